This is an optimization exercise on Yosys and OpenROAD, whose aim is small area, a short achievable clock period and few clock cycles per item, not a production implementation. RTL that was checked went through simulation tests only; none was proved equivalent to the original. Order is by start time. A run may have started before the one above it ended, and the first run may already hold edits. The series may have gaps, and a smaller design here may also do less where the tests do not look. For run 3, only the layout was checked, not whether the RTL still works. Power figures rest on the tool's default switching activity, not on a simulated workload.

**flow/config.mk**
```make
export PLATFORM = sky130hd
export DESIGN_NAME = pci_target_top
export DESIGN_NICKNAME = pci_target_top
export VERILOG_FILES = /design/flow/design.v
export SDC_FILE = /design/flow/constraint.sdc
export NUM_CORES = 4
export LEC_CHECK = 0
export CAP_MARGIN = 20
export CORE_MARGIN = 2
export CORE_UTILIZATION = 40
export SLEW_MARGIN = 20
```
**flow/constraint.sdc**
```tcl
create_clock -name core_clock -period 5.0 [get_ports {clk}]
set_input_delay 1.0000 -clock core_clock [delete_from_list [all_inputs] [get_ports {clk}]]
set_output_delay 1.0000 -clock core_clock [all_outputs]
set_load 0.01 [all_outputs]
```
**flow/design.v**
```verilog
`default_nettype none
package pci_target_pkg;
	typedef logic [31:0] addr_t;                    
	typedef logic [31:0] data_t;                    
	typedef logic [3:0]  cbe_t;                     
	typedef logic [5:0]  word_idx_t;                
	localparam int    MEM_WORDS  = 64;              
	localparam addr_t MEM_BASE   = 32'h0000_1000;   
	localparam int    LINE_WORDS = 4;               
	localparam int    READ_WORDS = 2;               
	localparam cbe_t CMD_MEM_READ      = 4'b0110;   
	localparam cbe_t CMD_MEM_WRITE     = 4'b0111;   
	localparam cbe_t CMD_MEM_READ_MULT = 4'b1100;   
	localparam cbe_t CMD_MEM_READ_LINE = 4'b1110;   
	localparam logic [1:0] BURST_LINEAR = 2'b00;    
	localparam logic [1:0] BURST_WRAP   = 2'b10;    
	typedef enum logic [2:0]
	{
		st_idle,                                    
		st_decode,                                  
		st_turnaround,                              
		st_write,                                   
		st_read,                                    
		st_stop,                                    
		st_terminate                                
	} target_state_e;
	typedef struct packed
	{
		logic      we;                              
		logic [3:0] be;                             
		word_idx_t idx;                             
		data_t     wdata;                           
	} ram_req_t;
endpackage
`default_nettype wire
`timescale 1ns/1ps
`default_nettype none
module target_ram
(
	input  wire logic                      clk,
	input  wire pci_target_pkg::ram_req_t  req,
	output pci_target_pkg::data_t          rdata
);
	pci_target_pkg::data_t mem [pci_target_pkg::MEM_WORDS];   
	always_ff @(posedge clk)
	begin
		if (req.we)                                             
		begin
			for (int b = 0; b < $bits(req.be); b++)
			begin
				if (req.be[b])                                  
				begin
					mem[req.idx][b*8 +: 8] <= req.wdata[b*8 +: 8];
				end
			end
		end
	end
	assign rdata = mem[req.idx];                                
endmodule
`default_nettype wire
`timescale 1ns/1ps
`default_nettype none
module burst_addr_gen
(
	input  wire logic                      clk,
	input  wire logic                      rst,
	input  wire logic                      load,
	input  wire logic                      advance,
	input  wire pci_target_pkg::addr_t     start_addr,
	input  wire pci_target_pkg::cbe_t      cmd,
	output logic                           hit,
	output logic                           last_word,
	output logic                           budget_out,
	output pci_target_pkg::word_idx_t      idx
);
	pci_target_pkg::addr_t     offset;        
	logic                      in_window;     
	logic                      order_ok;      
	logic                      wrap_q;        
	logic [2:0]                budget_q;      
	logic [2:0]                budget_init;   
	pci_target_pkg::word_idx_t line_mask;     
	pci_target_pkg::word_idx_t idx_next;      
	assign offset    = start_addr - pci_target_pkg::MEM_BASE;
	assign in_window = offset < pci_target_pkg::addr_t'(pci_target_pkg::MEM_WORDS * 4);
	assign order_ok  = (start_addr[1:0] == pci_target_pkg::BURST_LINEAR) ||
	                   (start_addr[1:0] == pci_target_pkg::BURST_WRAP);
	always_comb
	begin
		case (cmd)
			pci_target_pkg::CMD_MEM_READ      : budget_init = 3'(pci_target_pkg::READ_WORDS);
			pci_target_pkg::CMD_MEM_READ_LINE : budget_init = 3'(pci_target_pkg::LINE_WORDS);
			default                           : budget_init = 3'd0;   
		endcase
	end
	assign line_mask = pci_target_pkg::word_idx_t'(pci_target_pkg::LINE_WORDS - 1);
	always_comb
	begin
		if (wrap_q)
			idx_next = (idx & ~line_mask) | ((idx + 1'b1) & line_mask);   
		else
			idx_next = idx + 1'b1;                                    
	end
	always_ff @(posedge clk)
	begin
		if (!rst)
		begin
			hit      <= 1'b0;
			wrap_q   <= 1'b0;
			idx      <= '0;
			budget_q <= 3'd0;
		end
		else if (load)                                            
		begin
			hit      <= in_window && order_ok;
			wrap_q   <= (start_addr[1:0] == pci_target_pkg::BURST_WRAP);
			idx      <= offset[2 +: $bits(idx)];
			budget_q <= budget_init;
		end
		else if (advance)                                         
		begin
			idx <= idx_next;
			if (budget_q > 3'd1)
				budget_q <= budget_q - 3'd1;                      
		end
	end
	assign last_word  = !wrap_q && (idx == pci_target_pkg::word_idx_t'(pci_target_pkg::MEM_WORDS - 1));
	assign budget_out = (budget_q == 3'd1);                       
endmodule
`default_nettype wire
`timescale 1ns/1ps
`default_nettype none
module target_fsm
(
	input  wire logic                       clk,
	input  wire logic                       rst,
	input  wire logic                       frame,
	input  wire logic                       irdy,
	input  wire pci_target_pkg::addr_t      ad_in,
	input  wire pci_target_pkg::cbe_t       cbe_in,
	input  wire logic                       hit,
	input  wire logic                       last_word,
	input  wire logic                       budget_out,
	input  wire pci_target_pkg::word_idx_t  idx,
	input  wire pci_target_pkg::data_t      rdata,
	output logic                            load,
	output logic                            advance,
	output pci_target_pkg::ram_req_t        ram_req,
	output logic                            devsel,
	output logic                            trdy,
	output logic                            stop,
	output pci_target_pkg::data_t           ad_out,
	output logic                            ad_oe
);
	pci_target_pkg::target_state_e state;        
	pci_target_pkg::target_state_e state_nxt;    
	pci_target_pkg::cbe_t          cmd_q;        
	logic                          rd_valid;     
	logic                          is_write;     
	logic                          is_read;      
	logic                          claim;        
	logic                          data_rdy;     
	logic                          phase_done;   
	logic                          final_word;   
	logic                          rd_fill;      
	assign is_write = (cmd_q == pci_target_pkg::CMD_MEM_WRITE);
	assign is_read  = (cmd_q == pci_target_pkg::CMD_MEM_READ)      ||
	                  (cmd_q == pci_target_pkg::CMD_MEM_READ_MULT) ||
	                  (cmd_q == pci_target_pkg::CMD_MEM_READ_LINE);
	assign claim    = hit && (is_write || is_read);       
	assign data_rdy   = (state == pci_target_pkg::st_write) ||
	                    ((state == pci_target_pkg::st_read) && rd_valid);
	assign phase_done = data_rdy && !irdy;
	assign final_word = last_word || budget_out;         
	assign rd_fill    = (state == pci_target_pkg::st_turnaround) ||
	                    ((state == pci_target_pkg::st_read) && !rd_valid);
	assign load    = (state == pci_target_pkg::st_idle) && !frame;   
	assign advance = phase_done;                                     
	always_comb
	begin
		ram_req.we    = phase_done && (state == pci_target_pkg::st_write);
		ram_req.be    = ~cbe_in;
		ram_req.idx   = idx;
		ram_req.wdata = pci_target_pkg::data_t'(ad_in);
	end
	always_comb
	begin
		state_nxt = state;                                        
		case (state)
			pci_target_pkg::st_idle :
				if (!frame)
					state_nxt = pci_target_pkg::st_decode;        
			pci_target_pkg::st_decode :
				if (claim)
					state_nxt = is_write ? pci_target_pkg::st_write
					                     : pci_target_pkg::st_turnaround;
				else if (frame)
					state_nxt = pci_target_pkg::st_idle;          
			pci_target_pkg::st_turnaround :
				state_nxt = pci_target_pkg::st_read;              
			pci_target_pkg::st_write,
			pci_target_pkg::st_read :
				if (phase_done)
				begin
					if (frame)
						state_nxt = pci_target_pkg::st_terminate;  
					else if (final_word)
						state_nxt = pci_target_pkg::st_stop;       
				end
			pci_target_pkg::st_stop :
				if (frame)
					state_nxt = pci_target_pkg::st_terminate;     
			pci_target_pkg::st_terminate :
				state_nxt = pci_target_pkg::st_idle;
			default :
				state_nxt = pci_target_pkg::st_idle;
		endcase
	end
	always_ff @(posedge clk)
	begin
		if (!rst)
		begin
			state    <= pci_target_pkg::st_idle;
			cmd_q    <= '0;                                       
			rd_valid <= 1'b0;
		end
		else
		begin
			state <= state_nxt;
			if (load)
				cmd_q <= cbe_in;                                  
			if (rd_fill)
				rd_valid <= 1'b1;
			else if (phase_done)
				rd_valid <= 1'b0;                                 
		end
	end
	always_ff @(posedge clk)
	begin
		if (rd_fill)
			ad_out <= rdata;
	end
	assign devsel = !((state == pci_target_pkg::st_turnaround) ||
	                  (state == pci_target_pkg::st_write)      ||
	                  (state == pci_target_pkg::st_read)       ||
	                  (state == pci_target_pkg::st_stop));
	assign trdy   = !data_rdy;
	assign stop   = !((state == pci_target_pkg::st_stop) || (data_rdy && final_word));
	assign ad_oe  = (state == pci_target_pkg::st_read);      
endmodule
`default_nettype wire
`timescale 1ns/1ps
`default_nettype none
module pci_target_top
(
	input  wire logic                   clk,
	input  wire logic                   rst,
	input  wire logic                   frame,
	input  wire logic                   irdy,
	input  wire pci_target_pkg::addr_t  ad_in,
	input  wire pci_target_pkg::cbe_t   cbe_in,
	output logic                        devsel,
	output logic                        trdy,
	output logic                        stop,
	output pci_target_pkg::data_t       ad_out,
	output logic                        ad_oe
);
	logic                      load;         
	logic                      advance;      
	logic                      hit;          
	logic                      last_word;    
	logic                      budget_out;   
	pci_target_pkg::word_idx_t idx;          
	pci_target_pkg::data_t     rdata;        
	pci_target_pkg::ram_req_t  ram_req;      
	target_fsm u_fsm
	(
		.clk        (clk),
		.rst        (rst),
		.frame      (frame),
		.irdy       (irdy),
		.ad_in      (ad_in),
		.cbe_in     (cbe_in),
		.hit        (hit),
		.last_word  (last_word),
		.budget_out (budget_out),
		.idx        (idx),
		.rdata      (rdata),
		.load       (load),
		.advance    (advance),
		.ram_req    (ram_req),
		.devsel     (devsel),
		.trdy       (trdy),
		.stop       (stop),
		.ad_out     (ad_out),
		.ad_oe      (ad_oe)
	);
	burst_addr_gen u_addr
	(
		.clk        (clk),
		.rst        (rst),
		.load       (load),
		.advance    (advance),
		.start_addr (ad_in),
		.cmd        (cbe_in),
		.hit        (hit),
		.last_word  (last_word),
		.budget_out (budget_out),
		.idx        (idx)
	);
	target_ram u_ram
	(
		.clk   (clk),
		.req   (ram_req),
		.rdata (rdata)
	);
endmodule
`default_nettype wire
```
**flow/run.sh**
```bash
#!/bin/bash
# synth_recipe.tcl (not shown) runs the flow's synth.tcl, then flattens the netlist and writes it again
# the make line also repeats each setting of config.mk as NAME=value (left out here)
make -C /OpenROAD-flow-scripts/flow DESIGN_CONFIG=/design/flow/config.mk WORK_HOME=/design/flow/orfs CLKGATE_MAP_FILE= SYNTH_SCRIPT=/design/flow/synth_recipe.tcl finish
```
==> out/results.md, run 1 <==
### Critical path
- **startpoint-to-endpoint class of the critical path** reg -> out
- **data arrival time of the critical path** 3.48 ns
- **r2r startpoint** u_addr.idx[5]
- **first element of the critical path** u_addr.idx[1]
- **sort of element at the start of the critical path** flip-flop
- **largest incremental delay on the critical path** 0.69 ns
- **crit path max fanout** 37
- **Crit path required time** 4.00 ns
- **type of element capturing the critical path** primary output
- **most frequent cell on the critical path** a21oi_1
- **ordered list of cells on the worst path** buf_12, ha_1, and3b_1, a21oi_1, o21ai_0, a21oi_1, clkdlybuf4s50_1
- **critical path's slowest cell** dfxtp_4

### Timing
- **Final Worst Setup Slack** 0.524 ns
- **Fmax achieved** 223 MHz
- **final number of max-transition violations** 0
- **Hold Fails Final Rpt** 0
- **minimum hold slack** 0.473 ns
- **largest clock skew in the final design** 0.0271 ns
- **RSZ-0062 raised after global routing** false
- **final setup vio count** 0
- **Setup TNS Final** 0 ns
- **final critical-path required period** 4.48 ns
- **final cycle utilization of the critical path** 0.895
- **max_slew headroom** 0.169
- **actual transition at the worst max-transition pin** 1.25 ns

### Final layout
- **synthesis-to-finish area growth** 14.8%
- **net count of the finished layout** 4854
- **Layout Cell Area excl Fill** 0.0939 mm^2
- **share of cells above drive strength 1** 0.209
- **fin cells** 7679

### Floorplanning
- **Die Height** 456 um
- **number of top-level design ports** 76
- **total die area** 0.208 mm^2
- **starting density of the core** 0.401
- **row count** 166
- **width of the die** 456 um
- **Core Footprint** 0.204 mm^2

### CTS
- **CTS H-Tree Depth** 4
- **CTS tree** built
- **CTS clock-pin slew for the worst setup and hold paths** 0.06 ns
- **CTS buffer count** 210
- **CTS root buf** clkbuf_16
- **maximum clock path buffer count** 3
- **CTS Hold Buffers Added** 0
- **number of clock sinks** 2099
- **setup bufs post-CTS** 0
- **cts repair resizes** 0
- **Clock Latency Late Sink** 0.86 ns

### Pwr
- **part of the total power dissipated in combinational logic** 0.090
- **P_sw** 0.00919 W
- **internal power summed over all cells** 0.0292 W
- **power per unit of standard cell area** 409 mW/mm^2
- **highest ir drop seen on vdd** 0.370 mV
- **LEAKAGE** 29.0 nW
- **power share of the sequential group** 0.505
- **share of total power in the clock network** 0.405
- **Net Sw Frac** 0.239

### GRT
- **total global routing track utilization** 0.263
- **wire length of the first global-routing pass** 381 mm
- **global route total overflow** 0
- **number of global-route vias before repair** 46100
- **initial antenna violation count** 21
- **maximum number of pins on one net before global-route repair** 111

### Placed design
- **placer's final routability congestion estimate** 0.932
- **number of placed cells counting well taps** 7286
- **number of input and output port buffers inserted** 75
- **Detail Placement HPWL** 176 mm
- **Post-DP Area** 0.0872 mm^2
- **pre-CTS worst setup slack** 1.15 ns

### Routing
- **detailed-router iteration count before antenna repair** 8
- **Iteration-0 DRC Markers** 7915
- **average wire per standard cell** 36.3 um
- **routed wire length** 279 mm
- **DRT antenna net count** 0
- **final routed DRC violation total** 0
- **detailed-route via count** 48200
- **ratio of routed vias to standard cells** 6.28

### Synthesis
- **top cell type by total area after synthesis** edfxtp_1
- **fraction of synthesized cell area taken by the top area cell type** 0.763
- **register area share after synthesis** 0.768
- **cell area after technology mapping** 0.0818 mm^2
- **share of synthesized cell area in and, or, nand and nor gates** 0.0372
- **portion of netlist area occupied by mux cells** 0.103
- **warning count from the yosys run** 3
- **flip-flop and latch count after synthesis** 2099
- **share of the synthesized netlist area taken by xor and xnor gates** 0.000107
- **most used standard cells in the synthesized netlist** edfxtp_1, nor2_1, mux4_2
- **Avg Cell Area, Syn** 18.3 um^2
- **number of synthesized flops with an enable pin** 2080
- **most frequently used flop master after synthesis** edfxtp_1
- **most frequently used cell type in the post-synthesis netlist** edfxtp_1
- **number of distinct standard cells referenced by the synthesized netlist** 71
- **Adder-Cell Fraction of Synth Area** 0.000612
- **cell count after synthesis** 4477
- **dominant cells by area after synthesis** edfxtp_1, mux4_2, mux2i_1
- **dominant combinational cell family by area after synthesis** multiplexers
- **compound-cell area share of the yosys netlist** 0.0697
- **fraction of registers with async set/reset** 0
- **Post-Syn Nets** 4521

### Hold path
- **hold path startpoint** u_fsm.cmd_q[1]
- **Hold/Removal Path Class** reg -> reg

### Outcome
- **status** timing/DRC/antenna clean

### Flow run
- **max-cap check violation count** 0

cell families after synthesis:
kind of cell,count (synthesis)
AOI/OAI and AO/OA,807
xor gates and xnor gates,1
adders and majority gates,4
buffers and inverters,312
DFF,2099
muxes,546
and+or+nand+nor,708
metrics by stage:
step / util / total power [W]
after floorplan: - / 0.0215
after global placement: 0.428 / 0.0231
after detailed placement: 0.428 / 0.0232
after CTS: 0.461 / 0.0385
after global routing: 0.461 / 0.0393
final: 0.461 / 0.0384
layer usage:
metal | global-route usage | vias to the layer above | part of all wire
met1 | 0.359 | 25000 | 0.38
met4 | 0.137 | 22 | 0.060
met3 | 0.0723 | 653 | 0.12
li1 | - | 19000 | -
met5 | 0.0106 | - | 0.0015
met2 | 0.383 | 3631 | 0.44
flip-flops by register name (all words and copies together), names as in the netlist:
| name | flops |
|---|---|
| u_fsm.rd_valid | 1 |
| u_fsm.ad_out | 32 |
| u_addr.idx | 6 |
| u_addr.wrap_q | 1 |
| u_addr.hit | 1 |
| u_fsm.state | 3 |
| u_addr.budget_q | 3 |
| u_ram.mem | 2048 |
| u_fsm.cmd_q | 4 |
power by group through the flow:
| stage | registers [W] | logic [W] | clock network [W] |
|---|---|---|---|
| 2_1_floorplan | 0.0197 | 0.00176 | 0 |
| 3_3_place_gp | 0.0198 | 0.00336 | 0 |
| 3_5_place_dp | 0.0198 | 0.00338 | 0 |
| 4_1_cts | 0.0194 | 0.00339 | 0.0157 |
| 5_1_grt | 0.0194 | 0.00353 | 0.0163 |
| 6_report | 0.0194 | 0.00347 | 0.0155 |
final timing paths:
path	to	slack, ns	cells after the start
worst min register to register	u_fsm.cmd_q[1]	0.47	2
worst min-delay path	u_fsm.cmd_q[1]	0.47	2
worst max-delay path	stop	0.52	7
worst max register to register	u_ram.mem[48][10]	0.93	4
layout make-up:
cell class | instances | area (um^2)
Fill cell | 17300 | 110000
Sequential cell | 2099 | 62900
Multi-Input combinational cell | 2066 | 17400
Clock buffer | 272 | 5560
Timing Repair Buffer | 420 | 3530
Tap cell | 2688 | 3360
Clock inverter | 114 | 1130
Inverter | 13 | 56.3
Antenna cell | 7 | 17.5
placed cells by master, fill, tap and decap left out, drive strengths merged, types with 9 or more instances in the layout:
cell type,instances
o21ai,106
clkinv,79
nand4,16
o22a,13
or4,12
edfxtp,2080
nor2b,14
o2bb2ai,9
a22o,33
bufinv,19
and3,11
nor3,18
mux2,97
buf,377
clkbuf,272
nand2,170
a221o,36
clkdlybuf4s50,43
nor2,384
dfxtp,19
a22oi,130
a31oi,36
mux4,230
mux2i,219
nand2b,9
a221oi,136
inv,22
a21oi,149
nand3,30
o22ai,80
o211ai,11
a222oi,13
a211oi,12
critical path, delay by kind of cell (launching register included):
family                   cells  cell delay [ns]
buffers and inverters        2             0.84
AO/OA/AOI/OAI                3             0.49
flip-flops                   1             0.69
adder cells (fa/ha/maj)      1             0.23
AND/OR/NAND/NOR              1             0.36
Testbench counts, summed over its fixed seeds: cycles 48,703, words 23,255.
==> run 2, diff against run 1 <==
==> flow/design.v (replaced) <==
`default_nettype none
package pci_target_pkg;
	localparam logic [31:0] MEM_BASE = 32'h0000_1000;   
	localparam logic [3:0] CMD_MEM_READ      = 4'b0110;
	localparam logic [3:0] CMD_MEM_WRITE     = 4'b0111;
	localparam logic [3:0] CMD_MEM_READ_MULT = 4'b1100;
	localparam logic [3:0] CMD_MEM_READ_LINE = 4'b1110;
endpackage
`default_nettype wire
`timescale 1ns/1ps
`default_nettype none
module target_ram
(
	input  wire logic        clk,
	input  wire logic [4:0]  e_addr,    
	input  wire logic [3:0]  e_lane,    
	input  wire logic [31:0] e_data,
	input  wire logic [4:0]  o_addr,    
	input  wire logic [3:0]  o_lane,
	input  wire logic [31:0] o_data,
	input  wire logic [5:0]  r_addr,    
	output logic      [31:0] rdata
);
	logic        ph;                   
	logic [63:0][31:0] raw;            
	logic [31:0] e_col;                
	logic [31:0] o_col;
	always_ff @(posedge clk)
		ph <= !ph;
	assign e_col = e_data ^ {32{ph}};
	assign o_col = o_data ^ {32{ph}};
	for (genvar w = 0; w < 64; w++)
	begin : g_word
		logic [3:0]  sel;
		logic [31:0] col;
		assign sel = (w % 2 == 0) ? ((e_addr == 5'(w / 2)) ? e_lane : 4'd0)
		                          : ((o_addr == 5'(w / 2)) ? o_lane : 4'd0);
		assign col = (w % 2 == 0) ? e_col : o_col;
		for (genvar b = 0; b < 4; b++)
		begin : g_lane
			always_ff @(posedge clk)
				raw[w][b*8 +: 8] <= ~(({8{sel[b]}} & col[b*8 +: 8]) | raw[w][b*8 +: 8]);
		end
	end
	logic [63:0] r_sel;
	logic [31:0] r_or;
	always_comb
	begin
		r_sel = 64'd1 << r_addr;
		r_or  = '0;
		for (int w = 0; w < 64; w++)
			r_or = r_or | (raw[w] & {32{r_sel[w]}});
	end
	assign rdata = r_or ^ {32{ph}};
endmodule
`default_nettype wire
`timescale 1ns/1ps
`default_nettype none
module pci_target_top
(
	input  wire logic        clk,
	input  wire logic        rst,
	input  wire logic        frame,
	input  wire logic        irdy,
	input  wire logic [31:0] ad_in,
	input  wire logic [3:0]  cbe_in,
	output logic             devsel,
	output logic             trdy,
	output logic             stop,
	output logic      [31:0] ad_out,
	output logic             ad_oe
);
	logic       idle;       
	logic       miss;       
	logic       turn;       
	logic       wr;         
	logic       rd;         
	logic       rl;         
	logic       lin;        
	logic [1:0] kc;         
	logic [5:0] ptr;        
	logic [5:0] ptr_nxt;
	logic       claim;
	logic       xfer;       
	logic       we;         
	logic       last_ld;    
	logic       p_we;
	logic [5:0] p_ptr;
	logic [3:0] p_be;
	logic [31:0] p_data;
	logic [31:0] rdata;
	assign claim = (ad_in[31:8] == 24'h00_0010) && !ad_in[0] &&
	               ((cbe_in == pci_target_pkg::CMD_MEM_READ)      ||
	                (cbe_in == pci_target_pkg::CMD_MEM_WRITE)     ||
	                (cbe_in == pci_target_pkg::CMD_MEM_READ_MULT) ||
	                (cbe_in == pci_target_pkg::CMD_MEM_READ_LINE));
	assign xfer    = !trdy && !irdy;
	assign we      = xfer && wr;
	assign ptr_nxt = lin ? ptr + 6'd1 : {ptr[5:2], ptr[1:0] + 2'd1};
	assign last_ld = (lin && ptr == 6'd63) || (rd && kc == 2'd1) || (rl && kc == 2'd3);
	always_ff @(posedge clk)
	begin
		if (idle)
		begin
			wr  <= cbe_in == pci_target_pkg::CMD_MEM_WRITE;
			rd  <= cbe_in == pci_target_pkg::CMD_MEM_READ;
			rl  <= cbe_in == pci_target_pkg::CMD_MEM_READ_LINE;
			lin <= !ad_in[1];
			kc  <= 2'd0;
			ptr <= ad_in[7:2];
		end
		else if (turn || xfer)
		begin
			kc  <= kc + 2'd1;
			ptr <= ptr_nxt;
		end
	end
	always_ff @(posedge clk)
	begin
		if (!rst)
		begin
			idle   <= 1'b1;
			miss   <= 1'b0;
			turn   <= 1'b0;
			devsel <= 1'b1;
			trdy   <= 1'b1;
			stop   <= 1'b1;
			ad_oe  <= 1'b0;
		end
		else if (idle)
		begin
			if (!frame)                                     
			begin
				idle <= 1'b0;
				if (claim)
				begin
					devsel <= 1'b0;
					if (cbe_in == pci_target_pkg::CMD_MEM_WRITE)
					begin
						trdy <= 1'b0;
						stop <= !(!ad_in[1] && ad_in[7:2] == 6'd63);
					end
					else
						turn <= 1'b1;
				end
				else
					miss <= 1'b1;
			end
		end
		else if (miss)
		begin
			if (frame && irdy)                              
			begin
				miss <= 1'b0;
				idle <= 1'b1;
			end
		end
		else if (turn)
		begin
			turn  <= 1'b0;
			trdy  <= 1'b0;
			ad_oe <= 1'b1;
			stop  <= !last_ld;
		end
		else if (!trdy)
		begin
			if (!irdy)
			begin
				if (frame)                                  
				begin
					idle   <= 1'b1;
					devsel <= 1'b1;
					trdy   <= 1'b1;
					stop   <= 1'b1;
					ad_oe  <= 1'b0;
				end
				else if (!stop)                             
				begin
					trdy  <= 1'b1;
					ad_oe <= 1'b0;
				end
				else
					stop <= !(wr ? (lin && ptr == 6'd62) : last_ld);
			end
		end
		else                                                
		begin
			idle   <= 1'b1;
			devsel <= 1'b1;
			stop   <= 1'b1;
		end
	end
	always_ff @(posedge clk)
	begin
		if (trdy || !irdy)
			ad_out <= rdata;
	end
	always_ff @(posedge clk)
	begin
		p_we   <= we;
		p_ptr  <= ptr;
		p_be   <= ~cbe_in;
		p_data <= ad_in;
	end
	target_ram u_ram
	(
		.clk    (clk),
		.e_addr (ptr[0] ? p_ptr[5:1] : ptr[5:1]),
		.e_lane (ptr[0] ? (p_we ? p_be : 4'd0) : (we ? ~cbe_in : 4'd0)),
		.e_data (ptr[0] ? p_data : ad_in),
		.o_addr (ptr[0] ? ptr[5:1] : p_ptr[5:1]),
		.o_lane (ptr[0] ? (we ? ~cbe_in : 4'd0) : (p_we ? p_be : 4'd0)),
		.o_data (ptr[0] ? ad_in : p_data),
		.r_addr (ptr),
		.rdata  (rdata)
	);
endmodule
`default_nettype wire
==> run 2 against run 1 <==
Effect of this change:
- synthesized area fell by 12%
- core utilization rose by 1.9 points
- via count rose by 37%
- fmax fell by 2.2%
- highest routed layer unchanged
- largest power group unchanged
- die area fell by 12%
- sequential cell count rose by 43
- critical endpoint is now ad_out[19]
- largest cell class unchanged
- critical path type is now reg -> reg
- final cell count rose by 29%
==> out/results.md, run 2 <==
### Outcome
- **status** timing/DRC/antenna clean

### Floorplanning
- **starting density of the core** 0.402, +0.00114
- **Core Footprint** 0.178 mm^2, -13%
- **Die Height** 427 um, -6.3%
- **total die area** 0.183 mm^2, -12%
- **row count** 155, -6.6%
- **width of the die** 427 um, -6.3%
- **number of top-level design ports** 76, unchanged

### CTS
- **CTS clock-pin slew for the worst setup and hold paths** 0.07 ns, about the same
- **Clock Latency Late Sink** 0.90 ns, +0.04 ns
- **CTS buffer count** 204, -2.9%
- **maximum clock path buffer count** 3, unchanged
- **setup bufs post-CTS** 0, unchanged
- **CTS tree** built
- **CTS root buf** clkbuf_16
- **number of clock sinks** 2142, +2.0%
- **CTS H-Tree Depth** 4, unchanged
- **cts repair resizes** 0, unchanged
- **CTS Hold Buffers Added** 0, unchanged

### Timing
- **RSZ-0062 raised after global routing** false
- **Hold Fails Final Rpt** 0, unchanged
- **final cycle utilization of the critical path** 0.915, +0.0198
- **final critical-path required period** 4.57 ns, +0.0988 ns
- **Fmax achieved** 219 MHz, -2.2%
- **final number of max-transition violations** 0, unchanged
- **Setup TNS Final** 0 ns, unchanged
- **max_slew headroom** 0.137, -0.0317
- **actual transition at the worst max-transition pin** 1.29 ns, +0.0445 ns
- **final setup vio count** 0, unchanged
- **largest clock skew in the final design** 0.0546 ns, +0.0275 ns

### Routing
- **DRT antenna net count** 0, unchanged
- **final routed DRC violation total** 0, unchanged
- **detailed-router iteration count before antenna repair** 8, unchanged
- **ratio of routed vias to standard cells** 6.71, +6.8%
- **Iteration-0 DRC Markers** 12100, +53%
- **detailed-route via count** 66300, +37%
- **average wire per standard cell** 36.2 um, -0.24%
- **routed wire length** 358 mm, +28%

### Final layout
- **share of cells above drive strength 1** 0.139, -0.0703
- **flip-flop count of the largest register after layout** 2048, unchanged
- **net count of the finished layout** 7380, +52%
- **top library cells by usage in the layout, fill and taps aside** dfxtp_1, a21oi_1, a22oi_1, buf_4, nor2_1
- **fin cells** 9880, +29%
- **commonest non-fill, non-tap cell in the layout** dfxtp_1
- **synthesis-to-finish area growth** 19.3%
- **Largest regs** u_ram.raw (2048), ad_out (32), p_data (32)
- **register ranked first by flip-flop count** u_ram.raw

### Placed design
- **number of placed cells counting well taps** 9479, +30%
- **Detail Placement HPWL** 239 mm, +36%
- **number of input and output port buffers inserted** 75, unchanged
- **placer's final routability congestion estimate** 1.06, +14%

### Synthesis
- **number of synthesized flops with an enable pin** 42, -98%
- **number of distinct standard cells referenced by the synthesized netlist** 81, +14%
- **cell count after synthesis** 7050, +57%
- **cell area after technology mapping** 0.0717 mm^2, -12%
- **flip-flop and latch count after synthesis** 2142, +2.0%
- **warning count from the yosys run** 2, -1
- **fraction of synthesized cell area taken by the top area cell type** 0.586, -0.177
- **Post-Syn Nets** 7098, +57%
- **most frequently used cell type in the post-synthesis netlist** dfxtp_1
- **most frequently used flop master after synthesis** dfxtp_1
- **Avg Cell Area, Syn** 10.2 um^2, -44%
- **fraction of registers with async set/reset** 0, unchanged
- **most used standard cells in the synthesized netlist** dfxtp_1, a21oi_1, a22oi_1
- **register area share after synthesis** 0.604, -0.164
- **dominant cells by area after synthesis** dfxtp_1, a21oi_1, a22oi_1
- **top cell type by total area after synthesis** dfxtp_1

### Flow run
- **max-cap check violation count** 0, unchanged

### Critical path
- **sort of element at the start of the critical path** flip-flop
- **startpoint-to-endpoint class of the critical path** reg -> reg
- **data arrival time of the critical path** 5.25 ns, +1.77 ns
- **crit path max fanout** 18, -51%
- **type of element capturing the critical path** flip-flop
- **Crit path required time** 5.68 ns, +1.68 ns

### GRT
- **maximum number of pins on one net before global-route repair** 62, -44%
- **wire length of the first global-routing pass** 484 mm, +27%
- **number of global-route vias before repair** 60300, +31%
- **global route total overflow** 0, unchanged
- **total global routing track utilization** 0.378, +0.116
- **initial antenna violation count** 20, -4.8%

### Pwr
- **LEAKAGE** 32.1 nW, +11%
- **power per unit of standard cell area** 442 mW/mm^2, +8.2%
- **highest ir drop seen on vdd** 0.404 mV, +9.2%

### Hold path
- **Hold/Removal Path Class** reg -> reg

run 2: final timing paths:
check | startpoint | endpoint | slack (ns) | depth (start not counted)
setup / recovery | ptr[0] | ad_out[19] | 0.43 | 10
setup reg to reg | ptr[0] | ad_out[19] | 0.43 | 10
hold reg to reg | u_ram.raw[1396] | u_ram.raw[1396] | 0.40 | 1
hold / removal | u_ram.raw[1396] | u_ram.raw[1396] | 0.40 | 1
run 2: area by class of cell:
cell class,count,area [um^2]
Tap cell,2355,2950
Sequential cell,2142,43300
Inverter,18,67.6
Multi-Input combinational cell,4406,27400
Fill cell,16100,92700
Clock buffer,308,6130
Antenna cell,15,37.5
Clock inverter,76,985
Timing Repair Buffer,560,4680
run 2: cell families (layout without fill, tap and decap cells):
group | Yosys count | after routing | synth area share
flops | 2142 | 2142 | 0.604
compound gates | 3120 | 3120 | 0.257
other cells | 0 | 15 | 0
mux | 181 | 181 | 0.0264
buf+inv | 502 | 962 | 0.0295
xor+xnor | 100 | 100 | 0.0122
fa+ha+maj | 8 | 8 | 0.00140
simple gates | 997 | 997 | 0.0696
run 2: power breakdown:
| group | leakage, nW | total, W | switching (W) | internal [W] |
|---|---|---|---|---|
| registers | 19.7 | 0.0177 | 0.000260 | 0.0175 |
| logic | 8.85 | 0.00369 | 0.00282 | 0.000875 |
| clock network | 3.51 | 0.0164 | 0.00712 | 0.00931 |
| total | 32.1 | 0.0378 | 0.0102 | 0.0276 |
run 2: per-layer routing:
layer | global-route usage | wire [um]
met1 | 0.504 | 136000
met2 | 0.516 | 142000
met3 | 0.131 | 53800
met4 | 0.245 | 26300
met5 | 0 | 27
run 2: per-stage QoR:
stage          hold slack [ns]  total power [W]  instance area (um^2)   util  setup WS (ns)
3_3_place_gp             0.389           0.0215                 78300  0.439         0.0901
4_1_cts                  0.401           0.0376                 85500  0.479          0.663
5_1_grt                  0.412           0.0384                 85500  0.480          0.520
6_report                 0.403           0.0378                 85500  0.480          0.426
3_5_place_dp             0.392           0.0216                 78300  0.440          0.682
2_1_floorplan            0.381           0.0195                 71700      -           2.14
run 2: critical path: stages, from the launching register on:
cell and delay (ns):
edfxtp_1 0.45, inv_1 0.20, ha_1 0.62, nand3b_1 0.70, nor2_4 0.72, buf_4 0.63
a22oi_1 0.23, nand4_1 0.19, or4_1 0.21, nor4_2 0.08, xnor2_1 0.30
Testbench counts for the RTL of run 2, summed over its fixed seeds: cycles 35,152, words 23,255.
==> run 3, diff against run 2 <==
--- a/flow/design.v
+++ b/flow/design.v
@@ -19,5 +19,6 @@
 	input  wire logic [3:0]  o_lane,
 	input  wire logic [31:0] o_data,
-	input  wire logic [5:0]  r_addr,    
+	input  wire logic [7:0]  r_hi,      
+	input  wire logic [7:0]  r_lo,      
 	output logic      [31:0] rdata
 );
@@ -47,5 +48,6 @@
 	always_comb
 	begin
-		r_sel = 64'd1 << r_addr;
+		for (int w = 0; w < 64; w++)
+			r_sel[w] = r_hi[w / 8] && r_lo[w % 8];
 		r_or  = '0;
 		for (int w = 0; w < 64; w++)
@@ -81,4 +83,9 @@
 	logic [5:0] ptr;        
 	logic [5:0] ptr_nxt;
+	logic [7:0] rs_hi;      
+	logic [7:0] rs_lo;      
+	logic [7:0] rc_hi;      
+	logic [7:0] rc_lo;
+	logic       hold;       
 	logic       claim;
 	logic       xfer;       
@@ -109,9 +116,21 @@
 			kc  <= 2'd0;
 			ptr <= ad_in[7:2];
+			rs_hi <= 8'd1 << ad_in[7:5];
+			rs_lo <= 8'd1 << ad_in[4:2];
 		end
 		else if (turn || xfer)
 		begin
+			rc_hi <= rs_hi;
+			rc_lo <= rs_lo;
 			kc  <= kc + 2'd1;
 			ptr <= ptr_nxt;
+			if (lin)
+			begin
+				rs_lo <= {rs_lo[6:0], rs_lo[7]};
+				if (rs_lo[7])
+					rs_hi <= {rs_hi[6:0], rs_hi[7]};
+			end
+			else                                            
+				rs_lo <= {rs_lo[6:4], rs_lo[7], rs_lo[2:0], rs_lo[3]};
 		end
 	end
@@ -191,9 +210,7 @@
 		end
 	end
-	always_ff @(posedge clk)
-	begin
-		if (trdy || !irdy)
-			ad_out <= rdata;
-	end
+	assign hold = !trdy && irdy;
+	always_ff @(posedge clk)
+		ad_out <= rdata;
 	always_ff @(posedge clk)
 	begin
@@ -212,5 +229,6 @@
 		.o_lane (ptr[0] ? (we ? ~cbe_in : 4'd0) : (p_we ? p_be : 4'd0)),
 		.o_data (ptr[0] ? ad_in : p_data),
-		.r_addr (ptr),
+		.r_hi   (hold ? rc_hi : rs_hi),
+		.r_lo   (hold ? rc_lo : rs_lo),
 		.rdata  (rdata)
 	);
--- a/flow/config.mk
+++ b/flow/config.mk
@@ -8,4 +8,7 @@
 export CAP_MARGIN = 20
 export CORE_MARGIN = 2
-export CORE_UTILIZATION = 40
+export CORE_UTILIZATION = 45
+export CTS_CLUSTER_DIAMETER = 80
+export CTS_CLUSTER_SIZE = 30
+export SETUP_SLACK_MARGIN = 2.5
 export SLEW_MARGIN = 20
==> run 3 against run 2 <==
Effect of this change:
- register-to-register slack improved by 1.7 ns
- sequential power hardly changed
- critical endpoint is now ad_out[27]
- synthesized area decreased by 0.18%
==> out/results.md, run 3 <==
### Outcome
- **status** timing/DRC/antenna clean

### Final layout
- **share of cells above drive strength 1** 0.233, +0.0939
- **Largest regs** u_ram.raw (2048), ad_out (32), p_data (32)
- **flip-flop count of the largest register after layout** 2048, unchanged
- **commonest non-fill, non-tap cell in the layout** dfxtp_1
- **synthesis-to-finish area growth** 26.8%
- **net count of the finished layout** 7388, +0.11%
- **top library cells by usage in the layout, fill and taps aside** dfxtp_1, a21oi_1, buf_4, a22o_1, a221oi_2
- **register ranked first by flip-flop count** u_ram.raw
- **fin cells** 9503, -3.8%

### Synthesis
- **top cell type by total area after synthesis** dfxtp_1
- **number of distinct standard cells referenced by the synthesized netlist** 47, -42%
- **Avg Cell Area, Syn** 10.6 um^2, +3.9%
- **Post-Syn Nets** 6819, -3.9%
- **fraction of synthesized cell area taken by the top area cell type** 0.596, +0.0100
- **flip-flop and latch count after synthesis** 2174, +1.5%
- **dominant cells by area after synthesis** dfxtp_1, a21oi_1, a22o_1
- **cell area after technology mapping** 0.0716 mm^2, -0.18%
- **most frequently used flop master after synthesis** dfxtp_1
- **warning count from the yosys run** 2, unchanged
- **number of synthesized flops with an enable pin** 42, unchanged
- **fraction of registers with async set/reset** 0, unchanged
- **most used standard cells in the synthesized netlist** dfxtp_1, a21oi_1, a22o_1
- **most frequently used cell type in the post-synthesis netlist** dfxtp_1
- **cell count after synthesis** 6775, -3.9%
- **register area share after synthesis** 0.614, +0.0101

### Flow run
- **max-cap check violation count** 0, unchanged

### Floorplanning
- **Core Footprint** 0.158 mm^2, -11%
- **row count** 146, -5.8%
- **total die area** 0.162 mm^2, -11%
- **width of the die** 403 um, -5.8%
- **starting density of the core** 0.452, +0.0501
- **number of top-level design ports** 76, unchanged
- **Die Height** 403 um, -5.8%

### GRT
- **initial antenna violation count** 16, -20%
- **maximum number of pins on one net before global-route repair** 49, -21%
- **wire length of the first global-routing pass** 502 mm, +3.6%
- **number of global-route vias before repair** 61100, +1.4%
- **global route total overflow** 0, unchanged
- **total global routing track utilization** 0.441, +0.0622

### Placed design
- **number of placed cells counting well taps** 8943, -5.7%
- **Detail Placement HPWL** 231 mm, -3.4%
- **number of input and output port buffers inserted** 75, unchanged
- **placer's final routability congestion estimate** 1.03, -2.6%

### Critical path
- **ordered list of cells on the worst path** nand2b_4, buf_6, buf_16, mux2i_4, buf_4, a22o_1, a221oi_1, nand4_1, nor4_2, xnor2_1
- **largest incremental delay on the critical path** 0.38 ns, -0.34 ns
- **sort of element at the start of the critical path** flip-flop
- **startpoint-to-endpoint class of the critical path** reg -> reg
- **Crit path required time** 5.73 ns, +0.05 ns
- **crit path max fanout** 16, -2
- **type of element capturing the critical path** flip-flop
- **data arrival time of the critical path** 3.65 ns, -1.60 ns
- **critical path's slowest cell** a221oi_1

### CTS
- **CTS tree** built
- **maximum clock path buffer count** 3, unchanged
- **CTS Hold Buffers Added** 0, unchanged
- **number of clock sinks** 2174, +1.5%
- **CTS root buf** clkbuf_16
- **CTS buffer count** 100, -51%
- **CTS H-Tree Depth** 3, -1
- **Clock Latency Late Sink** 0.80 ns, -0.10 ns
- **CTS clock-pin slew for the worst setup and hold paths** 0.11 ns, +0.04 ns

### Timing
- **Fmax achieved** 343 MHz, +57%
- **Hold Fails Final Rpt** 0, unchanged
- **actual transition at the worst max-transition pin** 1.13 ns, -0.162 ns
- **largest clock skew in the final design** 0.0431 ns, -0.0115 ns
- **max_slew headroom** 0.242, +0.104
- **final cycle utilization of the critical path** 0.584, -0.331
- **Setup TNS Final** 0 ns, unchanged
- **final number of max-transition violations** 0, unchanged
- **final critical-path required period** 2.92 ns, -1.65 ns
- **final setup vio count** 0, unchanged
- **RSZ-0062 raised after global routing** true

### Pwr
- **LEAKAGE** 34.4 nW, +7.3%
- **power per unit of standard cell area** 367 mW/mm^2, -17%
- **highest ir drop seen on vdd** 0.276 mV, -32%

### Routing
- **detailed-route via count** 68000, +2.5%
- **DRT antenna net count** 0, unchanged
- **Iteration-0 DRC Markers** 12900, +7.1%
- **detailed-router iteration count before antenna repair** 7, -1
- **final routed DRC violation total** 0, unchanged
- **average wire per standard cell** 39.8 um, +9.9%
- **ratio of routed vias to standard cells** 7.15, +6.6%
- **routed wire length** 378 mm, +5.7%

### Hold path
- **Hold/Removal Path Class** in -> reg

run 3: timing repair:
action                                 in CTS  in global routing
setup buffers                             220                128
gates cloned                               16                  7
setup endpoints to repair                2120               1241
pin swaps                                 106                138
endpoints found under the hold margin       0                  0
resized for setup                         458                351
run 3: worst max-delay path: cells and delay by family (launching register included):
family,cells,cell delay (ns)
compound gates,2,0.68
xor+xnor,1,0.16
buf+inv,3,0.59
flops,1,0.37
mux,1,0.21
simple gates,3,0.79
run 3: cell type report:
type                            count  area (um^2)
Clock buffer                      112         2630
Clock inverter                     61          747
Timing Repair Buffer              963        10400
Fill cell                       13100        67400
Antenna cell                       16         40.0
Multi-Input combinational cell   4068        30200
Inverter                           37          150
Sequential cell                  2174        44000
Tap cell                         2072         2590
run 3: per-layer routing:
layer | up-vias | global-route usage | part of all wire
li1 | 26800 | - | -
met1 | 33000 | 0.563 | 0.35
met2 | 6450 | 0.603 | 0.39
met3 | 1719 | 0.164 | 0.16
met4 | 14 | 0.328 | 0.096
met5 | - | 0 | 0.00052
run 3: final timing paths:
check	start	to	slack (ns)	cells past startpoint
setup reg to reg	trdy	ad_out[27]	2.08	10
hold / removal	ad_in[29]	p_data[29]	0.32	1
hold reg to reg	u_ram.raw[1507]	u_ram.raw[1507]	0.41	1
setup / recovery	trdy	ad_out[27]	2.08	10
run 3: kinds of logic after synthesis:
logic type | count (synthesis) | synth area share
flip-flops | 2174 | 0.614
AND/OR/NAND/NOR | 686 | 0.0485
buffers and inverters | 537 | 0.0309
AO/OA/AOI/OAI | 3142 | 0.275
multiplexers | 132 | 0.0185
XOR/XNOR | 100 | 0.0122
adder cells (fa/ha/maj) | 4 | 0.000699
run 3: report_power, final:
part | leakage, nW | internal (W) | switching, W
logic | 12.8 | 0.00146 | 0.00354
registers | 19.9 | 0.0176 | 0.000231
clock network | 1.65 | 0.00415 | 0.00632
total | 34.4 | 0.0232 | 0.0101
run 3: metrics by stage:
stage | hold slack, ns | total power (W) | area [um^2] | util | setup slack [ns]
floorplan | 0.346 | 0.0198 | 72500 | - | 2.26
CTS | 0.351 | 0.0325 | 87700 | 0.554 | 2.18
finish | 0.323 | 0.0333 | 90800 | 0.574 | 2.08
global placement | 0.396 | 0.0218 | 79400 | 0.502 | 0.207
global route | 0.314 | 0.0337 | 90700 | 0.574 | 2.10
detailed placement | 0.399 | 0.0219 | 79600 | 0.503 | 0.367
==> run 4, diff against run 3 <==
--- a/flow/design.v
+++ b/flow/design.v
@@ -15,8 +15,8 @@
 	input  wire logic [4:0]  e_addr,    
 	input  wire logic [3:0]  e_lane,    
-	input  wire logic [31:0] e_data,
 	input  wire logic [4:0]  o_addr,    
 	input  wire logic [3:0]  o_lane,
-	input  wire logic [31:0] o_data,
+	input  wire logic [31:0] c_data,    
+	input  wire logic        c_odd,     
 	input  wire logic [7:0]  r_hi,      
 	input  wire logic [7:0]  r_lo,      
@@ -25,10 +25,15 @@
 	logic        ph;                   
 	logic [63:0][31:0] raw;            
+	logic [31:0] c_col;                
+	logic [31:0] p_col;                
 	logic [31:0] e_col;                
 	logic [31:0] o_col;
 	always_ff @(posedge clk)
 		ph <= !ph;
-	assign e_col = e_data ^ {32{ph}};
-	assign o_col = o_data ^ {32{ph}};
+	assign c_col = c_data ^ {32{ph}};
+	always_ff @(posedge clk)
+		p_col <= ~c_col;
+	assign e_col = c_odd ? p_col : c_col;
+	assign o_col = c_odd ? c_col : p_col;
 	for (genvar w = 0; w < 64; w++)
 	begin : g_word
@@ -95,5 +100,4 @@
 	logic [5:0] p_ptr;
 	logic [3:0] p_be;
-	logic [31:0] p_data;
 	logic [31:0] rdata;
 	assign claim = (ad_in[31:8] == 24'h00_0010) && !ad_in[0] &&
@@ -218,5 +222,4 @@
 		p_ptr  <= ptr;
 		p_be   <= ~cbe_in;
-		p_data <= ad_in;
 	end
 	target_ram u_ram
@@ -225,8 +228,8 @@
 		.e_addr (ptr[0] ? p_ptr[5:1] : ptr[5:1]),
 		.e_lane (ptr[0] ? (p_we ? p_be : 4'd0) : (we ? ~cbe_in : 4'd0)),
-		.e_data (ptr[0] ? p_data : ad_in),
 		.o_addr (ptr[0] ? ptr[5:1] : p_ptr[5:1]),
 		.o_lane (ptr[0] ? (we ? ~cbe_in : 4'd0) : (p_we ? p_be : 4'd0)),
-		.o_data (ptr[0] ? ad_in : p_data),
+		.c_data (ad_in),
+		.c_odd  (ptr[0]),
 		.r_hi   (hold ? rc_hi : rs_hi),
 		.r_lo   (hold ? rc_lo : rs_lo),
--- a/flow/config.mk
+++ b/flow/config.mk
@@ -11,4 +11,4 @@
 export CTS_CLUSTER_DIAMETER = 80
 export CTS_CLUSTER_SIZE = 30
-export SETUP_SLACK_MARGIN = 2.5
+export SETUP_SLACK_MARGIN = 2.6
 export SLEW_MARGIN = 20
==> run 4 against run 3 <==
Effect of this change:
- still clean
- clock power hardly changed
- clock-buffer cell count down 4
- final area rose by 4.3%
- register-to-register slack worse by 0.35 ns
- routed wire length rose by 8.5%
- largest power group unchanged
==> out/results.md, run 4 <==
### Final layout
- **area of combinational cells with multiple inputs** 0.0316 mm^2, +4.6%
- **Largest regs** u_ram.raw (2048), ad_out (32), u_ram.p_col (32)
- **share of cells above drive strength 1** 0.272, +0.0395
- **flip-flop count of the largest register after layout** 2048, unchanged
- **fin cells** 9727, +2.4%
- **Fill cells** 12400, -5.6%
- **commonest non-fill, non-tap cell in the layout** dfxtp_1
- **net count of the finished layout** 7610, +3.0%
- **top library cells by usage in the layout, fill and taps aside** dfxtp_1, a21oi_1, buf_4, a22o_1, a221oi_2
- **synthesis-to-finish area growth** 33.0%
- **register area** 0.0440 mm^2, about the same
- **final core utilization** 0.604, +0.0302
- **register ranked first by flip-flop count** u_ram.raw

### Timing
- **final setup vio count** 0, unchanged
- **final cycle utilization of the critical path** 0.654, +0.0705
- **max_slew headroom** 0.152, -0.0895
- **final number of max-transition violations** 0, unchanged
- **largest clock skew in the final design** 0.0302 ns, -0.0129 ns
- **final critical-path required period** 3.27 ns, +0.353 ns
- **Hold Fails Final Rpt** 0, unchanged
- **RSZ-0062 raised after global routing** true
- **Fmax achieved** 306 MHz, -11%
- **Setup TNS Final** 0 ns, unchanged
- **Final Worst Setup Slack** 1.73 ns, -0.353 ns
- **actual transition at the worst max-transition pin** 1.26 ns, +0.133 ns

### Synthesis
- **most used standard cells in the synthesized netlist** dfxtp_1, a21oi_1, a221oi_1, a22o_1, clkbuf_1
- **cell count after synthesis** 6806, +0.46%
- **portion of netlist area occupied by mux cells** 0.0100, -0.00842
- **Post-Syn Nets** 6850, +0.45%
- **most frequently used flop master after synthesis** dfxtp_1
- **fraction of registers with async set/reset** 0, unchanged
- **cell area after technology mapping** 0.0712 mm^2, -0.53%
- **register area share after synthesis** 0.617, +0.00325
- **dominant cells by area after synthesis** dfxtp_1, a21oi_1, a221oi_1
- **warning count from the yosys run** 2, unchanged
- **share of synthesized cell area in and, or, nand and nor gates** 0.0520, +0.00345
- **number of distinct standard cells referenced by the synthesized netlist** 45, -4.3%
- **share of the synthesized netlist area taken by xor and xnor gates** 0.00836, -0.00387
- **Avg Cell Area, Syn** 10.5 um^2, -0.98%
- **dominant combinational cell family by area after synthesis** compound AO/OA/AOI/OAI gates
- **compound-cell area share of the yosys netlist** 0.281, +0.00569
- **Adder-Cell Fraction of Synth Area** 0.000703, +0.00000370
- **most frequently used cell type in the post-synthesis netlist** dfxtp_1
- **top cell type by total area after synthesis** dfxtp_1
- **fraction of synthesized cell area taken by the top area cell type** 0.599, +0.00315
- **flip-flop and latch count after synthesis** 2174, unchanged
- **number of synthesized flops with an enable pin** 42, unchanged

### Routing
- **Iteration-0 DRC Markers** 15200, +18%
- **final routed DRC violation total** 0, unchanged
- **detailed-router iteration count before antenna repair** 10, +3
- **average wire per standard cell** 42.2 um, +6.0%
- **detailed-route via count** 72400, +6.6%
- **routed wire length** 410 mm, +8.5%
- **ratio of routed vias to standard cells** 7.45, +4.1%
- **DRT antenna net count** 0, unchanged

### Critical path
- **critical path's slowest cell** nor4_2
- **type of element capturing the critical path** flip-flop
- **CP bufs+invs** 6, +3
- **data arrival time of the critical path** 3.95 ns, +0.30 ns
- **ordered list of cells on the worst path** nand2b_4, buf_12, buf_6, buf_8, buf_16, mux2i_4, buf_6, buf_12, a22o_1, a221oi_2, nand4_1, nor4_2, xnor2_1
- **startpoint-to-endpoint class of the critical path** reg -> reg
- **sort of element at the start of the critical path** flip-flop
- **largest incremental delay on the critical path** 0.37 ns, about the same
- **critical path's top delay family** buffers and inverters
- **Crit path required time** 5.68 ns, -0.05 ns
- **crit path max fanout** 7, -9

### CTS
- **CTS H-Tree Depth** 3, unchanged
- **CTS clock-pin slew for the worst setup and hold paths** 0.11 ns, about the same
- **CTS buffer count** 99, -1.0%
- **CTS root buf** clkbuf_16
- **CTS Hold Buffers Added** 0, unchanged
- **number of clock sinks** 2174, unchanged
- **maximum clock path buffer count** 3, unchanged
- **Clock Latency Late Sink** 0.80 ns, about the same
- **CTS tree** built

### Placed design
- **number of input and output port buffers inserted** 75, unchanged
- **pre-CTS worst setup slack** 0.331 ns, -0.0359 ns
- **Detail Placement HPWL** 234 mm, +1.4%
- **number of placed cells counting well taps** 8934, -0.10%
- **placer's final routability congestion estimate** 1.02, -0.97%

### GRT
- **total global routing track utilization** 0.473, +0.0328
- **maximum number of pins on one net before global-route repair** 46, -6.1%
- **initial antenna violation count** 36, +20
- **wire length of the first global-routing pass** 532 mm, +6.0%
- **global route total overflow** 0, unchanged
- **number of global-route vias before repair** 63300, +3.6%

### Pwr
- **overall power** 0.0348 W, +4.3%
- **highest ir drop seen on vdd** 0.315 mV, +14%
- **share of total power in the clock network** 0.304, -0.010
- **power per unit of standard cell area** 367 mW/mm^2, about the same
- **power share of the sequential group** 0.515, -0.020
- **Net Sw Frac** 0.318, +0.0146
- **internal power summed over all cells** 0.0237 W, +2.1%
- **P_sw** 0.0110 W, +9.3%
- **part of the total power dissipated in combinational logic** 0.182, +0.032
- **LEAKAGE** 36.0 nW, +4.7%

### Hold path
- **Hold/Removal Path Class** reg -> reg

### Floorplanning
- **starting density of the core** 0.454, +0.00177
- **number of top-level design ports** 76, unchanged
- **row count** 145, -0.68%
- **Die Height** 402 um, -0.26%
- **Core Footprint** 0.157 mm^2, -0.91%
- **total die area** 0.161 mm^2, -0.52%
- **width of the die** 402 um, -0.26%

### Flow run
- **max-cap check violation count** 0, unchanged

### Outcome
- **status** timing/DRC/antenna clean

## run 4: cell types whose count changed after synthesis, sizes merged, moves of 2 or more
cell,delta
a21boi,-2
a21oi,+68
buf,-2
clkbuf,+6
mux2,+3
mux2i,-64
nand2,-6
nand3,-2
nor2,+62
nor2b,+2
nor3,+2
nor3b,+2
o22ai,-4
xnor2,-32
## run 4: routing by layer
metal  GRT usage  vias to the layer above  wire, um
li1            -                    27300         -
met1       0.587                    34800    138000
met2       0.621                     8008    153000
met3       0.243                     2334     77700
met4       0.347                       28     41000
met5    0.000595                        -       729
## run 4: metrics by stage
stage                     instance area (um^2)  hold WS, ns
after floorplan                          73000        0.346
after global placement                   79600        0.396
after detailed placement                 79900        0.399
after CTS                                90900        0.413
after global routing                     94600        0.420
final                                    94700        0.413
## run 4: cells by family (layout without fill, tap and decap cells)
logic type               after synthesis  count (layout)
other                                  0              40
adder cells (fa/ha/maj)                4               4
buffers and inverters                539            1331
flip-flops                          2174            2174
XOR/XNOR                              68              68
AO/OA/AOI/OAI                       3205            3236
multiplexers                          71              71
AND/OR/NAND/NOR                      745             745
## run 4: worst paths after layout
path,from,to,slack (ns),cells after the start
max reg2reg,trdy,ad_out[17],1.73,13
min reg2reg,u_ram.raw[869],u_ram.raw[869],0.41,1
min,u_ram.raw[869],u_ram.raw[869],0.41,1
max,trdy,ad_out[17],1.73,13
## run 4: cell type report
cell class / instances / share of cell area
timing repair buffer: 1130 / 0.136
multi-input combinational: 4124 / 0.334
clock buffer: 108 / 0.0275
tap: 2058 / 0.0272
inverter: 35 / 0.00160
clock inverter: 56 / 0.00802
sequential: 2174 / 0.465
timing repair inverter: 2 / 0.000436
antenna: 40 / 0.00106
## run 4: power by group through the flow
stage	Sequential (W)	Combinational [W]	Clock (W)
2_1_floorplan	0.0181	0.00182	0
4_1_cts	0.0179	0.00525	0.0104
3_3_place_gp	0.0183	0.00388	0
5_1_grt	0.0179	0.00605	0.0110
3_5_place_dp	0.0183	0.00397	0
6_report	0.0179	0.00631	0.0106
## run 4: timing repair
action | 4_1_cts | 5_1_grt
setup endpoints to repair | 2125 | 1538
pin swaps | 176 | 150
gates cloned | 47 | 15
gates resized for setup | 714 | 309
setup buffers | 343 | 184
Testbench counts for the RTL of run 4, summed over its fixed seeds: cycles 35,152, words 23,255.
==> run 5, diff against run 4 <==
--- a/flow/design.v
+++ b/flow/design.v
@@ -90,7 +90,4 @@
 	logic [7:0] rs_hi;      
 	logic [7:0] rs_lo;      
-	logic [7:0] rc_hi;      
-	logic [7:0] rc_lo;
-	logic       hold;       
 	logic       claim;
 	logic       xfer;       
@@ -125,6 +122,4 @@
 		else if (turn || xfer)
 		begin
-			rc_hi <= rs_hi;
-			rc_lo <= rs_lo;
 			kc  <= kc + 2'd1;
 			ptr <= ptr_nxt;
@@ -214,7 +209,9 @@
 		end
 	end
-	assign hold = !trdy && irdy;
-	always_ff @(posedge clk)
-		ad_out <= rdata;
+	always_ff @(posedge clk)
+	begin
+		if (trdy || !irdy)
+			ad_out <= rdata;
+	end
 	always_ff @(posedge clk)
 	begin
@@ -232,6 +229,6 @@
 		.c_data (ad_in),
 		.c_odd  (ptr[0]),
-		.r_hi   (hold ? rc_hi : rs_hi),
-		.r_lo   (hold ? rc_lo : rs_lo),
+		.r_hi   (rs_hi),
+		.r_lo   (rs_lo),
 		.rdata  (rdata)
 	);
--- a/flow/config.mk
+++ b/flow/config.mk
@@ -10,5 +10,6 @@
 export CORE_UTILIZATION = 45
 export CTS_CLUSTER_DIAMETER = 80
-export CTS_CLUSTER_SIZE = 30
-export SETUP_SLACK_MARGIN = 2.6
+export CTS_CLUSTER_SIZE = 20
+export SETUP_SLACK_MARGIN = 2.4
 export SLEW_MARGIN = 20
+export TNS_END_PERCENT = 20
==> run 5 against run 4 <==
Effect of this change:
- still clean on timing, DRC and antenna
- sequential cell count down 16
- clock skew about the same
- worst hold slack worse by 0.0049 ns
- synthesized area up 1.1%
- largest cell class unchanged
- highest routed layer unchanged
==> out/results.md, run 5 <==
### Floorplanning
- **number of top-level design ports** 76, unchanged
- **width of the die** 404 um, +0.54%
- **Core Footprint** 0.159 mm^2, +1.2%
- **total die area** 0.163 mm^2, +1.1%
- **starting density of the core** 0.454, about the same
- **Die Height** 404 um, +0.54%
- **row count** 146, +0.69%

### GRT
- **maximum number of pins on one net before global-route repair** 64, +39%
- **number of global-route vias before repair** 63300, -0.081%
- **total global routing track utilization** 0.437, -0.0364
- **wire length of the first global-routing pass** 504 mm, -5.3%
- **global route total overflow** 0, unchanged
- **initial antenna violation count** 18, -50%

### Routing
- **ratio of routed vias to standard cells** 7.25, -2.6%
- **final routed DRC violation total** 0, unchanged
- **average wire per standard cell** 39.0 um, -7.5%
- **detailed-router iteration count before antenna repair** 10, unchanged
- **routed wire length** 376 mm, -8.4%
- **Iteration-0 DRC Markers** 15100, -0.91%
- **detailed-route via count** 69900, -3.6%
- **DRT antenna net count** 0, unchanged

### Critical path
- **crit path max fanout** 8, +1
- **ordered list of cells on the worst path** buf_12, a222oi_1, o22ai_1, nor2_1, nand4_1, or4_4, xnor2_2
- **startpoint-to-endpoint class of the critical path** reg -> reg
- **largest incremental delay on the critical path** 0.84 ns, +0.47 ns
- **sort of element at the start of the critical path** flip-flop
- **type of element capturing the critical path** flip-flop
- **critical path's slowest cell** a222oi_1
- **Crit path required time** 5.54 ns, -0.14 ns
- **data arrival time of the critical path** 3.77 ns, -0.18 ns

### Final layout
- **net count of the finished layout** 7545, -0.85%
- **Layout Cell Area excl Fill** 0.0876 mm^2, -7.4%
- **Largest regs** u_ram.raw (2048), ad_out (32), u_ram.p_col (32)
- **top library cells by usage in the layout, fill and taps aside** a21oi_1, dfxtp_1, a22oi_1, buf_4, nor2_1
- **share of cells above drive strength 1** 0.177, -0.0951
- **register ranked first by flip-flop count** u_ram.raw
- **commonest non-fill, non-tap cell in the layout** a21oi_1
- **register area** 0.0438 mm^2, -0.51%
- **area of combinational cells with multiple inputs** 0.0288 mm^2, -8.9%
- **flip-flop count of the largest register after layout** 2048, unchanged
- **synthesis-to-finish area growth** 21.7%
- **Fill cells** 13700, +10%

### Timing
- **largest clock skew in the final design** 0.0300 ns, -0.000218 ns
- **RSZ-0062 raised after global routing** true
- **max_slew headroom** 0.127, -0.0248
- **final critical-path required period** 3.23 ns, -0.0448 ns
- **Hold Fails Final Rpt** 0, unchanged
- **actual transition at the worst max-transition pin** 1.31 ns, +0.0469 ns
- **Setup TNS Final** 0 ns, unchanged
- **minimum hold slack** 0.408 ns, -0.00495 ns
- **final setup vio count** 0, unchanged
- **final number of max-transition violations** 0, unchanged
- **Fmax achieved** 310 MHz, +1.4%
- **final cycle utilization of the critical path** 0.645, -0.00897

### Pwr
- **LEAKAGE** 31.3 nW, -13%
- **power per unit of standard cell area** 395 mW/mm^2, +7.5%
- **highest ir drop seen on vdd** 0.406 mV, +29%

### Placed design
- **Post-DP Area** 0.0773 mm^2, -3.2%
- **number of input and output port buffers inserted** 75, unchanged
- **placer's final routability congestion estimate** 1.03, +1.2%
- **Detail Placement HPWL** 225 mm, -3.8%

### Synthesis
- **flip-flop and latch count after synthesis** 2158, -0.74%
- **top cell type by total area after synthesis** dfxtp_1
- **fraction of synthesized cell area taken by the top area cell type** 0.584, -0.0154
- **cell area after technology mapping** 0.0720 mm^2, +1.1%
- **Adder-Cell Fraction of Synth Area** 0.000695, -0.00000764
- **most frequently used cell type in the post-synthesis netlist** a21oi_1
- **warning count from the yosys run** 2, unchanged
- **number of distinct standard cells referenced by the synthesized netlist** 68, +51%
- **share of the synthesized netlist area taken by xor and xnor gates** 0.00840, +0.0000308
- **Post-Syn Nets** 7221, +5.4%
- **most used standard cells in the synthesized netlist** a21oi_1, dfxtp_1, a22oi_1
- **register area share after synthesis** 0.608, -0.00893
- **share of synthesized cell area in and, or, nand and nor gates** 0.0602, +0.00820
- **most frequently used flop master after synthesis** dfxtp_1
- **Avg Cell Area, Syn** 10.0 um^2, -4.1%
- **portion of netlist area occupied by mux cells** 0.00115, -0.00889
- **number of synthesized flops with an enable pin** 58, +38%
- **dominant cells by area after synthesis** dfxtp_1, a21oi_1, a22oi_1
- **dominant combinational cell family by area after synthesis** compound AO/OA/AOI/OAI gates
- **compound-cell area share of the yosys netlist** 0.287, +0.00606
- **cell count after synthesis** 7177, +5.5%
- **fraction of registers with async set/reset** 0, unchanged

### CTS
- **maximum clock path buffer count** 3, unchanged
- **number of clock sinks** 2158, -0.74%
- **CTS clock-pin slew for the worst setup and hold paths** 0.09 ns, -0.02 ns
- **CTS Hold Buffers Added** 0, unchanged
- **CTS buffer count** 130, +31%
- **CTS H-Tree Depth** 4, +1
- **CTS tree** built
- **CTS root buf** clkbuf_16
- **Clock Latency Late Sink** 0.82 ns, +0.02 ns

### Outcome
- **status** timing/DRC/antenna clean

### Hold path
- **Hold/Removal Path Class** reg -> reg

### Flow run
- **max-cap check violation count** 0, unchanged

[run 5: cell count changes in the layout (fill, tap and decap cells not counted), moves of 84 or more]
cell	delta
a21oi_1	+141
a221oi_1	-181
a221oi_2	-259
a222oi_1	+141
a22o_1	-444
a22oi_1	+554
buf_12	-120
buf_4	-167
buf_6	-84
nand4_1	-85
o22ai_1	+149
[run 5: layer usage]
layer / share of wire / wire length, um / GRT usage / up-vias
li1: - / - / - / 27600
met1: 0.35 / 131000 / 0.545 / 33600
met2: 0.39 / 146000 / 0.588 / 6760
met3: 0.17 / 62200 / 0.190 / 1851
met4: 0.098 / 36800 / 0.335 / 24
met5: 0.00084 / 315 / 0 / -
[run 5: cell families (layout without fill, tap and decap cells)]
kind of cell,count (synthesis),count (layout)
AO/OA/AOI/OAI,3465,3473
flip-flops,2158,2158
AND/OR/NAND/NOR,867,867
buffers and inverters,606,969
XOR/XNOR,69,69
multiplexers,8,8
adder cells (fa/ha/maj),4,4
other,0,10
[run 5: repair_timing]
action / 4_1_cts / 5_1_grt
gates cloned: 30 / 12
gates resized for setup: 557 / 225
setup buffers: 153 / 81
endpoints found under the setup margin: 2121 / 1536
pin swaps: 143 / 112
[run 5: area by class of cell]
type | instances | area share
well taps | 2072 | 0.0296
flip-flops and latches | 2158 | 0.500
clock buffers | 165 | 0.0409
clock inverters | 14 | 0.00164
repair inverters | 1 | 0.0000999
inverters | 32 | 0.00304
diodes | 10 | 0.000286
repair buffers | 757 | 0.0962
multi-input cells | 4421 | 0.329
[run 5: worst max-delay path, delay by kind of cell, from the launching register on]
kind	cells	cell delay [ns]
and+or+nand+nor	3	0.98
xor gates and xnor gates	1	0.15
AOI/OAI and AO/OA	2	1.10
DFF	1	0.50
buffers and inverters	1	0.21
[run 5: where the power goes]
group          leakage, nW  total (W)  switching (W)  internal, W
combinational         9.60    0.00603        0.00451      0.00152
sequential            19.9     0.0174      0.0000858       0.0173
clock                 1.81     0.0111        0.00605      0.00509
[run 5: path summary, 6_finish.rpt]
kind / startpoint / end / slack (ns) / cells after the start
max reg2reg: rs_hi[1] / ad_out[1] / 1.77 / 7
min: u_ram.raw[1571] / u_ram.raw[1571] / 0.41 / 1
max: rs_hi[1] / ad_out[1] / 1.77 / 7
min reg2reg: u_ram.raw[1571] / u_ram.raw[1571] / 0.41 / 1
[run 5: through the flow]
| stage | cells | power, W | setup slack (ns) | utilization |
|---|---|---|---|---|
| finish | 9630 | 0.0346 | 1.77 | 0.553 |
| floorplan | 7177 | 0.0196 | 2.46 | - |
| detailed placement | 9160 | 0.0221 | 0.613 | 0.488 |
| CTS | 9522 | 0.0336 | 1.92 | 0.539 |
| global route | 9623 | 0.0348 | 1.89 | 0.553 |
| global placement | 9155 | 0.0221 | 0.629 | 0.487 |
Testbench counts for the RTL of run 5, summed over its fixed seeds: cycles 35,152, words 23,255.
==> run 6, diff against run 5 <==
--- a/flow/design.v
+++ b/flow/design.v
@@ -19,6 +19,5 @@
 	input  wire logic [31:0] c_data,    
 	input  wire logic        c_odd,     
-	input  wire logic [7:0]  r_hi,      
-	input  wire logic [7:0]  r_lo,      
+	input  wire logic [63:0] r_sel,     
 	output logic      [31:0] rdata
 );
@@ -49,10 +48,7 @@
 		end
 	end
-	logic [63:0] r_sel;
 	logic [31:0] r_or;
 	always_comb
 	begin
-		for (int w = 0; w < 64; w++)
-			r_sel[w] = r_hi[w / 8] && r_lo[w % 8];
 		r_or  = '0;
 		for (int w = 0; w < 64; w++)
@@ -88,6 +84,9 @@
 	logic [5:0] ptr;        
 	logic [5:0] ptr_nxt;
-	logic [7:0] rs_hi;      
-	logic [7:0] rs_lo;      
+	logic [5:0] ptr_d;      
+	logic       odd;        
+	logic [4:0] ea;         
+	logic [4:0] oa;         
+	logic [63:0] rsel;      
 	logic       claim;
 	logic       xfer;       
@@ -95,5 +94,4 @@
 	logic       last_ld;    
 	logic       p_we;
-	logic [5:0] p_ptr;
 	logic [3:0] p_be;
 	logic [31:0] rdata;
@@ -116,21 +114,23 @@
 			lin <= !ad_in[1];
 			kc  <= 2'd0;
-			ptr <= ad_in[7:2];
-			rs_hi <= 8'd1 << ad_in[7:5];
-			rs_lo <= 8'd1 << ad_in[4:2];
+			rsel <= 64'd1 << ad_in[7:2];
 		end
 		else if (turn || xfer)
 		begin
 			kc  <= kc + 2'd1;
-			ptr <= ptr_nxt;
 			if (lin)
-			begin
-				rs_lo <= {rs_lo[6:0], rs_lo[7]};
-				if (rs_lo[7])
-					rs_hi <= {rs_hi[6:0], rs_hi[7]};
-			end
+				rsel <= {rsel[62:0], rsel[63]};
 			else                                            
-				rs_lo <= {rs_lo[6:4], rs_lo[7], rs_lo[2:0], rs_lo[3]};
-		end
+				for (int g = 0; g < 16; g++)
+					rsel[g*4 +: 4] <= {rsel[g*4 +: 3], rsel[g*4 + 3]};
+		end
+	end
+	assign ptr_d = idle ? ad_in[7:2] : (turn || xfer) ? ptr_nxt : ptr;
+	always_ff @(posedge clk)
+	begin
+		ptr <= ptr_d;
+		odd <= idle ? ad_in[2] : (turn || xfer) ? !odd : odd;
+		ea  <= ptr_d[0] ? ptr[5:1] : ptr_d[5:1];
+		oa  <= ptr_d[0] ? ptr_d[5:1] : ptr[5:1];
 	end
 	always_ff @(posedge clk)
@@ -217,5 +217,4 @@
 	begin
 		p_we   <= we;
-		p_ptr  <= ptr;
 		p_be   <= ~cbe_in;
 	end
@@ -223,12 +222,11 @@
 	(
 		.clk    (clk),
-		.e_addr (ptr[0] ? p_ptr[5:1] : ptr[5:1]),
-		.e_lane (ptr[0] ? (p_we ? p_be : 4'd0) : (we ? ~cbe_in : 4'd0)),
-		.o_addr (ptr[0] ? ptr[5:1] : p_ptr[5:1]),
-		.o_lane (ptr[0] ? (we ? ~cbe_in : 4'd0) : (p_we ? p_be : 4'd0)),
+		.e_addr (ea),
+		.e_lane (odd ? (p_we ? p_be : 4'd0) : (we ? ~cbe_in : 4'd0)),
+		.o_addr (oa),
+		.o_lane (odd ? (we ? ~cbe_in : 4'd0) : (p_we ? p_be : 4'd0)),
 		.c_data (ad_in),
-		.c_odd  (ptr[0]),
-		.r_hi   (rs_hi),
-		.r_lo   (rs_lo),
+		.c_odd  (odd),
+		.r_sel  (rsel),
 		.rdata  (rdata)
 	);
==> run 6 against run 5 <==
Effect of this change:
- non-clock buffer count down 302
- largest cell class unchanged
- critical endpoint is now ad_out[0]
- critical path type unchanged
- critical path depth fell by 1
- total power down 0.37%
- clock power about the same
==> out/results.md, run 6 <==
### Hold path
- **hold path startpoint** u_ram.raw[1862]
- **Hold/Removal Path Class** reg -> reg

### Synthesis
- **top cell type by total area after synthesis** dfxtp_1
- **Post-Syn Nets** 6779, -6.1%
- **cell area after technology mapping** 0.0739 mm^2, +2.7%
- **most frequently used cell type in the post-synthesis netlist** dfxtp_1
- **fraction of registers with async set/reset** 0, unchanged
- **flip-flop and latch count after synthesis** 2212, +2.5%
- **number of distinct standard cells referenced by the synthesized netlist** 61, -10%
- **cell count after synthesis** 6735, -6.2%
- **most used standard cells in the synthesized netlist** dfxtp_1, a21oi_1, a221oi_1, a22o_1, clkbuf_1
- **number of synthesized flops with an enable pin** 101, +74%
- **warning count from the yosys run** 2, unchanged
- **Avg Cell Area, Syn** 11.0 um^2, +9.4%
- **fraction of synthesized cell area taken by the top area cell type** 0.572, -0.0124
- **most frequently used flop master after synthesis** dfxtp_1
- **register area share after synthesis** 0.613, +0.00442
- **dominant cells by area after synthesis** dfxtp_1, a21oi_1, a221oi_1

### Timing
- **final number of max-transition violations** 0, unchanged
- **max_slew headroom** 0.146, +0.0191
- **Hold Fails Final Rpt** 0, unchanged
- **final setup vio count** 0, unchanged
- **final cycle utilization of the critical path** 0.591, -0.0542
- **RSZ-0062 raised after global routing** true
- **final critical-path required period** 2.96 ns, -0.271 ns
- **actual transition at the worst max-transition pin** 1.27 ns, -0.0378 ns
- **minimum hold slack** 0.409 ns, +0.000754 ns
- **largest clock skew in the final design** 0.0270 ns, -0.00294 ns
- **Fmax achieved** 338 MHz, +9.2%
- **Setup TNS Final** 0 ns, unchanged

### Routing
- **routed wire length** 363 mm, -3.3%
- **final routed DRC violation total** 0, unchanged
- **detailed-router iteration count before antenna repair** 8, -2
- **ratio of routed vias to standard cells** 7.21, -0.66%
- **average wire per standard cell** 40.1 um, +2.7%
- **DRT antenna net count** 0, unchanged
- **Iteration-0 DRC Markers** 12500, -17%
- **detailed-route via count** 65300, -6.5%

### Critical path
- **data arrival time of the critical path** 3.51 ns, -0.26 ns
- **type of element capturing the critical path** flip-flop
- **sort of element at the start of the critical path** flip-flop
- **critical path's slowest cell** nor4_1
- **startpoint-to-endpoint class of the critical path** reg -> reg
- **r2r startpoint** rsel[53]
- **CP bufs+invs** 1, unchanged
- **critical path's top delay family** simple AND/OR/NAND/NOR gates
- **largest incremental delay on the critical path** 0.64 ns, -0.20 ns
- **ordered list of cells on the worst path** buf_4, a22o_1, a221oi_1, nand4_1, nor4_1, xnor2_1
- **first element of the critical path** rsel[53]
- **crit path max fanout** 14, +6
- **Crit path required time** 5.56 ns, +0.02 ns

### Floorplanning
- **width of the die** 409 um, +1.3%
- **Core Footprint** 0.163 mm^2, +2.8%
- **total die area** 0.168 mm^2, +2.7%
- **number of top-level design ports** 76, unchanged
- **row count** 148, +1.4%
- **Die Height** 409 um, +1.3%
- **starting density of the core** 0.454, about the same

### Flow run
- **max-cap check violation count** 0, unchanged

### GRT
- **maximum number of pins on one net before global-route repair** 66, +3.1%
- **fraction of met2 tracks used by global routing** 0.567, -0.0216
- **fraction of met1 tracks used by global routing** 0.539, -0.00640
- **number of global-route vias before repair** 58700, -7.3%
- **most heavily used metal layer in global routing** met2
- **wire length of the first global-routing pass** 486 mm, -3.5%
- **total global routing track utilization** 0.415, -0.0219
- **met3 GRT Util** 0.155, -0.0351
- **global route total overflow** 0, unchanged
- **initial antenna violation count** 21, +3

### Pwr
- **overall power** 0.0345 W, -0.37%
- **LEAKAGE** 30.2 nW, -3.5%
- **highest ir drop seen on vdd** 0.429 mV, +5.6%
- **power per unit of standard cell area** 407 mW/mm^2, +3.1%

### Final layout
- **Fill cells** 14300, +4.5%
- **commonest non-fill, non-tap cell in the layout** dfxtp_1
- **register ranked first by flip-flop count** u_ram.raw
- **share of cells above drive strength 1** 0.143, -0.0344
- **flip-flop count of the largest register after layout** 2048, unchanged
- **synthesis-to-finish area growth** 14.6%
- **net count of the finished layout** 6874, -8.9%
- **top library cells by usage in the layout, fill and taps aside** dfxtp_1, a21oi_1, a22o_1, a221oi_1, buf_4
- **Largest regs** u_ram.raw (2048), rsel (64)

### Placed design
- **Detail Placement HPWL** 226 mm, +0.29%
- **placer's final routability congestion estimate** 1.00, -3.1%
- **number of input and output port buffers inserted** 75, unchanged

### CTS
- **number of clock sinks** 2212, +2.5%
- **CTS buffer count** 131, +0.77%
- **CTS Hold Buffers Added** 0, unchanged
- **CTS root buf** clkbuf_16
- **CTS H-Tree Depth** 4, unchanged
- **CTS tree** built
- **Clock Latency Late Sink** 0.83 ns, about the same
- **maximum clock path buffer count** 3, unchanged
- **CTS clock-pin slew for the worst setup and hold paths** 0.09 ns, about the same

### Outcome
- **status** timing/DRC/antenna clean

-- run 6: cell count changes after synthesis, sizes merged, moves of 49 or more --
cell / before / now
nand4: 46 / 132
a221oi: 28 / 512
a22oi: 591 / 0
a222oi: 141 / 1
nor3: 109 / 9
nand3: 86 / 13
buf: 218 / 137
a21oi: 2272 / 2085
o2bb2ai: 0 / 49
o22ai: 168 / 16
a32oi: 89 / 0
a22o: 50 / 512
-- run 6: logic make-up after synthesis --
family / Yosys count / synth area share
AOI/OAI and AO/OA: 3208 / 0.274
xor gates and xnor gates: 70 / 0.00829
adders and majority gates: 4 / 0.000677
buffers and inverters: 548 / 0.0311
DFF: 2212 / 0.613
muxes: 57 / 0.00787
and+or+nand+nor: 636 / 0.0652
-- run 6: cell type report --
cell class / instances / area, um^2 / share of cell area
flip-flops and latches: 2212 / 45300 / 0.535
inverters: 45 / 171 / 0.00202
repair buffers: 455 / 4770 / 0.0563
multi-input cells: 3985 / 28000 / 0.330
clock inverters: 21 / 230 / 0.00272
clock buffers: 160 / 3490 / 0.0412
diodes: 10 / 25.0 / 0.000295
well taps: 2175 / 2720 / 0.0321
-- run 6: metrics by stage --
step                cell area, um^2  std cells  setup WS, ns   util
global route                  84700       9054          2.18  0.520
detailed placement            77900       8702         0.982  0.478
floorplan                     74000       6735          2.39      -
global placement              77900       8699          1.02  0.478
finish                        84700       9063          2.04  0.520
CTS                           83800       9001          2.15  0.514
-- run 6: report_power, final --
group / switching [W] / total [W] / internal, W
sequential: 0.000245 / 0.0183 / 0.0181
clock: 0.00619 / 0.0112 / 0.00505
combinational: 0.00392 / 0.00492 / 0.00100
total: 0.0104 / 0.0345 / 0.0241
-- run 6: path summary, 6_finish.rpt --
path / endpoint / slack (ns) / cells after the start
worst max-delay path: ad_out[0] / 2.04 / 6
worst min-delay path: u_ram.raw[1862] / 0.41 / 1
worst max register to register: ad_out[0] / 2.04 / 6
worst min register to register: u_ram.raw[1862] / 0.41 / 1
-- run 6: per-layer routing --
| metal | wire, um | vias up |
|---|---|---|
| met5 | 230 | - |
| met1 | 131000 | 31800 |
| li1 | - | 25700 |
| met2 | 142000 | 6317 |
| met3 | 58200 | 1543 |
| met4 | 30900 | 17 |
-- run 6: what timing repair did --
item	in CTS	in global routing
resized for setup	131	25
endpoints found under the setup margin	1962	1298
setup buffers	109	44
gates cloned	9	1
pin swaps	61	22
Testbench counts for the RTL of run 6, summed over its fixed seeds: cycles 35,152, words 23,255.
==> run 7, diff against run 6 <==
--- a/flow/config.mk
+++ b/flow/config.mk
@@ -11,5 +11,4 @@
 export CTS_CLUSTER_DIAMETER = 80
 export CTS_CLUSTER_SIZE = 20
-export SETUP_SLACK_MARGIN = 2.4
+export SETUP_SLACK_MARGIN = 2.5
 export SLEW_MARGIN = 20
-export TNS_END_PERCENT = 20
==> run 7 against run 6 <==
Effect of this change:
- synthesized area stayed put
- sequential cell count did not move
- final area is 2.3% higher
- critical path depth unchanged
- register-to-register slack improved by 0.23 ns
- synthesized cell count unchanged
- routed wire length grew 3.3%
- first-iteration DRC count up 6.2%
- non-clock buffer count grew 53
- clock-buffer cell count stayed put
- sequential share of layout area fell by 1.2 points
- clock power barely moved
- critical path type unchanged
- largest power group unchanged
- highest routed layer unchanged
==> out/results.md, run 7 <==
### Outcome
- **status** timing/DRC/antenna clean

### Critical path
- **type of element capturing the critical path** flip-flop
- **crit path max fanout** 9, -5
- **startpoint-to-endpoint class of the critical path** reg -> reg
- **data arrival time of the critical path** 3.29 ns, -0.22 ns
- **Crit path required time** 5.57 ns, about the same
- **sort of element at the start of the critical path** flip-flop

### Final layout
- **top library cells by usage in the layout, fill and taps aside** dfxtp_1, a21oi_1, a22o_1, a221oi_1, buf_4
- **commonest non-fill, non-tap cell in the layout** dfxtp_1
- **flip-flop count of the largest register after layout** 2048, unchanged
- **share of cells above drive strength 1** 0.170, +0.0274
- **net count of the finished layout** 6941, +0.97%
- **Largest regs** u_ram.raw (2048), rsel (64)
- **synthesis-to-finish area growth** 17.2%
- **register ranked first by flip-flop count** u_ram.raw

### Synthesis
- **warning count from the yosys run** 2, unchanged
- **Post-Syn Nets** 6779, unchanged
- **most frequently used flop master after synthesis** dfxtp_1
- **register area share after synthesis** 0.613, unchanged
- **fraction of registers with async set/reset** 0, unchanged
- **flip-flop and latch count after synthesis** 2212, unchanged
- **fraction of synthesized cell area taken by the top area cell type** 0.572, unchanged
- **most used standard cells in the synthesized netlist** dfxtp_1, a21oi_1, a221oi_1, a22o_1, clkbuf_1
- **Avg Cell Area, Syn** 11.0 um^2, unchanged
- **top cell type by total area after synthesis** dfxtp_1
- **dominant cells by area after synthesis** dfxtp_1, a21oi_1, a221oi_1
- **number of synthesized flops with an enable pin** 101, unchanged
- **cell area after technology mapping** 0.0739 mm^2, unchanged
- **cell count after synthesis** 6735, unchanged
- **most frequently used cell type in the post-synthesis netlist** dfxtp_1
- **number of distinct standard cells referenced by the synthesized netlist** 61, unchanged

### CTS
- **number of clock sinks** 2212, unchanged
- **CTS clock-pin slew for the worst setup and hold paths** 0.09 ns, about the same
- **CTS H-Tree Depth** 4, unchanged
- **CTS root buf** clkbuf_16
- **CTS buffer count** 131, unchanged
- **maximum clock path buffer count** 3, unchanged
- **Clock Latency Late Sink** 0.83 ns, about the same
- **CTS Hold Buffers Added** 0, unchanged
- **CTS tree** built

### Floorplanning
- **Core Footprint** 0.163 mm^2, unchanged
- **Die Height** 409 um, unchanged
- **row count** 148, unchanged
- **width of the die** 409 um, unchanged
- **starting density of the core** 0.454, unchanged
- **total die area** 0.168 mm^2, unchanged
- **number of top-level design ports** 76, unchanged

### Timing
- **actual transition at the worst max-transition pin** 1.24 ns, -0.0312 ns
- **final setup vio count** 0, unchanged
- **Setup TNS Final** 0 ns, unchanged
- **RSZ-0062 raised after global routing** true
- **final critical-path required period** 2.72 ns, -0.233 ns
- **largest clock skew in the final design** 0.0242 ns, -0.00289 ns
- **final number of max-transition violations** 0, unchanged
- **final cycle utilization of the critical path** 0.545, -0.0466
- **Fmax achieved** 367 MHz, +8.6%
- **max_slew headroom** 0.173, +0.0269
- **minimum hold slack** 0.409 ns, +0.000116 ns
- **Hold Fails Final Rpt** 0, unchanged

### Flow run
- **max-cap check violation count** 0, unchanged

### Routing
- **routed wire length** 375 mm, +3.3%
- **DRT antenna net count** 0, unchanged
- **average wire per standard cell** 41.1 um, +2.5%
- **final routed DRC violation total** 0, unchanged
- **detailed-router iteration count before antenna repair** 9, +1
- **Iteration-0 DRC Markers** 13300, +6.2%
- **detailed-route via count** 66100, +1.3%
- **ratio of routed vias to standard cells** 7.24, +0.48%

### Placed design
- **Detail Placement HPWL** 226 mm, unchanged
- **placer's final routability congestion estimate** 1.00, unchanged
- **number of input and output port buffers inserted** 75, unchanged

### Pwr
- **LEAKAGE** 30.9 nW, +2.5%
- **power per unit of standard cell area** 405 mW/mm^2, -0.46%
- **highest ir drop seen on vdd** 0.432 mV, +0.75%

### Hold path
- **Hold/Removal Path Class** reg -> reg

### GRT
- **maximum number of pins on one net before global-route repair** 66, unchanged
- **global route total overflow** 0, unchanged
- **total global routing track utilization** 0.421, +0.00588
- **initial antenna violation count** 27, +29%
- **number of global-route vias before repair** 59000, +0.67%
- **wire length of the first global-routing pass** 492 mm, +1.2%

==> run 7: cell counts after synthesis <==
Identical to the previous run, type by type.
==> run 7: timing repair <==
item,in CTS,in global routing
setup endpoints to repair,2123,816
gates cloned,17,12
gates resized for setup,323,185
pin swaps,79,94
setup buffers,134,71
==> run 7: critical path: stages, from the launching register on <==
cell and delay, ns:
edfxtp_1 0.52, buf_4 0.24, buf_4 0.25, a221oi_1 0.38, nand4_1 0.41, nor4_4 0.55
xnor2_1 0.11
==> run 7: logic make-up (layout without fill, tap and decap cells) <==
kind of cell,after synthesis,after routing,share of synthesized area
AO/OA/AOI/OAI,3208,3223,0.274
XOR/XNOR,70,70,0.00829
adder cells (fa/ha/maj),4,4,0.000677
buffers and inverters,548,734,0.0311
flip-flops,2212,2212,0.613
multiplexers,57,66,0.00787
other,0,16,0
AND/OR/NAND/NOR,636,636,0.0652
==> run 7: layer usage <==
| metal | vias to the layer above | share of wire | global-route usage |
|---|---|---|---|
| met5 | - | 0.0011 | 0.00891 |
| met4 | 27 | 0.089 | 0.297 |
| met3 | 1632 | 0.17 | 0.170 |
| met2 | 6513 | 0.39 | 0.571 |
| met1 | 32100 | 0.35 | 0.539 |
| li1 | 25900 | - | - |
==> run 7: layout make-up <==
type	count	area (um^2)
diodes	16	40.0
clock buffers	160	3490
clock inverters	21	230
fillers	14100	76300
inverters	45	174
multi-input cells	3999	29200
flip-flops and latches	2212	45300
well taps	2175	2720
repair buffers	508	5450
==> run 7: worst paths after layout <==
check                 startpoint        endpoint  slack (ns)  cells past startpoint
setup / recovery         rsel[7]      ad_out[11]        2.28                      6
hold / removal    u_ram.raw[508]  u_ram.raw[508]        0.41                      1
setup reg to reg         rsel[7]      ad_out[11]        2.28                      6
hold reg to reg   u_ram.raw[508]  u_ram.raw[508]        0.41                      1
==> run 7: power breakdown <==
part	internal, W	switching [W]
sequential	0.0181	0.000250
clock	0.00505	0.00621
combinational	0.00127	0.00424
total	0.0244	0.0107
==> run 7: through the flow <==
step	instance area [um^2]	instances	worst slack, ns	utilization	total power (W)
after detailed placement	77900	8702	0.982	0.478	0.0229
after floorplan	74000	6735	2.39	-	0.0204
after global routing	86600	9121	2.29	0.531	0.0354
final	86600	9136	2.28	0.532	0.0351
after CTS	84600	9034	2.31	0.519	0.0341
after global placement	77900	8699	1.02	0.478	0.0228
==> run 8, diff against run 7 <==
--- a/flow/design.v
+++ b/flow/design.v
@@ -85,5 +85,4 @@
 	logic [5:0] ptr_nxt;
 	logic [5:0] ptr_d;      
-	logic       odd;        
 	logic [4:0] ea;         
 	logic [4:0] oa;         
@@ -93,6 +92,10 @@
 	logic       we;         
 	logic       last_ld;    
-	logic       p_we;
-	logic [3:0] p_be;
+	logic        w1_we;
+	logic [5:0]  w1_ptr;
+	logic [3:0]  w1_be;
+	logic [31:0] w1_data;
+	logic        p_we;
+	logic [3:0]  p_be;
 	logic [31:0] rdata;
 	assign claim = (ad_in[31:8] == 24'h00_0010) && !ad_in[0] &&
@@ -128,10 +131,5 @@
 	assign ptr_d = idle ? ad_in[7:2] : (turn || xfer) ? ptr_nxt : ptr;
 	always_ff @(posedge clk)
-	begin
 		ptr <= ptr_d;
-		odd <= idle ? ad_in[2] : (turn || xfer) ? !odd : odd;
-		ea  <= ptr_d[0] ? ptr[5:1] : ptr_d[5:1];
-		oa  <= ptr_d[0] ? ptr_d[5:1] : ptr[5:1];
-	end
 	always_ff @(posedge clk)
 	begin
@@ -216,6 +214,12 @@
 	always_ff @(posedge clk)
 	begin
-		p_we   <= we;
-		p_be   <= ~cbe_in;
+		w1_we   <= we;
+		w1_ptr  <= ptr;
+		w1_be   <= ~cbe_in;
+		w1_data <= ad_in;
+		p_we    <= w1_we;
+		p_be    <= w1_be;
+		ea      <= ptr[0] ? w1_ptr[5:1] : ptr[5:1];
+		oa      <= ptr[0] ? ptr[5:1] : w1_ptr[5:1];
 	end
 	target_ram u_ram
@@ -223,9 +227,9 @@
 		.clk    (clk),
 		.e_addr (ea),
-		.e_lane (odd ? (p_we ? p_be : 4'd0) : (we ? ~cbe_in : 4'd0)),
+		.e_lane (w1_ptr[0] ? (p_we ? p_be : 4'd0) : (w1_we ? w1_be : 4'd0)),
 		.o_addr (oa),
-		.o_lane (odd ? (we ? ~cbe_in : 4'd0) : (p_we ? p_be : 4'd0)),
-		.c_data (ad_in),
-		.c_odd  (odd),
+		.o_lane (w1_ptr[0] ? (w1_we ? w1_be : 4'd0) : (p_we ? p_be : 4'd0)),
+		.c_data (w1_data),
+		.c_odd  (w1_ptr[0]),
 		.r_sel  (rsel),
 		.rdata  (rdata)
==> run 8 against run 7 <==
Effect of this change:
- largest cell class unchanged
- final cell count is 1.2% higher
- combinational power is 36% higher
- critical path type unchanged
- routed wire length is 1.4% lower
==> out/results.md, run 8 <==
### Timing
- **final cycle utilization of the critical path** 0.533, -0.0113
- **final critical-path required period** 2.67 ns, -0.0563 ns
- **largest clock skew in the final design** 0.0258 ns, +0.00164 ns
- **final number of max-transition violations** 0, unchanged
- **final setup vio count** 0, unchanged
- **Fmax achieved** 375 MHz, +2.1%
- **actual transition at the worst max-transition pin** 1.22 ns, -0.0201 ns
- **RSZ-0062 raised after global routing** true
- **Setup TNS Final** 0 ns, unchanged
- **Hold Fails Final Rpt** 0, unchanged
- **max_slew headroom** 0.187, +0.0134

### Critical path
- **critical path's top delay family** simple AND/OR/NAND/NOR gates
- **Crit path required time** 5.68 ns, +0.11 ns
- **startpoint-to-endpoint class of the critical path** reg -> reg
- **data arrival time of the critical path** 3.34 ns, +0.05 ns
- **first element of the critical path** p_we
- **sort of element at the start of the critical path** flip-flop
- **endpoint of the worst setup timing path** u_ram.raw[1530]
- **ordered list of cells on the worst path** nand2_1, nor2_1, a31oi_2, nor2_4, a21oi_1
- **largest incremental delay on the critical path** 0.75 ns, +0.20 ns
- **CP bufs+invs** 0, -2
- **worst setup slack for register-to-register paths** 2.33 ns, +0.06 ns
- **worst-case reg-to-reg path depth** 5, -1
- **type of element capturing the critical path** flip-flop
- **capturing point of the worst reg2reg path** u_ram.raw[1530]
- **crit path max fanout** 16, +7
- **r2r startpoint** p_we
- **Stages on worst setup path** 5, -1
- **critical path's slowest cell** nor2_4

### Floorplanning
- **row count** 148, unchanged
- **width of the die** 409 um, -0.16%
- **number of top-level design ports** 76, unchanged
- **Die Height** 409 um, -0.16%
- **starting density of the core** 0.453, -0.000975
- **total die area** 0.167 mm^2, -0.33%
- **Core Footprint** 0.163 mm^2, -0.11%

### Final layout
- **synthesis-to-finish area growth** 16.2%
- **commonest non-fill, non-tap cell in the layout** dfxtp_1
- **register ranked first by flip-flop count** u_ram.raw
- **Layout Cell Area excl Fill** 0.0856 mm^2, -1.1%
- **fin cells** 9249, +1.2%
- **Largest regs** u_ram.raw (2048), rsel (64)
- **share of cells above drive strength 1** 0.141, -0.0288
- **top library cells by usage in the layout, fill and taps aside** dfxtp_1, a21oi_1, a22o_1, a221oi_1, buf_4
- **net count of the finished layout** 7055, +1.6%
- **final core utilization** 0.526, -0.00538
- **flip-flop count of the largest register after layout** 2048, unchanged

### Routing
- **Iteration-0 DRC Markers** 14300, +7.6%
- **DRT antenna net count** 0, unchanged
- **detailed-route via count** 67200, +1.5%
- **routed wire length** 370 mm, -1.4%
- **average wire per standard cell** 40.0 um, -2.6%
- **ratio of routed vias to standard cells** 7.26, +0.28%
- **final routed DRC violation total** 0, unchanged
- **detailed-router iteration count before antenna repair** 10, +1

### Synthesis
- **Avg Cell Area, Syn** 10.8 um^2, -1.4%
- **flip-flop and latch count after synthesis** 2254, +1.9%
- **fraction of registers with async set/reset** 0, unchanged
- **share of synthesized cell area in and, or, nand and nor gates** 0.0430, -0.0223
- **most used standard cells in the synthesized netlist** dfxtp_1, a21oi_1, a22o_1
- **most frequently used flop master after synthesis** dfxtp_1
- **Post-Syn Nets** 6855, +1.1%
- **portion of netlist area occupied by mux cells** 0.00818, +0.000315
- **most frequently used cell type in the post-synthesis netlist** dfxtp_1
- **cell area after technology mapping** 0.0737 mm^2, -0.33%
- **Adder-Cell Fraction of Synth Area** 0.000679, +0.00000223
- **dominant combinational cell family by area after synthesis** compound AO/OA/AOI/OAI gates
- **number of synthesized flops with an enable pin** 106, +5.0%
- **compound-cell area share of the yosys netlist** 0.273, -0.00159
- **register area share after synthesis** 0.627, +0.0141
- **share of the synthesized netlist area taken by xor and xnor gates** 0.00891, +0.000622
- **number of distinct standard cells referenced by the synthesized netlist** 58, -4.9%
- **warning count from the yosys run** 2, unchanged
- **fraction of synthesized cell area taken by the top area cell type** 0.584, +0.0119
- **top cell type by total area after synthesis** dfxtp_1
- **dominant cells by area after synthesis** dfxtp_1, a21oi_1, a22o_1
- **cell count after synthesis** 6811, +1.1%

### Placed design
- **Detail Placement HPWL** 210 mm, -7.0%
- **number of placed cells counting well taps** 8852, +1.7%
- **placer's final routability congestion estimate** 0.978, -2.3%
- **number of input and output port buffers inserted** 75, unchanged
- **Post-DP Area** 0.0780 mm^2, about the same

### CTS
- **CTS tree** built
- **CTS buffer count** 132, +0.76%
- **maximum clock path buffer count** 3, unchanged
- **CTS root buf** clkbuf_16
- **Clock Latency Late Sink** 0.84 ns, about the same
- **number of clock sinks** 2254, +1.9%
- **CTS clock-pin slew for the worst setup and hold paths** 0.09 ns, about the same
- **CTS H-Tree Depth** 4, unchanged

### GRT
- **global route total overflow** 0, unchanged
- **maximum number of pins on one net before global-route repair** 68, +3.0%
- **total global routing track utilization** 0.418, -0.00313
- **number of global-route vias before repair** 59200, +0.24%
- **wire length of the first global-routing pass** 488 mm, -0.84%
- **initial antenna violation count** 14, -48%

### Outcome
- **status** timing/DRC/antenna clean

### Pwr
- **highest ir drop seen on vdd** 0.304 mV, -30%
- **overall power** 0.0381 W, +8.5%
- **power per unit of standard cell area** 445 mW/mm^2, +9.8%
- **LEAKAGE** 35.3 nW, +14%

### Flow run
- **max-cap check violation count** 0, unchanged

### Hold path
- **Hold/Removal Path Class** reg -> reg

## run 8: cell count changes in the layout (fill, tap and decap cells not counted), sizes merged, moves of 6 or more
cell	delta
clkbuf	+21
clkdlybuf4s50	+8
inv	+41
dfxtp	+37
clkinv	-7
dlygate4sd2	-6
clkdlybuf4s15	-8
nor2	+7
buf	+19
o22ai	+48
o2bb2ai	-49
## run 8: power breakdown
| group | internal [W] | leakage (nW) | switching [W] |
|---|---|---|---|
| Clock | 0.00523 | 1.84 | 0.00616 |
| Sequential | 0.0187 | 19.4 | 0.000469 |
| Combinational | 0.00238 | 14.1 | 0.00512 |
| Total | 0.0263 | 35.3 | 0.0118 |
## run 8: kinds of logic after synthesis
kind of cell | after synthesis
AOI/OAI and AO/OA | 3204
xor gates and xnor gates | 69
adders and majority gates | 4
buffers and inverters | 587
DFF | 2254
muxes | 59
and+or+nand+nor | 634
## run 8: layout make-up
| type | count | area, um^2 |
|---|---|---|
| sequential | 2254 | 46200 |
| fill | 14100 | 77100 |
| clock inverter | 7 | 58.8 |
| antenna | 14 | 35.0 |
| multi-input combinational | 4006 | 27300 |
| tap | 2175 | 2720 |
| clock buffer | 176 | 3720 |
| inverter | 93 | 349 |
| timing repair buffer | 524 | 5210 |
## run 8: worst min-delay path by stage
stage | to | cells past startpoint | slack (ns) | start
final | u_ram.raw[220] | 1 | 0.41 | u_ram.raw[220]
after global routing | u_ram.raw[390] | 1 | 0.42 | u_ram.raw[390]
after CTS | u_ram.raw[1833] | 1 | 0.41 | u_ram.raw[1833]
after detailed placement | u_ram.raw[1434] | 1 | 0.40 | u_ram.raw[1434]
after global placement | u_ram.raw[627] | 1 | 0.40 | u_ram.raw[627]
after floorplan | p_we | 0 | 0.33 | w1_we
## run 8: metrics by stage
step | setup slack, ns | hold slack (ns)
floorplan | 2.64 | 0.329
global route | 2.30 | 0.417
global placement | 1.70 | 0.397
finish | 2.33 | 0.409
detailed placement | 1.65 | 0.399
CTS | 2.33 | 0.410
## run 8: what timing repair did
action | CTS | global route
gates cloned | 31 | 7
pin swaps | 24 | 50
setup buffers | 95 | 62
setup endpoints to repair | 2116 | 957
gates resized for setup | 257 | 157
hold buffers | 0 | 0
## run 8: layer usage
layer | vias up | GRT usage | wire length (um)
li1 | 26100 | - | -
met1 | 32600 | 0.538 | 130000
met2 | 6761 | 0.565 | 143000
met3 | 1718 | 0.190 | 66200
met4 | 27 | 0.254 | 29700
met5 | - | 0.0210 | 854
Testbench counts for the RTL of run 8, summed over its fixed seeds: cycles 35,152, words 23,255.
==> run 9, diff against run 8 <==
--- a/flow/config.mk
+++ b/flow/config.mk
@@ -11,4 +11,4 @@
 export CTS_CLUSTER_DIAMETER = 80
 export CTS_CLUSTER_SIZE = 20
-export SETUP_SLACK_MARGIN = 2.5
+export SETUP_SLACK_MARGIN = 2.9
 export SLEW_MARGIN = 20
==> run 9 against run 8 <==
Effect of this change:
- still clean
- sequential cell count is the same
- via count grew 5.3%
- register-to-register slack gained 0.02 ns
- synthesized cell count is the same
- total power grew 4.1%
- clock skew grew 0.0072 ns
- die area is the same
- final area grew 7.9%
- fmax grew 0.81%
- critical endpoint is now ad_out[1]
- highest routed layer unchanged
==> out/results.md, run 9 <==
### Final layout
- **register ranked first by flip-flop count** u_ram.raw
- **Fill cells** 13200, -6.1%
- **net count of the finished layout** 7342, +4.1%
- **commonest non-fill, non-tap cell in the layout** dfxtp_1
- **register area** 0.0462 mm^2, about the same
- **area of combinational cells with multiple inputs** 0.0295 mm^2, +7.8%
- **Largest regs** u_ram.raw (2048), rsel (64)
- **flip-flop count of the largest register after layout** 2048, unchanged
- **top library cells by usage in the layout, fill and taps aside** dfxtp_1, a21oi_1, a22o_1, buf_4, a221oi_1
- **share of cells above drive strength 1** 0.211, +0.0695
- **Layout Cell Area excl Fill** 0.0924 mm^2, +7.9%
- **synthesis-to-finish area growth** 25.4%

### Synthesis
- **warning count from the yosys run** 2, unchanged
- **cell area after technology mapping** 0.0737 mm^2, unchanged
- **most frequently used flop master after synthesis** dfxtp_1
- **top cell type by total area after synthesis** dfxtp_1
- **number of synthesized flops with an enable pin** 106, unchanged
- **fraction of synthesized cell area taken by the top area cell type** 0.584, unchanged
- **most used standard cells in the synthesized netlist** dfxtp_1, a21oi_1, a22o_1
- **Avg Cell Area, Syn** 10.8 um^2, unchanged
- **Post-Syn Nets** 6855, unchanged
- **number of distinct standard cells referenced by the synthesized netlist** 58, unchanged
- **fraction of registers with async set/reset** 0, unchanged
- **register area share after synthesis** 0.627, unchanged
- **flip-flop and latch count after synthesis** 2254, unchanged
- **dominant cells by area after synthesis** dfxtp_1, a21oi_1, a22o_1
- **cell count after synthesis** 6811, unchanged
- **most frequently used cell type in the post-synthesis netlist** dfxtp_1

### Critical path
- **type of element capturing the critical path** flip-flop
- **startpoint-to-endpoint class of the critical path** reg -> reg
- **crit path max fanout** 16, unchanged
- **largest incremental delay on the critical path** 0.56 ns, -0.19 ns
- **data arrival time of the critical path** 3.20 ns, -0.14 ns
- **sort of element at the start of the critical path** flip-flop
- **Crit path required time** 5.55 ns, -0.13 ns
- **critical path's slowest cell** a221oi_1
- **ordered list of cells on the worst path** buf_4, a22o_1, a221oi_1, nand4_1, nor4_4, xnor2_1

### Hold path
- **Hold/Removal Path Class** in -> reg

### Placed design
- **pre-CTS worst setup slack** 1.02 ns, -0.637 ns
- **Detail Placement HPWL** 211 mm, +0.49%
- **Post-DP Area** 0.0780 mm^2, about the same
- **number of input and output port buffers inserted** 75, unchanged
- **placer's final routability congestion estimate** 1.01, +3.1%

### GRT
- **total global routing track utilization** 0.452, +0.0347
- **initial antenna violation count** 18, +4
- **wire length of the first global-routing pass** 525 mm, +7.8%
- **global route total overflow** 0, unchanged
- **maximum number of pins on one net before global-route repair** 59, -13%
- **number of global-route vias before repair** 63300, +7.0%

### Timing
- **actual transition at the worst max-transition pin** 0.943 ns, -0.277 ns
- **final critical-path required period** 2.65 ns, -0.0213 ns
- **Hold Fails Final Rpt** 0, unchanged
- **Setup TNS Final** 0 ns, unchanged
- **final setup vio count** 0, unchanged
- **RSZ-0062 raised after global routing** true
- **final cycle utilization of the critical path** 0.529, -0.00427
- **Fmax achieved** 378 MHz, +0.81%
- **Final Worst Setup Slack** 2.35 ns, +0.0213 ns
- **max_slew headroom** 0.371, +0.185
- **final number of max-transition violations** 0, unchanged
- **largest clock skew in the final design** 0.0330 ns, +0.00721 ns

### Routing
- **average wire per standard cell** 42.1 um, +5.2%
- **Iteration-0 DRC Markers** 15000, +4.8%
- **detailed-router iteration count before antenna repair** 10, unchanged
- **final routed DRC violation total** 0, unchanged
- **detailed-route via count** 70700, +5.3%
- **ratio of routed vias to standard cells** 7.41, +2.0%
- **DRT antenna net count** 0, unchanged
- **routed wire length** 402 mm, +8.6%

### CTS
- **CTS root buf** clkbuf_16
- **Clock Latency Late Sink** 0.83 ns, about the same
- **CTS clock-pin slew for the worst setup and hold paths** 0.09 ns, about the same
- **CTS Hold Buffers Added** 0, unchanged
- **number of clock sinks** 2254, unchanged
- **CTS tree** built
- **CTS H-Tree Depth** 4, unchanged
- **maximum clock path buffer count** 3, unchanged
- **CTS buffer count** 132, unchanged

### Pwr
- **highest ir drop seen on vdd** 0.370 mV, +22%
- **power per unit of standard cell area** 429 mW/mm^2, -3.5%
- **LEAKAGE** 38.0 nW, +7.8%

### Floorplanning
- **Core Footprint** 0.163 mm^2, unchanged
- **number of top-level design ports** 76, unchanged
- **width of the die** 409 um, unchanged
- **total die area** 0.167 mm^2, unchanged
- **starting density of the core** 0.453, unchanged
- **row count** 148, unchanged
- **Die Height** 409 um, unchanged

### Outcome
- **status** timing/DRC/antenna clean

### Flow run
- **max-cap check violation count** 0, unchanged

run 9: cell counts after synthesis:
Identical to the previous run, type by type.
run 9: power breakdown:
group | leakage (nW) | internal, W | total (W) | switching, W
combinational | 16.8 | 0.00312 | 0.00899 | 0.00586
clock | 1.84 | 0.00514 | 0.0115 | 0.00633
sequential | 19.4 | 0.0187 | 0.0192 | 0.000472
run 9: final timing paths:
kind | from | slack (ns) | end | depth (start not counted)
worst max-delay path | rsel[10] | 2.35 | ad_out[1] | 6
worst min-delay path | ad_in[30] | 0.28 | w1_data[30] | 1
worst max register to register | rsel[10] | 2.35 | ad_out[1] | 6
worst min register to register | w1_be[1] | 0.39 | p_be[1] | 0
run 9: logic make-up after synthesis:
group                      count (synthesis)  share of synthesized area
DFF                                     2254                      0.627
buffers and inverters                    587                     0.0399
AOI/OAI and AO/OA                       3204                      0.273
and+or+nand+nor                          634                     0.0430
adders and majority gates                  4                   0.000679
muxes                                     59                    0.00818
xor gates and xnor gates                  69                    0.00891
run 9: layout make-up:
type	count	area share
diodes	24	0.000650
clock buffers	166	0.0387
clock inverters	17	0.00209
inverters	93	0.00378
multi-input cells	4016	0.319
flip-flops and latches	2254	0.500
well taps	2175	0.0294
repair buffers	801	0.106
run 9: worst max-delay path: cells and delay by family (launching register included):
family / cells / cell delay (ns)
flops: 1 / 0.43
simple gates: 2 / 0.63
compound gates: 2 / 0.84
xor+xnor: 1 / 0.14
buf+inv: 1 / 0.27
run 9: metrics by stage:
stage          hold WS (ns)  power, W  std cells  utilization
3_5_place_dp          0.378    0.0258       8853        0.479
2_1_floorplan         0.329    0.0229       6811            -
5_1_grt               0.279    0.0399       9525        0.567
6_report              0.284    0.0397       9546        0.568
3_3_place_gp          0.375    0.0257       8845        0.478
4_1_cts               0.275    0.0383       9417        0.553
run 9: what timing repair did:
| item | in CTS | in global routing |
|---|---|---|
| setup buffers | 315 | 99 |
| setup endpoints to repair | 2223 | 1342 |
| gates cloned | 66 | 5 |
| pin swaps | 231 | 129 |
| resized for setup | 866 | 206 |
run 9: metal layers:
metal | vias to the layer above | global-route usage | share of wire
met5 | - | 0.0201 | 0.0014
met4 | 22 | 0.359 | 0.11
met3 | 2348 | 0.206 | 0.18
met2 | 7518 | 0.606 | 0.38
met1 | 34100 | 0.554 | 0.34
li1 | 26700 | - | -
==> run 10, diff against run 9 <==
--- a/flow/design.v
+++ b/flow/design.v
@@ -30,7 +30,9 @@
 	always_ff @(posedge clk)
 		ph <= !ph;
-	assign c_col = c_data ^ {32{ph}};
-	always_ff @(posedge clk)
+	always_ff @(posedge clk)
+	begin
+		c_col <= c_data ^ {32{!ph}};
 		p_col <= ~c_col;
+	end
 	assign e_col = c_odd ? p_col : c_col;
 	assign o_col = c_odd ? c_col : p_col;
@@ -95,5 +97,4 @@
 	logic [5:0]  w1_ptr;
 	logic [3:0]  w1_be;
-	logic [31:0] w1_data;
 	logic        p_we;
 	logic [3:0]  p_be;
@@ -217,5 +218,4 @@
 		w1_ptr  <= ptr;
 		w1_be   <= ~cbe_in;
-		w1_data <= ad_in;
 		p_we    <= w1_we;
 		p_be    <= w1_be;
@@ -230,5 +230,5 @@
 		.o_addr (oa),
 		.o_lane (w1_ptr[0] ? (w1_we ? w1_be : 4'd0) : (p_we ? p_be : 4'd0)),
-		.c_data (w1_data),
+		.c_data (ad_in),
 		.c_odd  (w1_ptr[0]),
 		.r_sel  (rsel),
--- a/flow/config.mk
+++ b/flow/config.mk
@@ -11,4 +11,4 @@
 export CTS_CLUSTER_DIAMETER = 80
 export CTS_CLUSTER_SIZE = 20
-export SETUP_SLACK_MARGIN = 2.9
+export SETUP_SLACK_MARGIN = 2.5
 export SLEW_MARGIN = 20
==> run 10 against run 9 <==
Effect of this change:
- critical path depth decreased by 2
- core utilization decreased by 5.3 points
- clock skew increased by 0.0052 ns
- synthesized area increased by 1.1%
- total power decreased by 9.5%
- sequential share of layout area increased by 4.5 points
- clock power about the same
- routed wire length decreased by 11%
- final cell count decreased by 3.8%
- worst hold slack improved by 0.078 ns
- highest routed layer unchanged
==> out/results.md, run 10 <==
### Timing
- **Final Worst Setup Slack** 2.29 ns, -0.0625 ns
- **Setup TNS Final** 0 ns, unchanged
- **Hold Fails Final Rpt** 0, unchanged
- **actual transition at the worst max-transition pin** 1.10 ns, +0.157 ns
- **final number of max-transition violations** 0, unchanged
- **Fmax achieved** 369 MHz, -2.3%
- **final critical-path required period** 2.71 ns, +0.0625 ns
- **largest clock skew in the final design** 0.0382 ns, +0.00521 ns
- **max_slew headroom** 0.265, -0.107
- **final setup vio count** 0, unchanged
- **final cycle utilization of the critical path** 0.542, +0.0125
- **RSZ-0062 raised after global routing** true

### Critical path
- **Crit path required time** 5.66 ns, +0.11 ns
- **crit path max fanout** 8, -8
- **sort of element at the start of the critical path** flip-flop
- **startpoint-to-endpoint class of the critical path** reg -> reg
- **data arrival time of the critical path** 3.37 ns, +0.17 ns
- **type of element capturing the critical path** flip-flop

### CTS
- **CTS clock-pin slew for the worst setup and hold paths** 0.09 ns, about the same
- **CTS H-Tree Depth** 4, unchanged
- **CTS tree** built
- **CTS buffer count** 133, +0.76%
- **CTS root buf** clkbuf_16
- **maximum clock path buffer count** 3, unchanged
- **number of clock sinks** 2254, unchanged
- **Clock Latency Late Sink** 0.85 ns, +0.02 ns

### Floorplanning
- **row count** 149, +0.68%
- **width of the die** 411 um, +0.53%
- **Die Height** 411 um, +0.53%
- **number of top-level design ports** 76, unchanged
- **starting density of the core** 0.452, about the same
- **Core Footprint** 0.165 mm^2, +1.1%
- **total die area** 0.169 mm^2, +1.1%

### Final layout
- **commonest non-fill, non-tap cell in the layout** dfxtp_1
- **top library cells by usage in the layout, fill and taps aside** dfxtp_1, a21oi_1, a22o_1, a221oi_1, buf_4
- **Largest regs** u_ram.raw (2048), rsel (64)
- **register area** 0.0462 mm^2, about the same
- **net count of the finished layout** 6979, -4.9%
- **Fill cells** 14300, +8.0%
- **synthesis-to-finish area growth** 13.8%
- **flip-flop count of the largest register after layout** 2048, unchanged
- **share of cells above drive strength 1** 0.145, -0.0655
- **area of combinational cells with multiple inputs** 0.0269 mm^2, -8.6%
- **final core utilization** 0.515, -0.0530
- **register ranked first by flip-flop count** u_ram.raw

### Placed design
- **number of input and output port buffers inserted** 75, unchanged
- **pre-CTS worst setup slack** 0.585 ns, -0.430 ns
- **placer's final routability congestion estimate** 0.979, -2.9%
- **Detail Placement HPWL** 210 mm, -0.77%

### Routing
- **DRT antenna net count** 0, unchanged
- **detailed-router iteration count before antenna repair** 9, -1
- **ratio of routed vias to standard cells** 7.03, -5.1%
- **routed wire length** 357 mm, -11%
- **Iteration-0 DRC Markers** 12900, -14%
- **average wire per standard cell** 38.8 um, -7.8%
- **detailed-route via count** 64500, -8.7%
- **final routed DRC violation total** 0, unchanged

### Pwr
- **overall power** 0.0359 W, -9.5%
- **LEAKAGE** 35.1 nW, -7.9%
- **highest ir drop seen on vdd** 0.397 mV, +7.2%
- **power per unit of standard cell area** 424 mW/mm^2, -1.3%

### Synthesis
- **warning count from the yosys run** 2, unchanged
- **top cell type by total area after synthesis** dfxtp_1
- **fraction of registers with async set/reset** 0, unchanged
- **register area share after synthesis** 0.620, -0.00663
- **dominant cells by area after synthesis** dfxtp_1, a21oi_1, a22o_1
- **number of synthesized flops with an enable pin** 106, unchanged
- **cell count after synthesis** 6821, +0.15%
- **number of distinct standard cells referenced by the synthesized netlist** 56, -3.4%
- **cell area after technology mapping** 0.0745 mm^2, +1.1%
- **flip-flop and latch count after synthesis** 2254, unchanged
- **most used standard cells in the synthesized netlist** dfxtp_1, a21oi_1, a22o_1
- **fraction of synthesized cell area taken by the top area cell type** 0.577, -0.00618
- **Avg Cell Area, Syn** 10.9 um^2, +0.92%
- **Post-Syn Nets** 6865, +0.15%
- **most frequently used cell type in the post-synthesis netlist** dfxtp_1
- **most frequently used flop master after synthesis** dfxtp_1

### GRT
- **wire length of the first global-routing pass** 472 mm, -10%
- **initial antenna violation count** 8, -10
- **total global routing track utilization** 0.400, -0.0522
- **maximum number of pins on one net before global-route repair** 68, +15%
- **number of global-route vias before repair** 58000, -8.4%
- **global route total overflow** 0, unchanged

### Flow run
- **max-cap check violation count** 0, unchanged

### Hold path
- **Hold/Removal Path Class** in -> reg

### Outcome
- **status** timing/DRC/antenna clean

run 10: cell types whose count changed after synthesis, sizes merged, moves of 3 or more:
cell,delta
nand2,+34
clkbuf,+47
buf,-39
o21ai,+33
a21oi,-31
mux2i,-32
o31ai,+3
or2,-3
nor2,-31
mux2,+32
run 10: metal layers:
metal  part of all wire  up-vias  GRT usage
li1                   -    25800          -
met5            0.00022        -          0
met4              0.085       10      0.288
met3               0.15     1446      0.132
met1               0.36    31400      0.513
met2               0.41     5841      0.563
run 10: critical path: stages (launching register included):
cell     delay (ns)
dfxtp_1        0.40
nor2b_1        0.52
nand2_1        0.51
nor2_2         0.94
a21oi_1        0.17
run 10: area by class of cell:
| class | count | share of cell area |
|---|---|---|
| repair buffers | 476 | 0.0548 |
| clock buffers | 167 | 0.0424 |
| flip-flops and latches | 2254 | 0.545 |
| well taps | 2189 | 0.0323 |
| clock inverters | 18 | 0.00278 |
| inverters | 93 | 0.00412 |
| multi-input cells | 3977 | 0.318 |
| diodes | 10 | 0.000295 |
run 10: cell families after synthesis:
logic type / Yosys count / synth area share
xor+xnor: 69 / 0.00811
compound gates: 3206 / 0.276
fa+ha+maj: 4 / 0.000672
flops: 2254 / 0.620
buf+inv: 595 / 0.0424
simple gates: 634 / 0.0440
mux: 59 / 0.00863
run 10: what timing repair did:
action,CTS,global route
pin swaps,39,62
endpoints found under the setup margin,1464,367
setup buffers,46,67
resized for setup,388,156
hold buffers,0,0
cloned,4,7
run 10: final timing paths:
path,from,end,depth (start not counted),slack [ns]
min reg2reg,u_ram.c_col[20],u_ram.p_col[20],1,0.40
max reg2reg,ea[1],u_ram.raw[653],4,2.29
max,ea[1],u_ram.raw[653],4,2.29
min,ad_in[27],u_ram.c_col[27],2,0.36
run 10: through the flow:
| step | instances | cell area, um^2 | hold WS (ns) |
|---|---|---|---|
| after floorplan | 6821 | 74500 | 0.329 |
| after global placement | 8860 | 77800 | 0.388 |
| after detailed placement | 8862 | 77800 | 0.397 |
| after CTS | 9097 | 83100 | 0.339 |
| after global routing | 9174 | 84700 | 0.359 |
| final | 9184 | 84700 | 0.361 |
run 10: where the power goes:
part,total (W),internal (W),switching (W)
logic,0.00592,0.00182,0.00410
registers,0.0185,0.0183,0.000216
clock network,0.0115,0.00522,0.00625
Testbench counts for the RTL of run 10, summed over its fixed seeds: cycles 35,152, words 23,255.
==> run 11, diff against run 10 <==
--- a/flow/config.mk
+++ b/flow/config.mk
@@ -11,4 +11,4 @@
 export CTS_CLUSTER_DIAMETER = 80
 export CTS_CLUSTER_SIZE = 20
-export SETUP_SLACK_MARGIN = 2.5
+export SETUP_SLACK_MARGIN = 2.7
 export SLEW_MARGIN = 20
==> run 11 against run 10 <==
Effect of this change:
- sequential cell count stayed put
- core utilization is 2.6 points higher
- clock power hardly changed
- critical path depth is 3 lower
- first-iteration DRC count is 5.9% higher
- sequential share of layout area is 2.6 points lower
- clock-buffer cell count is 1 lower
- fmax is 2.1% higher
- die area stayed put
- critical endpoint is now ad_out[1]
==> out/results.md, run 11 <==
### GRT
- **initial antenna violation count** 27, +19
- **global route total overflow** 0, unchanged
- **maximum number of pins on one net before global-route repair** 49, -28%
- **number of global-route vias before repair** 60200, +3.8%
- **total global routing track utilization** 0.421, +0.0207
- **wire length of the first global-routing pass** 494 mm, +4.6%

### CTS
- **CTS tree** built
- **CTS H-Tree Depth** 4, unchanged
- **CTS root buf** clkbuf_16
- **maximum clock path buffer count** 3, unchanged
- **Clock Latency Late Sink** 0.86 ns, about the same
- **CTS buffer count** 133, unchanged
- **CTS clock-pin slew for the worst setup and hold paths** 0.09 ns, about the same
- **number of clock sinks** 2254, unchanged
- **CTS Hold Buffers Added** 0, unchanged

### Synthesis
- **number of synthesized flops with an enable pin** 106, unchanged
- **most frequently used flop master after synthesis** dfxtp_1
- **fraction of registers with async set/reset** 0, unchanged
- **number of distinct standard cells referenced by the synthesized netlist** 56, unchanged
- **warning count from the yosys run** 2, unchanged
- **Avg Cell Area, Syn** 10.9 um^2, unchanged
- **Post-Syn Nets** 6865, unchanged
- **dominant cells by area after synthesis** dfxtp_1, a21oi_1, a22o_1
- **cell area after technology mapping** 0.0745 mm^2, unchanged
- **most used standard cells in the synthesized netlist** dfxtp_1, a21oi_1, a22o_1
- **cell count after synthesis** 6821, unchanged
- **top cell type by total area after synthesis** dfxtp_1
- **most frequently used cell type in the post-synthesis netlist** dfxtp_1
- **register area share after synthesis** 0.620, unchanged
- **fraction of synthesized cell area taken by the top area cell type** 0.577, unchanged
- **flip-flop and latch count after synthesis** 2254, unchanged

### Timing
- **Fmax achieved** 377 MHz, +2.1%
- **Hold Fails Final Rpt** 0, unchanged
- **final setup vio count** 0, unchanged
- **final cycle utilization of the critical path** 0.530, -0.0112
- **RSZ-0062 raised after global routing** true
- **final critical-path required period** 2.65 ns, -0.0562 ns
- **max_slew headroom** 0.186, -0.0788
- **Setup TNS Final** 0 ns, unchanged
- **actual transition at the worst max-transition pin** 1.22 ns, +0.122 ns
- **Final Worst Setup Slack** 2.35 ns, +0.0562 ns
- **final number of max-transition violations** 0, unchanged
- **largest clock skew in the final design** 0.0386 ns, +0.000381 ns

### Floorplanning
- **row count** 149, unchanged
- **number of top-level design ports** 76, unchanged
- **Core Footprint** 0.165 mm^2, unchanged
- **starting density of the core** 0.452, unchanged
- **Die Height** 411 um, unchanged
- **width of the die** 411 um, unchanged
- **total die area** 0.169 mm^2, unchanged

### Routing
- **routed metal-1 wire length** 131 mm, +2.6%
- **detailed-route via count** 67800, +5.1%
- **routed wire length on met3** 63.5 mm, +19%
- **final routed DRC violation total** 0, unchanged
- **routed wire length** 381 mm, +7.0%
- **average wire per standard cell** 40.5 um, +4.4%
- **Iteration-0 DRC Markers** 13600, +5.9%
- **detailed-router iteration count before antenna repair** 13, +4
- **DRT antenna net count** 0, unchanged
- **top layer reached by signal wires** met5
- **ratio of routed vias to standard cells** 7.21, +2.6%
- **sum of met2 wire segment lengths after detailed routing** 147 mm, +1.9%

### Final layout
- **top library cells by usage in the layout, fill and taps aside** dfxtp_1, a21oi_1, a22o_1, buf_4, a221oi_1
- **synthesis-to-finish area growth** 19.5%
- **net count of the finished layout** 7189, +3.0%
- **commonest non-fill, non-tap cell in the layout** dfxtp_1
- **Largest regs** u_ram.raw (2048), rsel (64)
- **flip-flop count of the largest register after layout** 2048, unchanged
- **register ranked first by flip-flop count** u_ram.raw
- **share of cells above drive strength 1** 0.190, +0.0450

### Critical path
- **largest incremental delay on the critical path** 0.60 ns, -0.34 ns
- **critical path's slowest cell** edfxtp_1
- **startpoint-to-endpoint class of the critical path** reg -> out
- **critical path's top delay family** flip-flops
- **crit path max fanout** 1, -7
- **data arrival time of the critical path** 1.65 ns, -1.72 ns
- **type of element capturing the critical path** primary output
- **CP bufs+invs** 1, +1
- **sort of element at the start of the critical path** flip-flop
- **Crit path required time** 4.00 ns, -1.66 ns
- **ordered list of cells on the worst path** buf_2

### Pwr
- **internal power summed over all cells** 0.0258 W, +2.0%
- **part of the total power dissipated in combinational logic** 0.191, +0.026
- **share of total power in the clock network** 0.309, -0.011
- **power per unit of standard cell area** 416 mW/mm^2, -1.9%
- **P_sw** 0.0112 W, +5.8%
- **Net Sw Frac** 0.302, +0.00765
- **LEAKAGE** 37.0 nW, +5.4%
- **highest ir drop seen on vdd** 0.407 mV, +2.5%
- **power share of the sequential group** 0.500, -0.016

### Flow run
- **max-cap check violation count** 0, unchanged

### Placed design
- **Detail Placement HPWL** 209 mm, -0.45%
- **placer's final routability congestion estimate** 0.990, +1.1%
- **number of input and output port buffers inserted** 75, unchanged
- **pre-CTS worst setup slack** 1.21 ns, +0.626 ns

### Hold path
- **Hold/Removal Path Class** in -> reg

### Outcome
- **status** timing/DRC/antenna clean

run 11: cell counts after synthesis:
No cell type changed its count.
run 11: logic make-up after synthesis:
group | Yosys count | synth area share
buf+inv | 595 | 0.0424
mux | 59 | 0.00863
flops | 2254 | 0.620
compound gates | 3206 | 0.276
fa+ha+maj | 4 | 0.000672
simple gates | 634 | 0.0440
xor+xnor | 69 | 0.00811
run 11: final timing paths:
check / from / to / slack, ns / cells after the start
setup / recovery: ad_out[1] / ad_out[1] / 2.35 / 1
hold / removal: ad_in[21] / u_ram.c_col[21] / 0.39 / 2
setup reg to reg: rsel[22] / ad_out[8] / 2.39 / 9
hold reg to reg: u_ram.raw[1565] / u_ram.raw[1565] / 0.41 / 1
run 11: repair_timing:
item | 4_1_cts | 5_1_grt
endpoints found under the setup margin | 2106 | 710
endpoints found under the hold margin | 0 | 0
setup buffers | 185 | 113
pin swaps | 129 | 144
cloned | 25 | 15
resized for setup | 627 | 254
run 11: power by group through the flow:
stage	clock network, W	registers (W)	logic, W
after detailed placement	0	0.0191	0.00493
after floorplan	0	0.0188	0.00301
after global routing	0.0119	0.0185	0.00691
after CTS	0.0113	0.0185	0.00602
final	0.0114	0.0185	0.00707
after global placement	0	0.0191	0.00493
run 11: area by class of cell:
class / count / area [um^2]
fillers: 13900 / 75600
flip-flops and latches: 2254 / 46200
multi-input cells: 3981 / 28100
repair buffers: 682 / 7750
clock buffers: 166 / 3610
well taps: 2189 / 2740
inverters: 93 / 349
clock inverters: 19 / 186
diodes: 24 / 60.1
run 11: stage by stage:
stage | area (um^2) | power, W | utilization | instances | hold slack, ns
6_report | 89000 | 0.0370 | 0.541 | 9408 | 0.386
5_1_grt | 89000 | 0.0374 | 0.540 | 9388 | 0.393
4_1_cts | 86200 | 0.0358 | 0.524 | 9256 | 0.410
3_5_place_dp | 77800 | 0.0240 | 0.473 | 8861 | 0.399
3_3_place_gp | 77800 | 0.0240 | 0.472 | 8858 | 0.390
2_1_floorplan | 74500 | 0.0218 | - | 6821 | 0.329
run 11: metal layers:
layer | global-route usage | vias up
li1 | - | 26300
met1 | 0.524 | 32700
met2 | 0.577 | 6767
met3 | 0.170 | 1978
met4 | 0.322 | 24
met5 | 0.00424 | -
==> run 12, diff against run 11 <==
--- a/flow/design.v
+++ b/flow/design.v
@@ -30,9 +30,7 @@
 	always_ff @(posedge clk)
 		ph <= !ph;
-	always_ff @(posedge clk)
-	begin
-		c_col <= c_data ^ {32{!ph}};
+	assign c_col = c_data ^ {32{ph}};
+	always_ff @(posedge clk)
 		p_col <= ~c_col;
-	end
 	assign e_col = c_odd ? p_col : c_col;
 	assign o_col = c_odd ? c_col : p_col;
@@ -97,4 +95,5 @@
 	logic [5:0]  w1_ptr;
 	logic [3:0]  w1_be;
+	logic [31:0] w1_data;
 	logic        p_we;
 	logic [3:0]  p_be;
@@ -218,4 +217,5 @@
 		w1_ptr  <= ptr;
 		w1_be   <= ~cbe_in;
+		w1_data <= ad_in;
 		p_we    <= w1_we;
 		p_be    <= w1_be;
@@ -230,5 +230,5 @@
 		.o_addr (oa),
 		.o_lane (w1_ptr[0] ? (w1_we ? w1_be : 4'd0) : (p_we ? p_be : 4'd0)),
-		.c_data (ad_in),
+		.c_data (w1_data),
 		.c_odd  (w1_ptr[0]),
 		.r_sel  (rsel),
--- a/flow/config.mk
+++ b/flow/config.mk
@@ -10,5 +10,5 @@
 export CORE_UTILIZATION = 45
 export CTS_CLUSTER_DIAMETER = 80
-export CTS_CLUSTER_SIZE = 20
-export SETUP_SLACK_MARGIN = 2.7
+export CTS_CLUSTER_SIZE = 25
+export SETUP_SLACK_MARGIN = 2.5
 export SLEW_MARGIN = 20
==> run 12 against run 11 <==
Effect of this change:
- global-route usage decreased by 0.36 points
- highest routed layer unchanged
- combinational power rose by 6.6%
- still clean on timing, DRC and antenna
- largest cell class unchanged
- die area shrank 1.0%
- sequential power increased by 4%
==> out/results.md, run 12 <==
### Synthesis
- **warning count from the yosys run** 2, unchanged
- **register area share after synthesis** 0.627, +0.00663
- **fraction of synthesized cell area taken by the top area cell type** 0.584, +0.00618
- **portion of netlist area occupied by mux cells** 0.00818, -0.000451
- **cell area after technology mapping** 0.0737 mm^2, -1.1%
- **cell count after synthesis** 6811, -0.15%
- **dominant combinational cell family by area after synthesis** compound AO/OA/AOI/OAI gates
- **share of the synthesized netlist area taken by xor and xnor gates** 0.00891, +0.000800
- **most frequently used flop master after synthesis** dfxtp_1
- **number of synthesized flops with an enable pin** 106, unchanged
- **number of distinct standard cells referenced by the synthesized netlist** 58, +3.6%
- **flip-flop and latch count after synthesis** 2254, unchanged
- **Avg Cell Area, Syn** 10.8 um^2, -0.91%
- **top cell type by total area after synthesis** dfxtp_1
- **Adder-Cell Fraction of Synth Area** 0.000679, +0.00000719
- **compound-cell area share of the yosys netlist** 0.273, -0.00357
- **most frequently used cell type in the post-synthesis netlist** dfxtp_1
- **share of synthesized cell area in and, or, nand and nor gates** 0.0430, -0.00101
- **Post-Syn Nets** 6855, -0.15%
- **fraction of registers with async set/reset** 0, unchanged
- **most used standard cells in the synthesized netlist** dfxtp_1, a21oi_1, a22o_1
- **dominant cells by area after synthesis** dfxtp_1, a21oi_1, a22o_1

### Timing
- **final setup vio count** 0, unchanged
- **Fmax achieved** 349 MHz, -7.4%
- **largest clock skew in the final design** 0.0504 ns, +0.0118 ns
- **final critical-path required period** 2.87 ns, +0.213 ns
- **final number of max-transition violations** 0, unchanged
- **max_slew headroom** 0.204, +0.0178
- **Hold Fails Final Rpt** 0, unchanged
- **RSZ-0062 raised after global routing** true
- **actual transition at the worst max-transition pin** 1.19 ns, -0.0352 ns
- **Setup TNS Final** 0 ns, unchanged
- **final cycle utilization of the critical path** 0.573, +0.0426

### Final layout
- **share of cells above drive strength 1** 0.133, -0.0568
- **commonest non-fill, non-tap cell in the layout** dfxtp_1
- **fin cells** 9212, -2.1%
- **top library cells by usage in the layout, fill and taps aside** dfxtp_1, a21oi_1, a22o_1, a221oi_1, buf_4
- **register ranked first by flip-flop count** u_ram.raw
- **area of combinational cells with multiple inputs** 0.0274 mm^2, -2.4%
- **register area** 0.0462 mm^2, about the same
- **Largest regs** u_ram.raw (2048), rsel (64)
- **final core utilization** 0.522, -0.0186
- **Layout Cell Area excl Fill** 0.0850 mm^2, -4.5%
- **Fill cells** 14200, +2.1%
- **flip-flop count of the largest register after layout** 2048, unchanged
- **net count of the finished layout** 7017, -2.4%
- **synthesis-to-finish area growth** 15.3%

### Routing
- **Iteration-0 DRC Markers** 14200, +4.3%
- **detailed-route via count** 67000, -1.2%
- **ratio of routed vias to standard cells** 7.27, +0.87%
- **routed wire length** 370 mm, -2.9%
- **average wire per standard cell** 40.2 um, -0.82%
- **detailed-router iteration count before antenna repair** 9, -4
- **DRT antenna net count** 0, unchanged
- **final routed DRC violation total** 0, unchanged

### GRT
- **global route total overflow** 0, unchanged
- **wire length of the first global-routing pass** 488 mm, -1.1%
- **initial antenna violation count** 20, -26%
- **number of global-route vias before repair** 59400, -1.4%
- **maximum number of pins on one net before global-route repair** 68, +39%
- **total global routing track utilization** 0.417, -0.00361

### Placed design
- **placer's final routability congestion estimate** 0.978, -1.2%
- **number of placed cells counting well taps** 8852, -0.10%
- **Post-DP Area** 0.0780 mm^2, +0.22%
- **Detail Placement HPWL** 210 mm, +0.74%
- **number of input and output port buffers inserted** 75, unchanged

### Pwr
- **power per unit of standard cell area** 434 mW/mm^2, +4.3%
- **LEAKAGE** 34.9 nW, -5.4%
- **overall power** 0.0369 W, -0.39%
- **highest ir drop seen on vdd** 0.269 mV, -34%

### Critical path
- **Crit path required time** 5.62 ns, +1.62 ns
- **largest incremental delay on the critical path** 0.77 ns, +0.17 ns
- **startpoint-to-endpoint class of the critical path** reg -> reg
- **most frequent cell on the critical path** nor2_1
- **critical path's slowest cell** nor2_1
- **ordered list of cells on the worst path** nand2_1, nor2_1, a31oi_4, nor2_1, buf_4, a21oi_1
- **worst-case reg-to-reg path depth** 6, -3
- **sort of element at the start of the critical path** flip-flop
- **type of element capturing the critical path** flip-flop
- **crit path max fanout** 16, +15
- **data arrival time of the critical path** 3.48 ns, +1.83 ns

### CTS
- **CTS root buf** clkbuf_16
- **maximum clock path buffer count** 3, unchanged
- **CTS clock-pin slew for the worst setup and hold paths** 0.10 ns, about the same
- **CTS Hold Buffers Added** 0, unchanged
- **CTS buffer count** 103, -23%
- **Clock Latency Late Sink** 0.80 ns, -0.06 ns
- **number of clock sinks** 2254, unchanged
- **CTS tree** built
- **CTS H-Tree Depth** 3, -1

### Flow run
- **max-cap check violation count** 0, unchanged

### Outcome
- **status** timing/DRC/antenna clean

### Floorplanning
- **Die Height** 409 um, -0.53%
- **width of the die** 409 um, -0.53%
- **row count** 148, -0.67%
- **number of top-level design ports** 76, unchanged
- **total die area** 0.167 mm^2, -1.0%
- **Core Footprint** 0.163 mm^2, -1.1%
- **starting density of the core** 0.453, about the same

### Hold path
- **Hold/Removal Path Class** reg -> reg
- **count of cells along the worst hold path** 1, -1

==> run 12: cell types whose count changed in the layout (fill, tap and decap cells not counted), moves of 42 or more <==
cell | previous run | this run
mux2i_4 | 0 | 44
buf_12 | 110 | 61
a21oi_4 | 0 | 42
buf_4 | 369 | 312
nor2_1 | 139 | 184
a221oi_1 | 248 | 460
a221oi_2 | 247 | 51
clkbuf_16 | 153 | 108
==> run 12: worst paths after layout <==
path / start / end / slack, ns
min: u_ram.raw[220] / u_ram.raw[220] / 0.41
min reg2reg: u_ram.raw[220] / u_ram.raw[220] / 0.41
max reg2reg: w1_be[0] / u_ram.raw[320] / 2.13
max: w1_be[0] / u_ram.raw[320] / 2.13
==> run 12: cell type report <==
cell class                 count  area share
antenna                       22    0.000648
clock buffer                 133      0.0324
clock inverter                14     0.00287
inverter                      93     0.00411
multi-input combinational   4009       0.323
sequential                  2254       0.544
tap                         2175      0.0320
timing repair buffer         512      0.0616
==> run 12: metal layers <==
layer | global-route usage | vias up | wire, um
li1 | - | 26000 | -
met1 | 0.534 | 32500 | 130000
met2 | 0.560 | 6853 | 144000
met3 | 0.189 | 1703 | 66000
met4 | 0.277 | 18 | 29700
met5 | 0.00201 | - | 443
==> run 12: logic make-up (layout without fill, tap and decap cells) <==
logic type / count (synthesis) / count (layout)
fa+ha+maj: 4 / 4
other cells: 0 / 22
buf+inv: 587 / 752
compound gates: 3204 / 3229
xor+xnor: 69 / 69
simple gates: 634 / 635
mux: 59 / 72
flops: 2254 / 2254
==> run 12: what timing repair did <==
action	in CTS	in global routing
setup endpoints to repair	2116	648
gates resized for setup	252	137
hold endpoints to repair	0	0
cloned	34	8
setup buffers	96	49
pin swaps	27	58
==> run 12: power by group <==
group          internal [W]  switching [W]  total, W
logic               0.00239        0.00516   0.00754
registers            0.0187       0.000457    0.0192
clock network       0.00417        0.00596    0.0101
==> run 12: stage by stage <==
stage          hold slack, ns  setup WS, ns
2_1_floorplan           0.329          2.64
3_3_place_gp            0.397          1.70
3_5_place_dp            0.399          1.65
4_1_cts                 0.413          2.45
5_1_grt                 0.419          2.25
6_report                0.412          2.13
==> run 12: critical path: cells and delay by family, from the launching register on <==
family / cells / cell delay (ns)
AOI/OAI and AO/OA: 2 / 0.32
buffers and inverters: 1 / 0.30
DFF: 1 / 0.75
and+or+nand+nor: 3 / 1.31
Testbench counts for the RTL of run 12, summed over its fixed seeds: cycles 35,152, words 23,255.

-- separate check: timing with driven ports --
How much do the figures lean on ideal ports? The routed layouts below were timed once more, with nothing changed but the port constraints.
Step 1 sets driving cells, clkbuf_16 on the clock port and buf_2 on the other inputs (assumed; they add their load-dependent delay and slew).
Step 2 times the ports against the registers' clock, not the clock port: input delays grow and output delays shrink by t, the midpoint of the rising clock arrivals with the driver on.
Three values: ideal, step 1, step 2; two values: the first two.
| run | t, ns | setup slack, ns | worst setup path at the end | latest minus earliest clock arrival (ns) | worst data-port slew with drivers (ns) |
|---|---|---|---|---|---|
| run 1 | 0.930 | 0.524 / 0.440 / 0.927 | register to register | 0.030 / 0.031 | 0.21 |
| run 2 | 0.958 | 0.426 / 0.426 / 0.426 | register to register | 0.054 / 0.054 | 0.11 |
| run 3 | 0.871 | 2.080 / 2.080 / 1.304 | input to register | 0.046 / 0.047 | 0.04 |
| run 4 | 0.870 | 1.728 / 1.728 / 0.946 | input to register | 0.039 / 0.038 | 0.08 |
| run 5 | 0.883 | 1.773 / 1.773 / 1.410 | input to register | 0.037 / 0.037 | 0.05 |
| run 6 | 0.909 | 2.044 / 2.044 / 1.372 | input to register | 0.032 / 0.031 | 0.20 |
| run 7 | 0.909 | 2.276 / 2.276 / 1.426 | input to register | 0.029 / 0.029 | 0.23 |
| run 8 | 0.910 | 2.333 / 2.316 / 1.771 | input to register | 0.027 / 0.026 | 0.03 |
| run 9 | 0.910 | 2.354 / 2.354 / 1.725 | input to register | 0.035 / 0.036 | 0.06 |
| run 10 | 0.907 | 2.292 / 2.292 / 1.469 | input to register | 0.053 / 0.053 | 0.05 |
| run 11 | 0.928 | 2.348 / 2.256 / 1.895 | input to register | 0.039 / 0.040 | 0.05 |
| run 12 | 0.851 | 2.135 / 2.135 / 1.830 | input to register | 0.051 / 0.051 | 0.03 |
After both steps every run listed still meets setup and hold. For run 7, which loses most, drivers alone change the setup slack by 0.000 ns; drivers and shift together by -0.850 ns.
